This is an optimization exercise on Yosys and OpenROAD, whose aim is small area, not a production implementation. RTL that was checked went through simulation tests only; none was proved equivalent to the original. Runs are listed by start time; runs that overlapped did not see each other's results, and the first one shown may already differ from the original design. The series may have gaps, and a smaller design here may also do less where the tests do not look. The RTL of runs 4 and 8 was laid out without a check of its function. Power and IR drop assume default switching activity.

--- flow/config.mk ---
export PLATFORM = sky130hd
export DESIGN_NAME = wb_mult_top
export DESIGN_NICKNAME = wb_mult_top
export VERILOG_FILES = /design/flow/design.v
export SDC_FILE = /design/flow/constraint.sdc
export NUM_CORES = 4
export LEC_CHECK = 0
export CAP_MARGIN = 20
export CORE_MARGIN = 2
export CORE_UTILIZATION = 40
export SLEW_MARGIN = 20
--- flow/constraint.sdc ---
create_clock -name core_clock -period 3.5 [get_ports {clk}]
set_input_delay 0.7000 -clock core_clock [delete_from_list [all_inputs] [get_ports {clk}]]
set_output_delay 0.7000 -clock core_clock [all_outputs]
set_load 0.01 [all_outputs]
--- flow/design.v ---
module wb_mult_top
(
    input  logic        clk,
    input  logic        rst,
    input  logic        wb_cyc_i,
    input  logic        wb_stb_i,
    input  logic        wb_we_i,
    input  logic [1:0]  wb_adr_i,
    input  logic [31:0] wb_dat_i,
    output logic [31:0] wb_dat_o,
    output logic        wb_ack_o
);
    localparam logic [2:0] IDLE = 3'b000;
    localparam logic [2:0] S1   = 3'b100;
    localparam logic [2:0] S2   = 3'b101;
    localparam logic [2:0] S3   = 3'b110;
    localparam logic [2:0] S4   = 3'b111;
    localparam logic [2:0] DONE = 3'b001;
    logic [2:0]  state;
    logic        ack_q;
    logic [31:0] op;
    logic [16:0] p_hi;       
    logic [15:0] p_lo;       
    logic [1:0]  bc_one;     
    logic [1:0]  bc_two;
    logic [1:0]  bc_neg;
    logic        busy;
    logic        req;
    logic        op_wr;
    logic        accept;
    logic        start;
    logic [4:0]  w_next;
    logic [17:0] r0;
    logic [17:0] r1;
    logic [20:0] s_row;
    logic [20:0] c_row;
    logic [20:0] sum;
    assign busy   = state[2] & ~(state[1] & state[0]);
    assign req    = wb_cyc_i & wb_stb_i;
    assign op_wr  = req & wb_we_i & (wb_adr_i == 2'd0);
    assign accept = req & ~ack_q & ~(op_wr & busy);
    assign start  = accept & op_wr;
    always_ff @(posedge clk) begin
        if (rst) begin
            state <= IDLE;
            ack_q <= 1'b0;
        end else begin
            ack_q <= accept;
            if (start) begin
                state <= S1;
            end else begin
                case (state)
                    S1:      state <= S2;
                    S2:      state <= S3;
                    S3:      state <= S4;
                    S4:      state <= DONE;
                    default: state <= state;
                endcase
            end
        end
    end
    always_ff @(posedge clk) begin
        if (start) begin
            op <= wb_dat_i;
        end
    end
    always_comb begin
        if (start) begin
            w_next = {wb_dat_i[20:17], 1'b0};
        end else begin
            case (state[1:0])
                2'd0:    w_next = op[24:20];
                2'd1:    w_next = op[28:24];
                default: w_next = {1'b0, op[31:28]};
            endcase
        end
    end
    always_ff @(posedge clk) begin
        for (int k = 0; k < 2; k++) begin
            bc_one[k] <= w_next[2*k+1] ^ w_next[2*k];
            bc_two[k] <= (w_next[2*k+2] & ~w_next[2*k+1] & ~w_next[2*k])
                       | (~w_next[2*k+2] & w_next[2*k+1] & w_next[2*k]);
            bc_neg[k] <= w_next[2*k+2];
        end
    end
    assign r0 = (({18{bc_one[0]}} & {2'b00, op[15:0]}) | ({18{bc_two[0]}} & {1'b0, op[15:0], 1'b0}))
              ^ {18{bc_neg[0]}};
    assign r1 = (({18{bc_one[1]}} & {2'b00, op[15:0]}) | ({18{bc_two[1]}} & {1'b0, op[15:0], 1'b0}))
              ^ {18{bc_neg[1]}};
    always_comb begin
        s_row = '0;
        c_row = '0;
        s_row[1:0] = p_hi[1:0];
        c_row[1:0] = r0[1:0];
        c_row[2]   = bc_neg[1];
        for (int i = 2; i <= 16; i++) begin
            s_row[i]   = p_hi[i] ^ r0[i] ^ r1[i-2];
            c_row[i+1] = (p_hi[i] & r0[i]) | (p_hi[i] & r1[i-2]) | (r0[i] & r1[i-2]);
        end
        s_row[17] = ~p_hi[16] ^ ~r0[17] ^ r1[15];
        c_row[18] = (~p_hi[16] & ~r0[17]) | (~p_hi[16] & r1[15]) | (~r0[17] & r1[15]);
        s_row[18] = ~r1[16];
        s_row[19] = ~r1[17];
        c_row[19] = r1[16];
        s_row[20] = 1'b1;
    end
    assign sum = s_row + c_row + {20'd0, bc_neg[0]};
    always_ff @(posedge clk) begin
        if (start) begin
            p_hi <= {2'b00, wb_dat_i[15:1] & {15{wb_dat_i[16]}}};
        end else if (state[2]) begin
            p_hi <= sum[20:4];
        end
        if (state[2]) begin
            p_lo <= {sum[3:0], p_lo[15:4]};
        end
    end
    always_comb begin
        case (wb_adr_i)
            2'd0:    wb_dat_o = op;
            2'd1:    wb_dat_o = (state == DONE) ? {p_hi[14:0], p_lo, op[0] & op[16]} : 32'd0;
            2'd2:    wb_dat_o = {30'd0, state == DONE, state[2] & (state[1] | state[0])};
            default: wb_dat_o = 32'd0;
        endcase
    end
    assign wb_ack_o = ack_q;
endmodule
--- flow/run.sh ---
#!/bin/bash
# synth_recipe.tcl (not shown) runs the flow's synth.tcl, then flattens the netlist and writes it again
# the make line also repeats each setting of config.mk as NAME=value (left out here)
make -C /OpenROAD-flow-scripts/flow DESIGN_CONFIG=/design/flow/config.mk WORK_HOME=/design/flow/orfs CLKGATE_MAP_FILE= SYNTH_SCRIPT=/design/flow/synth_recipe.tcl finish
==> qor.yml, run 1 <==
run_status:
  status: "timing/DRC/antenna clean"
synthesis:
  ys_seq_area_share_pct: 43.89
  synth-main-ff-cell: "edfxtp_1"
  postSynthCellCount: 443
  synthArstFlopShare_pct: 0
  synthDistinctLibCells: 55
  yosys_warnings: 1
  ys_seq_elements: 75
  avgSynthCellArea_sq_um: 10.96
  synth-edff-count: 63
  synth_nets: 517
  syn-cell-area_sq_mm: 0.004857
die:
  die_area_sq_mm: 0.01304
  ios: 72
  start_util_pct: 40.78
  core_area_sq_mm: 0.01191
  dieWidth_um: 114.2
  rows: 40
  die-height_um: 114.2
finish:
  final_common_cell: "clkdlybuf4s50_1"
  layout.nets: 591
  antenna-diode-count: 0
  fin_cells: 669
  finish.utilization_pct: 52.02
  regArea_sq_mm: 0.002135
  final_cell_mix: "clkdlybuf4s50_1 (71), edfxtp_1 (63), xnor2_1 (39)"
  multi_input_area_sq_mm: 0.002542
  area_delta_synth_final_pct: 27.56
  drive_gt1_share_pct: 10.15
  fill_cells: 1090
timing:
  finalCriticalPeriod_ps: 3351
  setup_viol: 0
  drv_slew: 0
  post-route-period-util_pct: 95.74
  worst_pin_slew_ps: 681.9
  hold_viol_final: 0
  finClkSkew_ps: 9.336
  max_slew_margin_pct: 54.40
  setup_tns_ps: 0
  max_freq_mhz: 298.4
  worst_slack_ps: 149.1
setup_path:
  worstSetupStartpointType: "flop"
  cp.required_ps: 3770
  arrival_ps: 3620
  path_class: "reg -> reg"
  r2r_slack_ps: 150
  crit_fanout: 5
  endpoint_kind: "flop"
clocking:
  cts.htree.levels: 3
  postCtsHoldBufs: 0
  clock_latency_ps: 350
  root_buffer: "clkbuf_16"
  clk_path_buf_depth: 2
  cts_tree: "done"
  clk_pin_slew_ps: 60
  clock-sinks: 75
  numCtsBuffers: 9
drt:
  wire_per_inst_um: 20.40
  drt_iter0_markers: 375
  first_pass_iters: 5
  totalWireLength_mm: 13.65
  drc: 0
  ant_nets: 0
  via_per_inst: 5.680
  num_vias: 3800
global_route:
  antenna_found_initial: 0
  grt_pass1_vias: 3762
  grt-ovfl-total: 0
  grt_usage_pct: 21.89
  grt_max_degree: 34
  grt_pass1_wl_mm: 21.16
place:
  gp_congestion: 0.8960
  dp_cells: 651
  io_buffers: 71
  dp_hpwl_mm: 10.24
  pre_cts_ws_ps: 151.9
power:
  power_mw: 3.242
  p_leak_nw: 2.279
  p_switching_mw: 1.022
  powerDensity_mw_per_mm2: 523.3
  ir_worst_vdd_mv: 0.3180
  p_sw_share_pct: 31.54
  p_int_mw: 2.220
  pwr-share-seq_pct: 33.7
  p_comb_share_pct: 35.3
  p_clk_share_pct: 31.0
worst_hold_path:
  min_path_type: "reg -> reg"
job:
  drv_cap: 0
-- final cells by class --
type,count,area share (%)
Multi-Input combinational cell,318,41.03
Tap cell,147,2.968
Clock inverter,3,0.7068
Sequential cell,75,34.45
Timing Repair Buffer,95,15.19
Clock buffer,13,4.564
Inverter,18,1.090
-- flip-flops by register name, indices dropped and copies added (netlist names) --
register / flops
p_lo: 16
ack_q: 1
bc_two: 2
bc_neg: 2
p_hi: 17
bc_one: 2
state: 3
op: 32
-- cell usage after synthesis, drive strengths merged, types with 2 or more instances --
cell type	instances	area (sq um)
mux2i	8	80.08
a21o	9	67.56
a311oi	2	17.52
inv	18	67.56
and3	3	18.77
nor3	2	15.01
dfxtp	12	240.2
xnor2	39	341.6
nand4	2	12.51
nand3	23	115.1
o31ai	2	15.01
o21ai	24	120.1
clkbuf	24	90.09
a21oi	26	133.9
nor2	19	73.82
nand2	21	86.33
o41ai	2	36.29
ha	18	225.2
a31oi	4	25.02
a22oi	30	225.2
buf	8	47.54
edfxtp	63	1892
fa	17	340.3
a22o	30	262.8
o21bai	2	15.01
xor2	15	131.4
-- layer usage --
metal	routed length [um]	part of all wire [%]	up-vias	track usage, %
met4	350	2.6	0	9.268
li1	-	-	1807	-
met1	5952	44	1832	28.21
met3	875	6.4	26	5.400
met5	0	0	-	0
met2	6468	47	135	35.24
-- cells by family after synthesis --
group / count (synthesis) / synth area share [%]
AND/OR/NAND/NOR: 80 / 8.166
multiplexers: 8 / 1.649
AO/OA/AOI/OAI: 141 / 20.69
buffers and inverters: 50 / 4.224
XOR/XNOR: 54 / 9.737
adder cells (fa/ha/maj): 35 / 11.64
flip-flops: 75 / 43.89
-- critical path: stages (launching register included) --
cell	delay (ps)
edfxtp_1	460
a22oi_1	240
xnor2_1	170
fa_1	450
ha_1	320
buf_4	140
nand2_1	90
o41ai_4	590
a21oi_2	190
buf_4	180
o21ai_1	160
xnor2_1	90
a211oi_2	200
-- worst paths after layout --
check / startpoint / endpoint / depth (start not counted)
worst min register to register: p_lo[12]$_DFFE_PP_ / p_lo[8]$_DFFE_PP_ / 0
worst min-delay path: p_lo[12]$_DFFE_PP_ / p_lo[8]$_DFFE_PP_ / 0
worst max register to register: op[4]$_DFFE_PP_ / p_hi[15]$_SDFFE_PP0P_ / 12
worst max-delay path: op[4]$_DFFE_PP_ / p_hi[15]$_SDFFE_PP0P_ / 12
-- timing repair --
item | 4_1_cts | 5_1_grt
gates resized for setup | 0 | 8
endpoints found under the setup margin | 0 | 11
setup buffers | 0 | 2
-- power groups by stage --
| stage | clock network (mW) | registers [mW] | logic [mW] |
|---|---|---|---|
| 4_1_cts | 1.03 | 1.09 | 1.11 |
| 6_report | 1.01 | 1.09 | 1.14 |
| 3_5_place_dp | 0 | 1.11 | 1.09 |
| 5_1_grt | 1.06 | 1.10 | 1.28 |
| 2_1_floorplan | 0 | 1.09 | 0.788 |
| 3_3_place_gp | 0 | 1.11 | 1.08 |
-- stage by stage --
stage,hold slack [ps],instance area [sq um]
2_1_floorplan,427.3,4858
3_3_place_gp,434.6,5836
3_5_place_dp,439.0,5836
4_1_cts,453.9,6162
5_1_grt,467.3,6196
6_report,454.4,6196
==> run 2: changes to the inputs <==
--- a/flow/design.v
+++ b/flow/design.v
@@ -19,7 +19,7 @@
     logic [2:0]  state;
     logic        ack_q;
     logic [31:0] op;
-    logic [16:0] p_hi;       
+    logic [15:0] p_hi;       
     logic [15:0] p_lo;       
     logic [1:0]  bc_one;     
     logic [1:0]  bc_two;
@@ -32,9 +32,9 @@
     logic [4:0]  w_next;
     logic [17:0] r0;
     logic [17:0] r1;
-    logic [20:0] s_row;
-    logic [20:0] c_row;
-    logic [20:0] sum;
+    logic [19:0] s_row;
+    logic [19:0] c_row;
+    logic [19:0] sum;
     assign busy   = state[2] & ~(state[1] & state[0]);
     assign req    = wb_cyc_i & wb_stb_i;
     assign op_wr  = req & wb_we_i & (wb_adr_i == 2'd0);
@@ -93,23 +93,24 @@
         s_row[1:0] = p_hi[1:0];
         c_row[1:0] = r0[1:0];
         c_row[2]   = bc_neg[1];
-        for (int i = 2; i <= 16; i++) begin
+        for (int i = 2; i <= 15; i++) begin
             s_row[i]   = p_hi[i] ^ r0[i] ^ r1[i-2];
             c_row[i+1] = (p_hi[i] & r0[i]) | (p_hi[i] & r1[i-2]) | (r0[i] & r1[i-2]);
         end
-        s_row[17] = ~p_hi[16] ^ ~r0[17] ^ r1[15];
-        c_row[18] = (~p_hi[16] & ~r0[17]) | (~p_hi[16] & r1[15]) | (~r0[17] & r1[15]);
+        s_row[16] = p_hi[15] ^ r0[16] ^ r1[14];
+        c_row[17] = (p_hi[15] & r0[16]) | (p_hi[15] & r1[14]) | (r0[16] & r1[14]);
+        s_row[17] = ~p_hi[15] ^ ~r0[17] ^ r1[15];
+        c_row[18] = (~p_hi[15] & ~r0[17]) | (~p_hi[15] & r1[15]) | (~r0[17] & r1[15]);
         s_row[18] = ~r1[16];
         s_row[19] = ~r1[17];
         c_row[19] = r1[16];
-        s_row[20] = 1'b1;
     end
-    assign sum = s_row + c_row + {20'd0, bc_neg[0]};
+    assign sum = s_row + c_row + {19'd0, bc_neg[0]};
     always_ff @(posedge clk) begin
         if (start) begin
-            p_hi <= {2'b00, wb_dat_i[15:1] & {15{wb_dat_i[16]}}};
+            p_hi <= {1'b0, wb_dat_i[15:1] & {15{wb_dat_i[16]}}};
         end else if (state[2]) begin
-            p_hi <= sum[20:4];
+            p_hi <= sum[19:4];
         end
         if (state[2]) begin
             p_lo <= {sum[3:0], p_lo[15:4]};
==> run 2 against run 1 <==
Compared with the run above: highest routed layer unchanged; flip-flop and latch count is 1 lower; cell count is 0.15% higher; clock skew is 3.0 ps lower; still clean on timing, DRC and antenna; largest cell class unchanged.
==> qor.yml, run 2 <==
global_route:
  grt_max_degree: 49  # +44%
  grt-ovfl-total: 0  # unchanged
  grt_pass1_wl_mm: 21.63  # +2.3%
  grtUsageMet2_pct: 35.18  # -0.062 points
  grt_pass1_vias: 3789  # +0.72%
  grt_usage_pct: 22.08  # +0.19 points
  grtUsageMet3_pct: 5.113  # -0.29 points
  antenna_found_initial: 0  # unchanged
  use_met1_pct: 29.92  # +1.7 points
  grt.busiest_layer: "met2"
setup_path:
  endpoint_kind: "flop"
  cp.required_ps: 3590  # -180 ps
  path_class: "reg -> reg"
  slowest_stage: "fa_1"
  slowest_delay_ps: 450  # -140 ps
  worstSetupStartpointType: "flop"
  crit_chain: "buf_4, a22oi_1, xnor2_1, fa_1, ha_1, nand2_1, a2111oi_4, o21bai_2, nand3_1, mux2i_1, nand3_1"
  cp_common_cell: "nand3_1"
  crit_fanout: 12  # +7
  arrival_ps: 3390  # -230 ps
  worstRegToRegCells: 11  # -1
  r2r_slack_ps: 200  # +50 ps
power:
  pwr-share-seq_pct: 32.1  # -1.6 points
  powerDensity_mw_per_mm2: 557.4  # +6.5%
  p_leak_nw: 2.110  # -7.4%
  p_clk_share_pct: 25.6  # -5.4 points
  p_sw_share_pct: 36.27  # +4.7 points
  p_switching_mw: 1.256  # +23%
  ir_worst_vdd_mv: 0.4138  # +30%
  power_mw: 3.461  # +6.8%
  p_comb_share_pct: 42.3  # +7.0 points
  p_int_mw: 2.206  # -0.62%
drt:
  drt_iter0_markers: 262  # -30%
  wire_per_inst_um: 20.75  # +1.7%
  totalWireLength_mm: 13.90  # +1.9%
  ant_nets: 0  # unchanged
  first_pass_iters: 5  # unchanged
  num_vias: 3878  # +2.1%
  via_per_inst: 5.788  # +1.9%
  drc: 0  # unchanged
synthesis:
  synth_top_area_share_pct: 38.38  # -0.57 points
  synth_nets: 523  # +1.2%
  synth_top_area_cell: "edfxtp_1"
  postSynthCellCount: 449  # +1.4%
  synthDistinctLibCells: 55  # unchanged
  syn-cell-area_sq_mm: 0.004930  # +1.5%
  yosys.area_share.adder_pct: 11.47  # -0.17 points
  avgSynthCellArea_sq_um: 10.98  # +0.14%
  synthTopCellsByCount: "edfxtp_1 (63), xnor2_1 (41), a22o_1 (30), a22oi_1 (30), nand2_1 (30)"
  yosys_warnings: 1  # unchanged
  synth_comb_area_leader: "compound AO/OA/AOI/OAI gates"
  synth_area_leaders: "edfxtp_1 (38%), xnor2_1 (7.3%), fa_1 (6.9%)"
  synth-edff-count: 63  # unchanged
  synth_compound_area_share_pct: 21.42  # +0.74 points
  synth-xor-area-share_pct: 9.239  # -0.50 points
  synth-simple-area-share_pct: 9.822  # +1.7 points
  synthArstFlopShare_pct: 0  # unchanged
  ys_seq_elements: 74  # -1.3%
  synth_most_common_cell: "edfxtp_1"
  synth-main-ff-cell: "edfxtp_1"
  synth_mux_area_share_pct: 1.827  # +0.18 points
  ys_seq_area_share_pct: 42.84  # -1.1 points
timing:
  drv_slew: 0  # unchanged
  max_slew_margin_pct: 51.34  # -3.1 points
  finClkSkew_ps: 6.304  # -3.032 ps
  grt_setup_unrepaired: "yes"
  fin_hold_ws_ps: 449.7  # -4.739 ps
  finalCriticalPeriod_ps: 3303  # -47.65 ps
  setup_viol: 0  # unchanged
  max_freq_mhz: 302.7  # +1.4%
  hold_viol_final: 0  # unchanged
  worst_pin_slew_ps: 727.6  # +45.63 ps
  post-route-period-util_pct: 94.38  # -1.4 points
finish:
  multi_input_area_sq_mm: 0.002683  # +5.5%
  top_register: "op"
  layout.nets: 592  # +0.17%
  drive_gt1_share_pct: 10.33  # +0.17 points
  final_cell_mix: "clkdlybuf4s50_1 (71), edfxtp_1 (63), xnor2_1 (41)"
  fin_cells: 670  # +0.15%
  area_delta_synth_final_pct: 25.96
  antenna-diode-count: 0  # unchanged
  regArea_sq_mm: 0.002115  # -0.94%
  final_common_cell: "clkdlybuf4s50_1"
  fill_cells: 1096  # +0.55%
  largest_register_ffs: 32  # unchanged
  reg_top3: "op (32), p_hi (16), p_lo (16)"
place:
  gp_congestion: 0.8661  # -3.3%
  dp_cells: 654  # +0.46%
  io_buffers: 71  # unchanged
  dp_hpwl_mm: 10.59  # +3.4%
die:
  rows: 40  # unchanged
  ios: 72  # unchanged
  start_util_pct: 41.04  # +0.26 points
  die-height_um: 115.0  # +0.72%
  die_area_sq_mm: 0.01323  # +1.4%
  dieWidth_um: 115.0  # +0.72%
  core_area_sq_mm: 0.01201  # +0.84%
clocking:
  clk_path_buf_depth: 2  # unchanged
  cts.htree.levels: 3  # unchanged
  root_buffer: "clkbuf_16"
  clk_pin_slew_ps: 60  # about the same
  cts_tree: "done"
  clock_latency_ps: 350  # about the same
  clock-sinks: 74  # -1.3%
  numCtsBuffers: 9  # unchanged
job:
  drv_cap: 0  # unchanged
worst_hold_path:
  min_path_type: "reg -> reg"
  hold_depth: 0  # unchanged
run_status:
  status: "timing/DRC/antenna clean"
## run 2: path summary, 6_finish.rpt
check | start | endpoint
hold / removal | p_lo[9]$_DFFE_PP_ | p_lo[5]$_DFFE_PP_
setup reg to reg | bc_one[1]$_DFF_P_ | p_hi[11]$_DFFE_PP_
hold reg to reg | p_lo[9]$_DFFE_PP_ | p_lo[5]$_DFFE_PP_
setup / recovery | bc_one[1]$_DFF_P_ | p_hi[11]$_DFFE_PP_
## run 2: kinds of logic after synthesis
logic type | Yosys count
muxes | 9
and+or+nand+nor | 96
xor gates and xnor gates | 52
buffers and inverters | 38
adders and majority gates | 35
DFF | 74
AOI/OAI and AO/OA | 145
## run 2: worst max-delay path, delay by kind of cell, from the launching register on
family	cells	cell delay (ps)
flip-flops	1	440
AO/OA/AOI/OAI	3	650
buffers and inverters	1	240
multiplexers	1	200
XOR/XNOR	1	200
AND/OR/NAND/NOR	3	450
adder cells (fa/ha/maj)	2	870
## run 2: power by group through the flow
stage               Combinational [mW]  Sequential [mW]  Clock [mW]
detailed placement                1.42             1.13           0
CTS                               1.43             1.11       0.906
finish                            1.47             1.11       0.886
global route                      1.63             1.11       0.941
floorplan                         1.04             1.10           0
global placement                  1.40             1.13           0
## run 2: area by class of cell
class                           instances  area share, %
Clock buffer                           10          3.848
Clock inverter                          6         0.6246
Inverter                                6         0.3627
Multi-Input combinational cell        337          43.20
Sequential cell                        74          34.05
Tap cell                              147          2.962
Timing Repair Buffer                   90          14.95
## run 2: what timing repair did
item / in CTS / in global routing
gates resized for setup: 0 / 7
setup buffers: 0 / 0
setup endpoints to repair: 0 / 9
hold buffers: 0 / 0
## run 2: routing by layer
metal,vias to the layer above,part of all wire (%)
met4,0,1.9
met5,-,0
li1,1842,-
met1,1906,46
met2,106,47
met3,24,5.1
## run 2: metrics by stage
stage          setup slack, ps  cell area, sq um  TNS (ps)  utilization (%)
2_1_floorplan            80.56              4930         0                -
3_3_place_gp             78.63              5901         0            49.13
3_5_place_dp             53.85              5901         0            49.13
4_1_cts                  38.68              6178         0            51.44
5_1_grt                 -52.95              6210    -62.41            51.70
6_report                 196.8              6210         0            51.70
==> run 3: changes to the inputs <==
==> flow/flow/run.sh (new file) <==
#!/bin/bash
# The standard layout, with the smallest buffer (buf_1) on every port
# instead of the one buffer_ports picks by default.
set -euo pipefail
export BUFFER_PORTS_ARGS="-buffer_cell sky130_fd_sc_hd__buf_1"
bash standard.sh > standard_flow.log 2>&1
==> flow/standard.sh (new file) <==
#!/bin/bash
# synth_recipe.tcl (not shown) runs the flow's synth.tcl, then flattens the netlist and writes it again
# the make line also repeats each setting of config.mk as NAME=value (left out here)
make -C /OpenROAD-flow-scripts/flow DESIGN_CONFIG=/design/flow/config.mk WORK_HOME=/design/flow/orfs CLKGATE_MAP_FILE= SYNTH_SCRIPT=/design/flow/synth_recipe.tcl "${@:-finish}"
--- a/flow/config.mk
+++ b/flow/config.mk
@@ -7,5 +7,6 @@
 export LEC_CHECK = 0
 export CAP_MARGIN = 20
 export CORE_MARGIN = 2
-export CORE_UTILIZATION = 40
+export CORE_UTILIZATION = 65
+export CTS_BUF_LIST = sky130_fd_sc_hd__clkbuf_8
 export SLEW_MARGIN = 20
removed: flow/run.sh
==> run 3 against run 2 <==
Compared with the run above: largest power group unchanged; wire length down 7.0%; critical endpoint is now p_hi[7]$_DFFE_PP_; combinational power barely moved; flip-flop and latch count unchanged; critical path depth decreased by 1; hold slack improved by 14 ps; clock skew rose by 9.1 ps; synthesized area stayed put; still clean on timing, DRC and antenna; highest routed layer unchanged.
==> qor.yml, run 3 <==
setup_path:
  arrival_ps: 3560  # +170 ps
  r2r_slack_ps: 60  # -130 ps
  crit_fanout: 5  # -7
  cp.required_ps: 3620  # +30 ps
  path_class: "reg -> reg"
  endpoint_kind: "flop"
  worstSetupStartpointType: "flop"
finish:
  fin_cells: 625  # -6.7%
  antenna-diode-count: 0  # unchanged
  multi_input_area_sq_mm: 0.002731  # +1.8%
  layout.nets: 595  # +0.51%
  reg_top3: "op (32), p_hi (16), p_lo (16)"
  regArea_sq_mm: 0.002116  # about the same
  final_cell_mix: "buf_1 (71), edfxtp_1 (63), xnor2_1 (40)"
  area_delta_synth_final_pct: 14.31
  finish.utilization_pct: 77.28  # +26 points
  final_common_cell: "buf_1"
  largest_register_ffs: 32  # unchanged
  top_register: "op"
  fill_cells: 504  # -54%
  drive_gt1_share_pct: 12.55  # +2.2 points
synthesis:
  yosys_warnings: 1  # unchanged
  synth_most_common_cell: "edfxtp_1"
  synth_compound_area_share_pct: 21.42  # unchanged
  synth-xor-area-share_pct: 9.239  # unchanged
  synth_nets: 523  # unchanged
  ys_seq_area_share_pct: 42.84  # unchanged
  synthArstFlopShare_pct: 0  # unchanged
  avgSynthCellArea_sq_um: 10.98  # unchanged
  synth-edff-count: 63  # unchanged
  syn-cell-area_sq_mm: 0.004930  # unchanged
  synthTopCellsByCount: "edfxtp_1 (63), xnor2_1 (41), a22o_1 (30), a22oi_1 (30), nand2_1 (30)"
  ys_seq_elements: 74  # unchanged
  yosys.area_share.adder_pct: 11.47  # unchanged
  synth_top_area_cell: "edfxtp_1"
  synth_area_leaders: "edfxtp_1 (38%), xnor2_1 (7.3%), fa_1 (6.9%)"
  postSynthCellCount: 449  # unchanged
  synth_mux_area_share_pct: 1.827  # unchanged
  synth_top_area_share_pct: 38.38  # unchanged
  synth-main-ff-cell: "edfxtp_1"
  synthDistinctLibCells: 55  # unchanged
  synth-simple-area-share_pct: 9.822  # unchanged
  synth_comb_area_leader: "compound AO/OA/AOI/OAI gates"
global_route:
  grt_pass1_wl_mm: 19.57  # -9.5%
  grt-ovfl-total: 0  # unchanged
  grt_pass1_vias: 3631  # -4.2%
  antenna_found_initial: 0  # unchanged
  grt_max_degree: 49  # unchanged
  grt_usage_pct: 31.38  # +9.3 points
drt:
  num_vias: 4030  # +3.9%
  totalWireLength_mm: 12.94  # -7.0%
  via_per_inst: 6.448  # +11%
  first_pass_iters: 5  # unchanged
  wire_per_inst_um: 20.70  # -0.26%
  ant_nets: 0  # unchanged
  drc: 0  # unchanged
  drt_iter0_markers: 358  # +37%
clocking:
  clock-sinks: 74  # unchanged
  root_buffer: "clkbuf_8"
  cts_tree: "done"
  clk_pin_slew_ps: 90  # +30 ps
  numCtsBuffers: 9  # unchanged
  clk_path_buf_depth: 2  # unchanged
  clock_latency_ps: 360  # about the same
  cts.htree.levels: 3  # unchanged
place:
  dp_cells: 603  # -7.8%
  pre_cts_ws_ps: 70.45  # +16.60 ps
  dp_hpwl_mm: 9.512  # -10%
  io_buffers: 71  # unchanged
  gp_congestion: 1.038  # +20%
run_status:
  status: "timing/DRC/antenna clean"
die:
  start_util_pct: 67.60  # +27 points
  die_area_sq_mm: 0.008296  # -37%
  core_area_sq_mm: 0.007292  # -39%
  die-height_um: 91.09  # -21%
  rows: 31  # -23%
  dieWidth_um: 91.09  # -21%
  ios: 72  # unchanged
power:
  p_leak_nw: 1.893  # -10%
  p_sw_share_pct: 37.84  # +1.6 points
  pwr-share-seq_pct: 34.7  # +2.6 points
  ir_worst_vdd_mv: 0.4282  # +3.5%
  p_int_mw: 1.988  # -9.9%
  p_switching_mw: 1.210  # -3.6%
  p_clk_share_pct: 20.2  # -5.4 points
  power_mw: 3.199  # -7.6%
  p_comb_share_pct: 45.1  # +2.8 points
  powerDensity_mw_per_mm2: 567.6  # +1.8%
timing:
  max_freq_mhz: 291.0  # -3.9%
  setup_tns_ps: 0  # unchanged
  drv_slew: 0  # unchanged
  setup_viol: 0  # unchanged
  post-route-period-util_pct: 98.19  # +3.8 points
  max_slew_margin_pct: 37.51  # -14 points
  finClkSkew_ps: 15.44  # +9.138 ps
  hold_viol_final: 0  # unchanged
  worst_slack_ps: 63.52  # -133.3 ps
  worst_pin_slew_ps: 937.4  # +209.9 ps
  finalCriticalPeriod_ps: 3436  # +133.3 ps
job:
  drv_cap: 0  # unchanged
worst_hold_path:
  min_path_type: "reg -> reg"
[run 3: area by class of cell]
cell class	instances	share of cell area, %
sequential	74	37.54
clock buffer	9	2.198
clock inverter	7	1.088
multi-input combinational	337	48.47
tap	99	2.198
timing repair buffer	93	8.104
inverter	6	0.3996
[run 3: final timing paths]
| check | startpoint | end | cells after the start |
|---|---|---|---|
| worst min-delay path | p_lo[6]$_DFFE_PP_ | p_lo[2]$_DFFE_PP_ | 0 |
| worst max register to register | op[2]$_DFFE_PP_ | p_hi[7]$_DFFE_PP_ | 10 |
| worst max-delay path | op[2]$_DFFE_PP_ | p_hi[7]$_DFFE_PP_ | 10 |
| worst min register to register | p_lo[6]$_DFFE_PP_ | p_lo[2]$_DFFE_PP_ | 0 |
[run 3: power groups by stage]
| stage | sequential (mW) | clock, mW | combinational, mW |
|---|---|---|---|
| global placement | 1.13 | 0 | 1.32 |
| global route | 1.11 | 0.684 | 1.62 |
| detailed placement | 1.13 | 0 | 1.36 |
| CTS | 1.11 | 0.647 | 1.37 |
| floorplan | 1.10 | 0 | 1.04 |
| finish | 1.11 | 0.647 | 1.44 |
[run 3: stage by stage]
stage / hold slack, ps / area (sq um)
6_report: 464.1 / 5635
5_1_grt: 476.0 / 5635
4_1_cts: 458.3 / 5509
3_5_place_dp: 438.4 / 5324
3_3_place_gp: 434.2 / 5324
2_1_floorplan: 427.3 / 4930
[run 3: layer usage]
layer | global-route usage, % | vias up | part of all wire [%]
met5 | 0 | - | 0
met4 | 11.11 | 0 | 3.2
met3 | 4.232 | 38 | 8.0
met2 | 50.62 | 231 | 48
met1 | 43.86 | 1910 | 41
li1 | - | 1851 | -
[run 3: cells by family (layout without fill, tap and decap cells)]
logic type	after synthesis	in the layout
AO/OA/AOI/OAI	145	145
AND/OR/NAND/NOR	96	96
flip-flops	74	74
XOR/XNOR	52	52
buffers and inverters	38	115
adder cells (fa/ha/maj)	35	35
multiplexers	9	9
[run 3: repair_timing]
item,4_1_cts,5_1_grt
setup endpoints to repair,0,9
gates resized for setup,0,19
setup buffers,0,6
endpoints found under the hold margin,0,0
hold buffers,0,0
[run 3: worst max-delay path, stage by stage, from the launching register on]
cell and delay [ps]:
edfxtp_1 530, a22oi_1 270, xnor2_1 180, fa_1 460, ha_1 350, a21oi_1 300, o22ai_1 190, o21bai_1 400
nand3_1 210, xnor2_1 220, o21ai_1 70
==> run 4: changes to the inputs <==
--- a/flow/design.v
+++ b/flow/design.v
@@ -105,7 +105,28 @@
         s_row[19] = ~r1[17];
         c_row[19] = r1[16];
     end
-    assign sum = s_row + c_row + {19'd0, bc_neg[0]};
+    always_comb begin
+        logic [19:0] pg;
+        logic [19:0] gg;
+        logic [19:0] pp;
+        pp = s_row ^ c_row;
+        gg = s_row & c_row;
+        pg = pp;
+        gg[0] = gg[0] | (pp[0] & bc_neg[0]);
+        for (int l = 0; l < 5; l++) begin
+            for (int j = (2 << l) - 1; j < 20; j += (2 << l)) begin
+                gg[j] = gg[j] | (pg[j] & gg[j - (1 << l)]);
+                pg[j] = pg[j] & pg[j - (1 << l)];
+            end
+        end
+        for (int l = 3; l >= 0; l--) begin
+            for (int j = 3 * (1 << l) - 1; j < 20; j += (2 << l)) begin
+                gg[j] = gg[j] | (pg[j] & gg[j - (1 << l)]);
+                pg[j] = pg[j] & pg[j - (1 << l)];
+            end
+        end
+        sum = pp ^ {gg[18:0], bc_neg[0]};
+    end
     always_ff @(posedge clk) begin
         if (start) begin
             p_hi <= {1'b0, wb_dat_i[15:1] & {15{wb_dat_i[16]}}};
==> run 4 against run 3 <==
Compared with the run above: the layout now fails its checks (setup timing); total power shrank 2.1%; synthesized area shrank 4.3%; worst setup slack lost 150 ps; clock power grew 16%; wire length grew 1.3%; maximum frequency shrank 4.3%; sequential power is essentially flat; sequential share of layout area shrank 1.4 points.
==> qor.yml, run 4 <==
run_status:
  status: "failed layout checks"
  so.violations: "setup timing"
global_route:
  grt_pass1_vias: 3498  # -3.7%
  antenna_found_initial: 0  # unchanged
  grt_pass1_wl_mm: 18.41  # -5.9%
  grt-ovfl-total: 0  # unchanged
  grt_usage_pct: 32.34  # +0.97 points
  grt_max_degree: 34  # -31%
clocking:
  clk_pin_slew_ps: 80  # about the same
  cts.htree.levels: 3  # unchanged
  clock_latency_ps: 370  # about the same
  numCtsBuffers: 9  # unchanged
  clk_path_buf_depth: 2  # unchanged
  root_buffer: "clkbuf_8"
  cts_tree: "done"
  postCtsHoldBufs: 0  # unchanged
  clock-sinks: 74  # unchanged
timing:
  max_freq_mhz: 278.4  # -4.3%
  finClkSkew_ps: 5.555  # -9.887 ps
  post-route-period-util_pct: 102.6  # +4.4 points
  hold_viol_final: 0  # unchanged
  drv_slew: 0  # unchanged
  setup_tns_ps: -366.2  # -366.2 ps
  grt_setup_unrepaired: "yes"
  max_slew_margin_pct: 37.29  # -0.22 points
  worst_pin_slew_ps: 940.7  # +3.237 ps
  setup_viol: 8  # +8
  worst_slack_ps: -91.34  # -154.9 ps
  finalCriticalPeriod_ps: 3591  # +154.9 ps
  fin_hold_ws_ps: 460.9  # -3.127 ps
synthesis:
  synth_nets: 483  # -7.6%
  postSynthCellCount: 402  # -10%
  yosys_warnings: 1  # unchanged
  yosys.area_share.adder_pct: 15.28  # +3.8 points
  synth-xor-area-share_pct: 8.358  # -0.88 points
  synthArstFlopShare_pct: 0  # unchanged
  avgSynthCellArea_sq_um: 11.73  # +6.8%
  synth-simple-area-share_pct: 7.482  # -2.3 points
  synth_compound_area_share_pct: 17.27  # -4.1 points
  synthTopCellsByCount: "edfxtp_1 (63), xnor2_1 (32), a22o_1 (30), a22oi_1 (30), fa_1 (26)"
  synth_comb_area_leader: "compound AO/OA/AOI/OAI gates"
  synth_top_area_share_pct: 40.12  # +1.7 points
  synth_top_area_cell: "edfxtp_1"
  syn-cell-area_sq_mm: 0.004716  # -4.3%
  synth_most_common_cell: "edfxtp_1"
  synth_area_leaders: "edfxtp_1 (40%), fa_1 (11%), xnor2_1 (5.9%)"
  ys_seq_elements: 74  # unchanged
  synth_mux_area_share_pct: 2.414  # +0.59 points
  synth-edff-count: 63  # unchanged
  synth-main-ff-cell: "edfxtp_1"
  ys_seq_area_share_pct: 44.79  # +1.9 points
  synthDistinctLibCells: 46  # -16%
finish:
  final_common_cell: "buf_1"
  top_register: "op"
  finish.utilization_pct: 82.07  # +4.8 points
  layout.nets: 592  # -0.50%
  fin_cells: 615  # -1.6%
  antenna-diode-count: 0  # unchanged
  drive_gt1_share_pct: 21.90  # +9.4 points
  largest_register_ffs: 32  # unchanged
  finalInstanceArea_sq_mm: 0.005857  # +3.9%
  area_delta_synth_final_pct: 24.20
  final_cell_mix: "buf_1 (71), edfxtp_1 (63), buf_4 (48)"
  reg_top3: "op (32), p_hi (16), p_lo (16)"
  fill_cells: 454  # -9.9%
setup_path:
  slowest_stage: "fa_1"
  path_class: "reg -> reg"
  arrival_ps: 3710  # +150 ps
  cp.required_ps: 3620  # about the same
  worstSetupStartpointType: "flop"
  crit_chain: "buf_4, a22oi_1, xnor2_1, fa_1, ha_4, o2111ai_4, a21oi_2, o32ai_2, buf_4, buf_6, o2bb2ai_4, fa_2, o21ai_1"
  cp_common_cell: "buf_4"
  path_delay_family: "adder cells"
  cp_num_buf_inv: 3  # +3
  crit_fanout: 4  # -1
  slowest_delay_ps: 540  # about the same
  endpoint_kind: "flop"
power:
  pwr-share-seq_pct: 35.4  # +0.7 points
  p_clk_share_pct: 23.9  # +3.7 points
  ir_worst_vdd_mv: 0.3871  # -9.6%
  p_sw_share_pct: 33.82  # -4.0 points
  p_comb_share_pct: 40.7  # -4.4 points
  p_leak_nw: 2.125  # +12%
  p_switching_mw: 1.059  # -13%
  p_int_mw: 2.072  # +4.2%
  powerDensity_mw_per_mm2: 534.6  # -5.8%
  power_mw: 3.131  # -2.1%
place:
  pre_cts_ws_ps: -109.8  # -180.3 ps
  gp_congestion: 0.9132  # -12%
  dp_cells: 583  # -3.3%
  placed_area_sq_mm: 0.005314  # -0.19%
  io_buffers: 71  # unchanged
  dp_hpwl_mm: 8.650  # -9.1%
die:
  rows: 31  # unchanged
  dieWidth_um: 89.18  # -2.1%
  start_util_pct: 66.08  # -1.5 points
  core_area_sq_mm: 0.007137  # -2.1%
  ios: 72  # unchanged
  die-height_um: 89.18  # -2.1%
  die_area_sq_mm: 0.007952  # -4.1%
drt:
  drc: 0  # unchanged
  drt_iter0_markers: 245  # -32%
  via_per_inst: 6.223  # -3.5%
  ant_nets: 0  # unchanged
  num_vias: 3827  # -5.0%
  wire_per_inst_um: 21.30  # +2.9%
  first_pass_iters: 5  # unchanged
  totalWireLength_mm: 13.10  # +1.3%
job:
  drv_cap: 0  # unchanged
worst_hold_path:
  min_path_type: "reg -> reg"
==> run 4: cell families (layout without fill, tap and decap cells) <==
family                   after synthesis  in the layout
AO/OA/AOI/OAI                        111            111
flip-flops                            74             74
AND/OR/NAND/NOR                       68             68
buffers and inverters                 51            165
XOR/XNOR                              45             45
adder cells (fa/ha/maj)               42             42
multiplexers                          11             11
==> run 4: layout make-up <==
type / count / area, sq um / area share, %
Inverter: 25 / 93.84 / 1.602
Clock buffer: 9 / 123.9 / 2.115
Timing Repair Buffer: 124 / 700.7 / 11.96
Sequential cell: 74 / 2120 / 36.19
Clock inverter: 7 / 91.34 / 1.559
Tap cell: 99 / 123.9 / 2.115
Multi-Input combinational cell: 277 / 2604 / 44.46
==> run 4: timing repair <==
action                                  in CTS  in global routing
pin swaps                                    6                 27
setup buffers                                8                  8
gates resized for setup                     15                 34
endpoints found under the hold margin        0                  0
endpoints found under the setup margin       7                 11
==> run 4: routing by layer <==
| metal | GRT usage [%] | up-vias | wire length (um) |
|---|---|---|---|
| li1 | - | 1699 | - |
| met1 | 42.55 | 1863 | 5201 |
| met2 | 50.44 | 221 | 6209 |
| met3 | 9.788 | 44 | 1086 |
| met4 | 13.30 | 0 | 601 |
| met5 | 0 | - | 0 |
==> run 4: power groups by stage <==
stage          registers, mW  logic (mW)  clock network (mW)
6_report                1.11        1.27               0.749
5_1_grt                 1.11        1.40               0.781
4_1_cts                 1.10        1.09               0.748
3_5_place_dp            1.12        1.04                   0
3_3_place_gp            1.12       0.997                   0
2_1_floorplan           1.10       0.745                   0
==> run 4: worst paths after layout <==
| path | start | to | slack, ps | cells past startpoint |
|---|---|---|---|---|
| min reg2reg | p_lo[4]$_DFFE_PP_ | p_lo[0]$_DFFE_PP_ | 460 | 0 |
| max | op[2]$_DFFE_PP_ | p_hi[14]$_DFFE_PP_ | -90 | 13 |
| min | p_lo[4]$_DFFE_PP_ | p_lo[0]$_DFFE_PP_ | 460 | 0 |
| max reg2reg | op[2]$_DFFE_PP_ | p_hi[14]$_DFFE_PP_ | -90 | 13 |
==> run 5: changes to the inputs <==
--- a/flow/design.v
+++ b/flow/design.v
@@ -105,28 +105,7 @@
         s_row[19] = ~r1[17];
         c_row[19] = r1[16];
     end
-    always_comb begin
-        logic [19:0] pg;
-        logic [19:0] gg;
-        logic [19:0] pp;
-        pp = s_row ^ c_row;
-        gg = s_row & c_row;
-        pg = pp;
-        gg[0] = gg[0] | (pp[0] & bc_neg[0]);
-        for (int l = 0; l < 5; l++) begin
-            for (int j = (2 << l) - 1; j < 20; j += (2 << l)) begin
-                gg[j] = gg[j] | (pg[j] & gg[j - (1 << l)]);
-                pg[j] = pg[j] & pg[j - (1 << l)];
-            end
-        end
-        for (int l = 3; l >= 0; l--) begin
-            for (int j = 3 * (1 << l) - 1; j < 20; j += (2 << l)) begin
-                gg[j] = gg[j] | (pg[j] & gg[j - (1 << l)]);
-                pg[j] = pg[j] & pg[j - (1 << l)];
-            end
-        end
-        sum = pp ^ {gg[18:0], bc_neg[0]};
-    end
+    assign sum = s_row + c_row + {19'd0, bc_neg[0]};
     always_ff @(posedge clk) begin
         if (start) begin
             p_hi <= {1'b0, wb_dat_i[15:1] & {15{wb_dat_i[16]}}};
--- a/flow/config.mk
+++ b/flow/config.mk
@@ -7,6 +7,7 @@
 export LEC_CHECK = 0
 export CAP_MARGIN = 20
 export CORE_MARGIN = 2
-export CORE_UTILIZATION = 65
+export CORE_UTILIZATION = 80
 export CTS_BUF_LIST = sky130_fd_sc_hd__clkbuf_8
+export PLACE_DENSITY = 0.8
 export SLEW_MARGIN = 20
==> run 5 against run 4 <==
Compared with the run above: the flow now stops in 5_1_grt; synthesized area rose by 4.5%; synthesized cell count rose by 12%.
==> qor.yml, run 5 <==
synthesis:
  synth-xor-area-share_pct: 9.239  # +0.88 points
  yosys_warnings: 1  # unchanged
  synth_comb_area_leader: "compound AO/OA/AOI/OAI gates"
  synth_mux_area_share_pct: 1.827  # -0.59 points
  ys_seq_area_share_pct: 42.84  # -1.9 points
  ys_seq_elements: 74  # unchanged
  avgSynthCellArea_sq_um: 10.98  # -6.4%
  postSynthCellCount: 449  # +12%
  synthArstFlopShare_pct: 0  # unchanged
  yosys.area_share.adder_pct: 11.47  # -3.8 points
  syn-cell-area_sq_mm: 0.004930  # +4.5%
  synth-simple-area-share_pct: 9.822  # +2.3 points
  synthTopCellsByCount: "edfxtp_1 (63), xnor2_1 (41), a22o_1 (30), a22oi_1 (30), nand2_1 (30)"
  synth_top_area_share_pct: 38.38  # -1.7 points
  synth_top_area_cell: "edfxtp_1"
  synth_area_leaders: "edfxtp_1 (38%), xnor2_1 (7.3%), fa_1 (6.9%)"
  synth-main-ff-cell: "edfxtp_1"
  synthDistinctLibCells: 55  # +20%
  synth_compound_area_share_pct: 21.42  # +4.1 points
  synth_most_common_cell: "edfxtp_1"
  synth_nets: 523  # +8.3%
  synth-edff-count: 63  # unchanged
clocking:
  postCtsHoldBufs: 0  # unchanged
  root_buffer: "clkbuf_8"
  cts.htree.levels: 3  # unchanged
  clock-sinks: 74  # unchanged
  numCtsBuffers: 9  # unchanged
  clk_path_buf_depth: 2  # unchanged
  post-cts-setup-buffers: 0  # -8
die:
  die-height_um: 82.50  # -7.5%
  rows: 28  # -9.7%
  start_util_pct: 82.77  # +17 points
  dieWidth_um: 82.50  # -7.5%
  ios: 72  # unchanged
place:
  dp_cells: 584  # +0.17%
  gp_congestion: 0.9502  # +4.1%
  io_buffers: 71  # unchanged
  placed_area_sq_mm: 0.005319  # about the same
  dp_hpwl_mm: 11.19  # +29%
timing:
  worstEndpointType: "sequential cell input"
  grt-worst-endpoint: "p_hi[6]$_DFFE_PP_/D"
run_status:
  status: "stopped before the end"
  lastStage: "5_1_grt"
  tool.error: "[ERROR GRT-0232] Routing congestion too high. Check the congestion heatmap in the GUI."
global_route:
  grt_usage_pct: 76.10
  grt-ovfl-total: 46
  grt_max_degree: 31
run 5: cells by family after synthesis:
kind of cell,Yosys count
compound gates,145
simple gates,96
flops,74
xor+xnor,52
buf+inv,38
fa+ha+maj,35
mux,9
run 5: worst min path at each step:
stage,slack (ps),startpoint,to,cells after the start
CTS,470,p_lo[8]$_DFFE_PP_,p_lo[4]$_DFFE_PP_,0
floorplan,430,p_lo[4]$_DFFE_PP_,p_lo[0]$_DFFE_PP_,0
global placement,430,p_lo[8]$_DFFE_PP_,p_lo[4]$_DFFE_PP_,0
detailed placement,440,p_lo[8]$_DFFE_PP_,p_lo[4]$_DFFE_PP_,0
run 5: repair_timing:
item | 4_1_cts
gates cloned | 0
pin swaps | 0
endpoints found under the setup margin | 8
gates resized for setup | 9
run 5: power by group through the flow:
stage	Clock (mW)	Sequential, mW	Combinational [mW]
3_3_place_gp	0	1.13	1.32
4_1_cts	0.746	1.11	1.50
2_1_floorplan	0	1.10	1.04
3_5_place_dp	0	1.13	1.41
run 5: per-stage QoR:
stage | worst slack, ps | hold slack, ps
after floorplan | 80.56 | 427.3
after CTS | 17.62 | 470.9
after global placement | 225.1 | 430.5
after detailed placement | -30.22 | 435.6
run 5: per-layer routing:
metal | GRT usage, % | overflow
met4 | 80.49 | 23
met3 | 58.59 | 0
met1 | 75.55 | 0
met2 | 93.31 | 23
met5 | 16.67 | 0
==> run 6: changes to the inputs <==
--- a/flow/config.mk
+++ b/flow/config.mk
@@ -7,7 +7,7 @@
 export LEC_CHECK = 0
 export CAP_MARGIN = 20
 export CORE_MARGIN = 2
-export CORE_UTILIZATION = 80
+export CORE_UTILIZATION = 65
 export CTS_BUF_LIST = sky130_fd_sc_hd__clkbuf_8
-export PLACE_DENSITY = 0.8
+export PLACE_DENSITY = 0.75
 export SLEW_MARGIN = 20
==> run 6 against run 5 <==
Compared with the run above: now clean on timing, DRC and antenna; synthesized area unchanged; synthesized cell count unchanged.
==> qor.yml, run 6 <==
job:
  drv_cap: 0
global_route:
  grt_usage_pct: 32.73
  antenna_found_initial: 0
  grt_pass1_wl_mm: 20.64
  grt-ovfl-total: 0
  grt_max_degree: 41
  grt_pass1_vias: 3891
power:
  powerDensity_mw_per_mm2: 585.4
  power_mw: 3.279
  p_leak_nw: 1.891
  ir_worst_vdd_mv: 0.4632
timing:
  max_slew_margin_pct: 41.35
  drv_slew: 0
  post-route-period-util_pct: 97.17
  hold_viol_final: 0
  fin_hold_ws_ps: 469.0
  finClkSkew_ps: 8.837
  max_freq_mhz: 294.0
  setup_viol: 0
  finalCriticalPeriod_ps: 3401
  worst_pin_slew_ps: 879.7
  setup_tns_ps: 0
drt:
  ant_nets: 0
  totalWireLength_mm: 13.04
  num_vias: 4013
  via_per_inst: 6.431
  drc: 0
  wire_per_inst_um: 20.89
  first_pass_iters: 5
  drt_iter0_markers: 286
finish:
  layout.nets: 594
  fin_cells: 624
  reg_top3: "op (32), p_hi (16), p_lo (16)"
  final_cell_mix: "buf_1 (71), edfxtp_1 (63), xnor2_1 (41)"
  drive_gt1_share_pct: 10.67
  antenna-diode-count: 0
  top_register: "op"
  largest_register_ffs: 32
  final_common_cell: "buf_1"
  regArea_sq_mm: 0.002117
  finalInstanceArea_sq_mm: 0.005602
  area_delta_synth_final_pct: 13.63
  fill_cells: 521
  multi_input_area_sq_mm: 0.002671
synthesis:
  syn-cell-area_sq_mm: 0.004930  # unchanged
  synth_area_leaders: "edfxtp_1 (38%), xnor2_1 (7.3%), fa_1 (6.9%)"
  synth_top_area_share_pct: 38.38  # unchanged
  synth_most_common_cell: "edfxtp_1"
  synth_top_area_cell: "edfxtp_1"
  synthTopCellsByCount: "edfxtp_1 (63), xnor2_1 (41), a22o_1 (30), a22oi_1 (30), nand2_1 (30)"
  synth-edff-count: 63  # unchanged
  synthArstFlopShare_pct: 0  # unchanged
  ys_seq_elements: 74  # unchanged
  synth-main-ff-cell: "edfxtp_1"
  synthDistinctLibCells: 55  # unchanged
  yosys_warnings: 1  # unchanged
  postSynthCellCount: 449  # unchanged
  avgSynthCellArea_sq_um: 10.98  # unchanged
  ys_seq_area_share_pct: 42.84  # unchanged
  synth_nets: 523  # unchanged
place:
  io_buffers: 71  # unchanged
  gp_congestion: 1.001  # +5.3%
  placed_area_sq_mm: 0.005339  # +0.38%
  dp_hpwl_mm: 9.786  # -13%
  dp_cells: 605  # +3.6%
die:
  ios: 72  # unchanged
  rows: 31  # +11%
  die_area_sq_mm: 0.008296
  die-height_um: 91.09  # +10%
  core_area_sq_mm: 0.007292
  start_util_pct: 67.60  # -15 points
  dieWidth_um: 91.09  # +10%
setup_path:
  r2r_end: "p_hi[8]$_DFFE_PP_"
  worstSetupStartpointType: "flop"
  r2r_slack_ps: 100
  arrival_ps: 3510
  cp.required_ps: 3600
  crit_fanout: 5
  worstRegToRegCells: 10
  endpoint_kind: "flop"
  r2r-start: "op[2]$_DFFE_PP_"
  path_class: "reg -> reg"
clocking:
  clock-sinks: 74  # unchanged
  postCtsHoldBufs: 0  # unchanged
  root_buffer: "clkbuf_8"
  clk_path_buf_depth: 2  # unchanged
  clock_latency_ps: 360
  cts.htree.levels: 3  # unchanged
  clk_pin_slew_ps: 80
  numCtsBuffers: 9  # unchanged
  cts_tree: "done"
worst_hold_path:
  min_path_type: "reg -> reg"
  hold_path_end: "p_lo[4]$_DFFE_PP_"
  hold_depth: 0
  hp-start: "p_lo[8]$_DFFE_PP_"
run_status:
  status: "timing/DRC/antenna clean"
[run 6: area by class of cell]
cell class,instances,area share (%)
repair buffers,92,8.019
clock buffers,9,2.211
inverters,6,0.4021
multi-input cells,337,47.69
flip-flops and latches,74,37.79
well taps,99,2.211
clock inverters,7,1.675
[run 6: worst max-delay path by stage]
stage	end	cells past startpoint	from	slack (ps)
finish	p_hi[8]$_DFFE_PP_	10	op[2]$_DFFE_PP_	100
global route	p_hi[13]$_DFFE_PP_	11	bc_two[1]$_DFF_P_	-6
CTS	p_hi[8]$_DFFE_PP_	10	op[4]$_DFFE_PP_	50
detailed placement	p_hi[8]$_DFFE_PP_	10	op[4]$_DFFE_PP_	70
global placement	p_hi[8]$_DFFE_PP_	10	op[4]$_DFFE_PP_	90
floorplan	p_hi[12]$_DFFE_PP_	11	bc_neg[0]$_DFF_P_	80
[run 6: report_power, final]
| part | switching (mW) | internal (mW) |
|---|---|---|
| Combinational | 0.831 | 0.595 |
| Clock | 0.339 | 0.401 |
| Sequential | 0.0547 | 1.06 |
[run 6: layer usage]
layer  up-vias  share of wire, %  global-route usage (%)
met3        34               7.2                   5.975
li1       1841                 -                       -
met1      1933                41                   43.95
met4         0               3.7                   15.53
met2       205                48                   51.79
met5         -                 0                       0
[run 6: critical path: stages, from the launching register on]
cell and delay [ps]:
edfxtp_1 490, a22oi_1 270, xnor2_1 170, fa_1 440, ha_1 390, and3_1 250
a221oi_4 350, a211oi_1 140, nor4_1 320, xor2_1 220, o21ai_0 100
[run 6: timing repair]
action                                  in CTS  in global routing
resized for setup                            0                  7
setup buffers                                0                  3
endpoints found under the setup margin       0                 10
[run 6: stage by stage]
step,util [%],worst slack [ps]
3_3_place_gp,73.22,88.52
4_1_cts,76.20,49.06
2_1_floorplan,-,80.56
3_5_place_dp,73.22,71.83
5_1_grt,76.82,-5.855
6_report,76.82,99.15
[run 6: cell families (layout without fill, tap and decap cells)]
family / Yosys count / after routing / share of synthesized area (%)
AO/OA/AOI/OAI: 145 / 145 / 21.42
adder cells (fa/ha/maj): 35 / 35 / 11.47
XOR/XNOR: 52 / 52 / 9.238
buffers and inverters: 38 / 114 / 3.375
flip-flops: 74 / 74 / 42.84
AND/OR/NAND/NOR: 96 / 96 / 9.823
multiplexers: 9 / 9 / 1.827
==> run 7: changes to the inputs <==
--- a/flow/config.mk
+++ b/flow/config.mk
@@ -7,7 +7,6 @@
 export LEC_CHECK = 0
 export CAP_MARGIN = 20
 export CORE_MARGIN = 2
-export CORE_UTILIZATION = 65
+export CORE_UTILIZATION = 72
 export CTS_BUF_LIST = sky130_fd_sc_hd__clkbuf_8
-export PLACE_DENSITY = 0.75
 export SLEW_MARGIN = 20
==> run 7 against run 6 <==
Compared with the run above: clock power up 9.2%; largest cell class unchanged; core utilization is 6.9 points higher; worst setup slack better by 72 ps.
==> qor.yml, run 7 <==
clocking:
  numCtsBuffers: 9  # unchanged
  postCtsHoldBufs: 0  # unchanged
  clock_latency_ps: 360  # about the same
  clock-sinks: 74  # unchanged
  cts_tree: "done"
  clk_pin_slew_ps: 80  # about the same
  cts.htree.levels: 3  # unchanged
  root_buffer: "clkbuf_8"
  clk_path_buf_depth: 2  # unchanged
worst_hold_path:
  hold_depth: 0  # unchanged
  hp-start: "p_lo[15]$_DFFE_PP_"
  min_path_type: "reg -> reg"
  hold_path_end: "p_lo[11]$_DFFE_PP_"
finish:
  drive_gt1_share_pct: 12.14  # +1.5 points
  layout.nets: 596  # +0.34%
  top_register: "op"
  final_cell_mix: "buf_1 (71), edfxtp_1 (63), xnor2_1 (41)"
  largest_register_ffs: 32  # unchanged
  reg_top3: "op (32), p_hi (16), p_lo (16)"
  area_delta_synth_final_pct: 14.14
  antenna-diode-count: 0  # unchanged
  final_common_cell: "buf_1"
synthesis:
  synth_most_common_cell: "edfxtp_1"
  synth-main-ff-cell: "edfxtp_1"
  synthTopCellsByCount: "edfxtp_1 (63), xnor2_1 (41), a22o_1 (30), a22oi_1 (30), nand2_1 (30)"
  synth_top_area_share_pct: 38.38  # unchanged
  ys_seq_elements: 74  # unchanged
  synth_area_leaders: "edfxtp_1 (38%), xnor2_1 (7.3%), fa_1 (6.9%)"
  avgSynthCellArea_sq_um: 10.98  # unchanged
  yosys_warnings: 1  # unchanged
  synth-edff-count: 63  # unchanged
  postSynthCellCount: 449  # unchanged
  synthDistinctLibCells: 55  # unchanged
  synth_top_area_cell: "edfxtp_1"
  synthArstFlopShare_pct: 0  # unchanged
  syn-cell-area_sq_mm: 0.004930  # unchanged
  ys_seq_area_share_pct: 42.84  # unchanged
  synth_nets: 523  # unchanged
drt:
  first_pass_iters: 6  # +1
  ant_nets: 0  # unchanged
  totalWireLength_mm: 12.90  # -1.0%
  drc: 0  # unchanged
  wire_per_inst_um: 21.26  # +1.7%
  via_per_inst: 6.825  # +6.1%
  drt_iter0_markers: 328  # +15%
  num_vias: 4143  # +3.2%
global_route:
  grt_pass1_wl_mm: 19.47  # -5.7%
  use_met1_pct: 46.15  # +2.2 points
  grt.busiest_layer: "met2"
  antenna_found_initial: 0  # unchanged
  grtUsageMet3_pct: 8.095  # +2.1 points
  grtUsageMet2_pct: 55.24  # +3.5 points
  grt-ovfl-total: 0  # unchanged
  grt_usage_pct: 34.94  # +2.2 points
  grt_pass1_vias: 3821  # -1.8%
  grt_max_degree: 31  # -24%
setup_path:
  arrival_ps: 3440  # -70 ps
  cp.required_ps: 3610  # about the same
  worstRegToRegCells: 11  # +1
  r2r-start: "op[2]$_DFFE_PP_"
  endpoint_kind: "flop"
  r2r_end: "p_hi[10]$_DFFE_PP_"
  path_class: "reg -> reg"
  r2r_slack_ps: 170  # +70 ps
  worstSetupStartpointType: "flop"
  crit_fanout: 7  # +2
die:
  start_util_pct: 73.37  # +5.8 points
  ios: 72  # unchanged
  rows: 30  # -3.2%
  core_area_sq_mm: 0.006719  # -7.9%
  dieWidth_um: 86.75  # -4.8%
  die_area_sq_mm: 0.007525  # -9.3%
  die-height_um: 86.75  # -4.8%
power:
  pwr-share-seq_pct: 32.9  # -1.0 points
  p_sw_share_pct: 36.75  # -0.61 points
  p_leak_nw: 1.916  # +1.3%
  powerDensity_mw_per_mm2: 600.8  # +2.6%
  p_comb_share_pct: 43.2  # -0.3 points
  p_clk_share_pct: 23.9  # +1.3 points
  p_int_mw: 2.138  # +4.1%
  ir_worst_vdd_mv: 0.4700  # +1.5%
  p_switching_mw: 1.242  # +1.4%
  power_mw: 3.381  # +3.1%
run_status:
  status: "timing/DRC/antenna clean"
timing:
  setup_tns_ps: 0  # unchanged
  drv_slew: 0  # unchanged
  setup_viol: 0  # unchanged
  finClkSkew_ps: 7.813  # -1.024 ps
  post-route-period-util_pct: 95.10  # -2.1 points
  finalCriticalPeriod_ps: 3329  # -72.19 ps
  max_slew_margin_pct: 39.32  # -2.0 points
  max_freq_mhz: 300.4  # +2.2%
  worst_pin_slew_ps: 910.2  # +30.55 ps
  hold_viol_final: 0  # unchanged
place:
  gp_congestion: 1.065  # +6.4%
  io_buffers: 71  # unchanged
  dp_hpwl_mm: 9.383  # -4.1%
job:
  drv_cap: 0  # unchanged
run 7: cell counts after synthesis:
Identical to the previous run, type by type.
run 7: through the flow:
stage	instance area (sq um)	worst slack, ps	utilization, %	hold slack [ps]	cells
final	5627	171.3	83.74	465.2	607
after global routing	5627	-10.58	83.74	480.5	607
after CTS	5543	104.9	82.50	469.4	602
after detailed placement	5303	126.4	78.92	440.6	586
after global placement	5303	156.0	78.92	438.5	586
after floorplan	4930	80.56	-	427.3	449
run 7: repair_timing:
item	4_1_cts	5_1_grt
setup buffers	0	5
endpoints found under the setup margin	0	11
gates resized for setup	0	13
run 7: power by group through the flow:
stage	clock network [mW]	registers (mW)	logic, mW
after global routing	0.838	1.12	1.60
after detailed placement	0	1.13	1.35
after floorplan	0	1.10	1.04
final	0.808	1.11	1.46
after CTS	0.802	1.11	1.38
after global placement	0	1.13	1.30
run 7: critical path, stage by stage, from the launching register on:
cell and delay, ps:
edfxtp_1 510, a22oi_1 260, xnor2_1 160, fa_1 440, ha_2 350, a21o_1 210
a221oi_4 360, buf_4 180, a211oi_1 70, nor2_1 270, xor2_1 180, o21ai_0 90
run 7: worst max path at each step:
| stage | startpoint | end | depth (start not counted) |
|---|---|---|---|
| after detailed placement | op[4]$_DFFE_PP_ | p_hi[8]$_DFFE_PP_ | 10 |
| final | op[2]$_DFFE_PP_ | p_hi[10]$_DFFE_PP_ | 11 |
| after CTS | op[4]$_DFFE_PP_ | p_hi[6]$_DFFE_PP_ | 11 |
| after global routing | op[2]$_DFFE_PP_ | p_hi[8]$_DFFE_PP_ | 10 |
| after floorplan | bc_neg[0]$_DFF_P_ | p_hi[12]$_DFFE_PP_ | 11 |
| after global placement | op[4]$_DFFE_PP_ | p_hi[8]$_DFFE_PP_ | 10 |
run 7: layout make-up:
class | instances | area, sq um
clock buffers | 9 | 123.9
clock inverters | 7 | 116.4
fillers | 393 | 1092
inverters | 6 | 22.52
multi-input cells | 337 | 2695
flip-flops and latches | 74 | 2117
well taps | 80 | 100.1
repair buffers | 94 | 451.7
run 7: logic make-up after synthesis:
family	count (synthesis)	synth area share [%]
flops	74	42.84
simple gates	96	9.823
fa+ha+maj	35	11.47
buf+inv	38	3.375
mux	9	1.827
xor+xnor	52	9.238
compound gates	145	21.42
run 7: routing by layer:
| layer | vias to the layer above | part of all wire, % |
|---|---|---|
| li1 | 1849 | - |
| met1 | 1961 | 38 |
| met2 | 284 | 48 |
| met3 | 49 | 10 |
| met4 | 0 | 4.0 |
| met5 | - | 0 |
==> run 8: changes to the inputs <==
--- a/flow/design.v
+++ b/flow/design.v
@@ -105,7 +105,30 @@
         s_row[19] = ~r1[17];
         c_row[19] = r1[16];
     end
-    assign sum = s_row + c_row + {19'd0, bc_neg[0]};
+    always_comb begin
+        logic [19:0] pg;
+        logic [19:0] gg;
+        logic [19:0] pp;
+        logic [19:0] pn;
+        logic [19:0] gn;
+        pp = s_row ^ c_row;
+        gg = s_row & c_row;
+        pg = pp;
+        gg[0] = gg[0] | (pp[0] & bc_neg[0]);
+        for (int l = 0; l < 5; l++) begin
+            pn = pg;
+            gn = gg;
+            for (int j = 0; j < 20; j++) begin
+                if ((j >> l) & 1) begin
+                    gn[j] = gg[j] | (pg[j] & gg[((j >> l) << l) - 1]);
+                    pn[j] = pg[j] & pg[((j >> l) << l) - 1];
+                end
+            end
+            pg = pn;
+            gg = gn;
+        end
+        sum = pp ^ {gg[18:0], bc_neg[0]};
+    end
     always_ff @(posedge clk) begin
         if (start) begin
             p_hi <= {1'b0, wb_dat_i[15:1] & {15{wb_dat_i[16]}}};
--- a/flow/config.mk
+++ b/flow/config.mk
@@ -6,7 +6,9 @@
 export NUM_CORES = 4
 export LEC_CHECK = 0
 export CAP_MARGIN = 20
+export CORE_ASPECT_RATIO = 0.5
 export CORE_MARGIN = 2
-export CORE_UTILIZATION = 72
+export CORE_UTILIZATION = 65
 export CTS_BUF_LIST = sky130_fd_sc_hd__clkbuf_8
+export PLACE_DENSITY = 0.75
 export SLEW_MARGIN = 20
==> run 8 against run 7 <==
Compared with the run above: the layout now fails its checks (setup timing); cell area is 2.9% higher; synthesized cell count is 3.1% lower; maximum frequency is 5.4% lower; die area is 8.4% higher; combinational power is 7% lower; sequential power hardly changed; wire length is 4.6% higher; cell count is 4.0% higher; global-route usage is 1.7 points lower; core utilization is 3.8 points lower; largest cell class unchanged.
==> qor.yml, run 8 <==
place:
  dp_hpwl_mm: 9.711  # +3.5%
  io_buffers: 71  # unchanged
  gp_congestion: 0.9502  # -11%
worst_hold_path:
  min_path_type: "reg -> reg"
timing:
  fin_hold_ws_ps: 465.6  # +0.3830 ps
  finalCriticalPeriod_ps: 3519  # +190.5 ps
  post-route-period-util_pct: 100.5  # +5.4 points
  worst_slack_ps: -19.19  # -190.5 ps
  max_slew_margin_pct: 38.94  # -0.38 points
  drv_slew: 0  # unchanged
  setup_viol: 1  # +1
  grt_setup_unrepaired: "yes"
  finClkSkew_ps: 11.60  # +3.791 ps
  worst_pin_slew_ps: 915.9  # +5.645 ps
  max_freq_mhz: 284.2  # -5.4%
  hold_viol_final: 0  # unchanged
clocking:
  cts_tree: "done"
  cts.htree.levels: 3  # unchanged
  root_buffer: "clkbuf_8"
  clk_path_buf_depth: 2  # unchanged
  numCtsBuffers: 9  # unchanged
  clk_pin_slew_ps: 90  # about the same
  postCtsHoldBufs: 0  # unchanged
  clock-sinks: 74  # unchanged
  clock_latency_ps: 370  # about the same
synthesis:
  synth_mux_area_share_pct: 3.170  # +1.3 points
  synth_comb_area_leader: "compound AO/OA/AOI/OAI gates"
  synth_most_common_cell: "edfxtp_1"
  synth_compound_area_share_pct: 17.23  # -4.2 points
  ys_seq_elements: 74  # unchanged
  synth-main-ff-cell: "edfxtp_1"
  yosys_warnings: 1  # unchanged
  synthDistinctLibCells: 48  # -13%
  ys_seq_area_share_pct: 43.87  # +1.0 points
  synth-edff-count: 63  # unchanged
  synth_area_leaders: "edfxtp_1 (39%), fa_1 (8.7%), a22o_1 (5.3%)"
  yosys.area_share.adder_pct: 13.15  # +1.7 points
  postSynthCellCount: 435  # -3.1%
  synth_nets: 512  # -2.1%
  synthTopCellsByCount: "edfxtp_1 (63), a22oi_1 (30), a22o_1 (29), inv_1 (29), xnor2_1 (27)"
  avgSynthCellArea_sq_um: 11.07  # +0.81%
  syn-cell-area_sq_mm: 0.004815  # -2.3%
  synth-xor-area-share_pct: 8.732  # -0.51 points
  synth_top_area_share_pct: 39.29  # +0.92 points
  synth_top_area_cell: "edfxtp_1"
  synthArstFlopShare_pct: 0  # unchanged
  synth-simple-area-share_pct: 9.278  # -0.54 points
power:
  powerDensity_mw_per_mm2: 545.7  # -9.2%
  p_leak_nw: 2.081  # +8.6%
  power_mw: 3.158  # -6.6%
  ir_worst_vdd_mv: 0.5741  # +22%
setup_path:
  r2r_slack_ps: -20  # -190 ps
  slowest_delay_ps: 550  # +40 ps
  crit_fanout: 4  # -3
  path_delay_family: "adder cells"
  arrival_ps: 3640  # +200 ps
  crit_chain: "buf_4, a22oi_2, xnor2_2, fa_1, ha_4, nand4_1, a211oi_2, nor2_1, o31a_1, fa_2, o21ai_2"
  cp.required_ps: 3620  # about the same
  cp_num_buf_inv: 1  # unchanged
  endpoint_kind: "flop"
  path_class: "reg -> reg"
  slowest_stage: "fa_2"
  worstSetupStartpointType: "flop"
finish:
  reg_top3: "op (32), p_hi (16), p_lo (16)"
  top_register: "op"
  final_common_cell: "buf_1"
  layout.nets: 607  # +1.8%
  fill_cells: 456  # +16%
  area_delta_synth_final_pct: 20.22
  drive_gt1_share_pct: 17.57  # +5.4 points
  final_cell_mix: "buf_1 (71), edfxtp_1 (63), buf_4 (38)"
  antenna-diode-count: 0  # unchanged
  largest_register_ffs: 32  # unchanged
global_route:
  grt_usage_pct: 33.28  # -1.7 points
  grt-ovfl-total: 0  # unchanged
  grt_pass1_vias: 3784  # -0.97%
  grt_pass1_wl_mm: 20.08  # +3.1%
  grt_max_degree: 55  # +77%
  antenna_found_initial: 0  # unchanged
run_status:
  so.violations: "setup timing"
  status: "failed layout checks"
die:
  rows: 22  # -27%
  dieWidth_um: 125.7  # +45%
  die-height_um: 64.86  # -25%
  die_area_sq_mm: 0.008153  # +8.4%
  ios: 72  # unchanged
  core_area_sq_mm: 0.007239  # +7.7%
  start_util_pct: 66.51  # -6.9 points
drt:
  first_pass_iters: 5  # -1
  drc: 0  # unchanged
  num_vias: 3983  # -3.9%
  wire_per_inst_um: 21.38  # +0.60%
  drt_iter0_markers: 366  # +12%
  ant_nets: 0  # unchanged
  totalWireLength_mm: 13.49  # +4.6%
  via_per_inst: 6.312  # -7.5%
job:
  drv_cap: 0  # unchanged
==> run 8: cell count changes in the layout (fill, tap and decap cells not counted), sizes merged, moves of 6 or more <==
cell / previous run / this run
buf: 94 / 111
inv: 7 / 31
o21ai: 28 / 21
nand2: 30 / 18
xnor2: 41 / 27
a21oi: 23 / 17
xor2: 11 / 21
nor2: 13 / 22
==> run 8: worst paths after layout <==
path	startpoint	end	cells past startpoint
worst max-delay path	op[3]$_DFFE_PP_	p_hi[12]$_DFFE_PP_	11
worst min-delay path	p_lo[12]$_DFFE_PP_	p_lo[8]$_DFFE_PP_	0
worst max register to register	op[3]$_DFFE_PP_	p_hi[12]$_DFFE_PP_	11
worst min register to register	p_lo[12]$_DFFE_PP_	p_lo[8]$_DFFE_PP_	0
==> run 8: final cells by class <==
| class | instances | area [sq um] | area share [%] |
|---|---|---|---|
| inverters | 29 | 108.9 | 1.881 |
| multi-input cells | 305 | 2644 | 45.68 |
| flip-flops and latches | 74 | 2123 | 36.68 |
| clock inverters | 7 | 76.32 | 1.319 |
| well taps | 96 | 120.1 | 2.075 |
| clock buffers | 9 | 123.9 | 2.140 |
| repair buffers | 111 | 591.8 | 10.22 |
==> run 8: stage by stage <==
step | worst slack (ps) | util, % | std cells | cell area, sq um | TNS, ps
6_report | -19.19 | 79.95 | 631 | 5788 | -19.19
2_1_floorplan | 41.62 | - | 435 | 4832 | 0
4_1_cts | 5.866 | 77.26 | 624 | 5593 | 0
3_5_place_dp | -129.5 | 73.56 | 602 | 5325 | -211.2
3_3_place_gp | -102.0 | 73.56 | 602 | 5325 | -146.2
5_1_grt | -148.3 | 79.95 | 631 | 5788 | -376.9
==> run 8: where the power goes <==
group	total, mW	internal [mW]	switching (mW)
logic	1.36	0.636	0.725
clock network	0.687	0.334	0.353
registers	1.11	1.05	0.0584
==> run 8: cell families after synthesis <==
logic type               count (synthesis)
AO/OA/AOI/OAI                          118
XOR/XNOR                                48
adder cells (fa/ha/maj)                 38
buffers and inverters                   56
flip-flops                              74
multiplexers                            15
AND/OR/NAND/NOR                         86
==> run 8: metal layers <==
layer,vias up,GRT usage (%),routed length (um)
li1,1786,-,-
met1,1931,44.99,5665
met2,229,50.54,6037
met3,37,11.89,1440
met4,0,10.97,350
met5,-,0,0
==> run 8: what timing repair did <==
| item | in CTS | in global routing |
|---|---|---|
| hold endpoints to repair | 0 | 0 |
| setup buffers | 6 | 7 |
| resized for setup | 8 | 28 |
| pin swaps | 1 | 21 |
| endpoints found under the setup margin | 5 | 7 |
==> run 8: worst reg2reg max path: cells and delay by family (launching register included) <==
family	cells	cell delay (ps)
XOR/XNOR	1	150
AND/OR/NAND/NOR	2	230
buffers and inverters	1	190
flip-flops	1	460
adder cells (fa/ha/maj)	3	1310
AO/OA/AOI/OAI	4	950
==> run 9: changes to the inputs <==
--- a/flow/design.v
+++ b/flow/design.v
@@ -105,30 +105,7 @@
         s_row[19] = ~r1[17];
         c_row[19] = r1[16];
     end
-    always_comb begin
-        logic [19:0] pg;
-        logic [19:0] gg;
-        logic [19:0] pp;
-        logic [19:0] pn;
-        logic [19:0] gn;
-        pp = s_row ^ c_row;
-        gg = s_row & c_row;
-        pg = pp;
-        gg[0] = gg[0] | (pp[0] & bc_neg[0]);
-        for (int l = 0; l < 5; l++) begin
-            pn = pg;
-            gn = gg;
-            for (int j = 0; j < 20; j++) begin
-                if ((j >> l) & 1) begin
-                    gn[j] = gg[j] | (pg[j] & gg[((j >> l) << l) - 1]);
-                    pn[j] = pg[j] & pg[((j >> l) << l) - 1];
-                end
-            end
-            pg = pn;
-            gg = gn;
-        end
-        sum = pp ^ {gg[18:0], bc_neg[0]};
-    end
+    assign sum = s_row + c_row + {19'd0, bc_neg[0]};
     always_ff @(posedge clk) begin
         if (start) begin
             p_hi <= {1'b0, wb_dat_i[15:1] & {15{wb_dat_i[16]}}};
==> run 9 against run 8 <==
Compared with the run above: now clean on timing, DRC and antenna; clock power fell by 15%; core utilization fell by 4.7 points; synthesized area rose by 2.4%; die area rose by 2.3%; wire length rose by 0.66%; clock skew rose by 3.6 ps; hold slack got worse by 7.2 ps; critical path depth fell by 1; combinational power rose by 5%; flip-flop and latch count did not move; largest cell class unchanged.
==> qor.yml, run 9 <==
run_status:
  status: "timing/DRC/antenna clean"
drt:
  totalWireLength_mm: 13.58  # +0.66%
  via_per_inst: 6.581  # +4.3%
  ant_nets: 0  # unchanged
  drt_iter0_markers: 449  # +23%
  wire_per_inst_um: 21.98  # +2.8%
  first_pass_iters: 5  # unchanged
  drc: 0  # unchanged
  num_vias: 4067  # +2.1%
synthesis:
  synth_top_area_cell: "edfxtp_1"
  synth_area_leaders: "edfxtp_1 (38%), xnor2_1 (7.3%), fa_1 (6.9%)"
  yosys_warnings: 1  # unchanged
  synth-edff-count: 63  # unchanged
  synth_most_common_cell: "edfxtp_1"
  ys_seq_elements: 74  # unchanged
  synth_nets: 523  # +2.1%
  avgSynthCellArea_sq_um: 10.98  # -0.80%
  syn-cell-area_sq_mm: 0.004930  # +2.4%
  synthDistinctLibCells: 55  # +15%
  synth-main-ff-cell: "edfxtp_1"
  ys_seq_area_share_pct: 42.84  # -1.0 points
  synthTopCellsByCount: "edfxtp_1 (63), xnor2_1 (41), a22o_1 (30), a22oi_1 (30), nand2_1 (30)"
  synth_top_area_share_pct: 38.38  # -0.92 points
  synthArstFlopShare_pct: 0  # unchanged
  postSynthCellCount: 449  # +3.2%
power:
  pwr-share-seq_pct: 35.6  # +0.4 points
  p_leak_nw: 1.874  # -9.9%
  p_int_mw: 1.908  # -5.6%
  p_clk_share_pct: 18.6  # -3.2 points
  p_comb_share_pct: 45.8  # +2.7 points
  p_sw_share_pct: 39.04  # +3.1 points
  ir_worst_vdd_mv: 0.4352  # -24%
  p_switching_mw: 1.222  # +7.6%
  powerDensity_mw_per_mm2: 565.6  # +3.6%
  power_mw: 3.130  # -0.90%
finish:
  drive_gt1_share_pct: 10.54  # -7.0 points
  fin_cells: 618  # -2.1%
  finish.utilization_pct: 75.30  # -4.7 points
  antenna-diode-count: 0  # unchanged
  reg_top3: "op (32), p_hi (16), p_lo (16)"
  layout.nets: 591  # -2.6%
  final_cell_mix: "buf_1 (71), edfxtp_1 (63), xnor2_1 (41)"
  area_delta_synth_final_pct: 12.26
  largest_register_ffs: 32  # unchanged
  final_common_cell: "buf_1"
  finalInstanceArea_sq_mm: 0.005534  # -4.4%
  top_register: "op"
clocking:
  clk_pin_slew_ps: 90  # about the same
  cts_tree: "done"
  clk_path_buf_depth: 2  # unchanged
  root_buffer: "clkbuf_8"
  cts.htree.levels: 3  # unchanged
  clock_latency_ps: 370  # about the same
  clock-sinks: 74  # unchanged
  numCtsBuffers: 9  # unchanged
global_route:
  grtUsageMet3_pct: 9.365  # -2.5 points
  grt_pass1_wl_mm: 20.56  # +2.4%
  use_met1_pct: 48.75  # +3.8 points
  grt.busiest_layer: "met2"
  grtUsageMet2_pct: 49.40  # -1.1 points
  grt-ovfl-total: 0  # unchanged
  grt_pass1_vias: 3786  # +0.053%
  grt_max_degree: 31  # -44%
  antenna_found_initial: 0  # unchanged
  grt_usage_pct: 33.55  # +0.26 points
setup_path:
  path_class: "reg -> reg"
  arrival_ps: 3420  # -220 ps
  endpoint_kind: "flop"
  cp.required_ps: 3600  # -20 ps
  worstSetupStartpointType: "flop"
  crit_fanout: 7  # +3
timing:
  setup_viol: 0  # -1
  finClkSkew_ps: 15.22  # +3.619 ps
  worst_pin_slew_ps: 835.4  # -80.51 ps
  worst_slack_ps: 181.7  # +200.9 ps
  finalCriticalPeriod_ps: 3318  # -200.9 ps
  grt_setup_unrepaired: "no"
  max_slew_margin_pct: 44.31  # +5.4 points
  drv_slew: 0  # unchanged
  post-route-period-util_pct: 94.81  # -5.7 points
  hold_viol_final: 0  # unchanged
  setup_tns_ps: 0  # +19.19 ps
  max_freq_mhz: 301.4  # +6.1%
  fin_hold_ws_ps: 458.4  # -7.250 ps
job:
  drv_cap: 0  # unchanged
place:
  gp_congestion: 0.9306  # -2.1%
  dp_hpwl_mm: 10.37  # +6.7%
  placed_area_sq_mm: 0.005300  # -0.47%
  io_buffers: 71  # unchanged
  pre_cts_ws_ps: 151.5  # +281.0 ps
  dp_cells: 599  # -0.50%
die:
  die_area_sq_mm: 0.008339  # +2.3%
  core_area_sq_mm: 0.007350  # +1.5%
  ios: 72  # unchanged
  die-height_um: 65.58  # +1.1%
  rows: 22  # unchanged
  start_util_pct: 67.08  # +0.57 points
  dieWidth_um: 127.2  # +1.1%
worst_hold_path:
  min_path_type: "reg -> reg"
run 9: changes by cell type after synthesis, moves of 8 or more:
cell and delta:
nor2_1 -8, o21ai_1 -13, xnor2_1 +14, nand2_1 +12
xor2_1 -10, o21ai_0 +20, inv_1 -23
run 9: kinds of logic after synthesis:
logic type               after synthesis  synth area share [%]
buffers and inverters                 38                 3.375
AO/OA/AOI/OAI                        145                 21.42
adder cells (fa/ha/maj)               35                 11.47
XOR/XNOR                              52                 9.238
AND/OR/NAND/NOR                       96                 9.823
flip-flops                            74                 42.84
multiplexers                           9                 1.827
run 9: path summary, 6_finish.rpt:
path                                    startpoint                  to  slack, ps  cells after the start
worst min register to register  p_lo[15]$_DFFE_PP_  p_lo[11]$_DFFE_PP_        460                      0
worst max register to register     op[3]$_DFFE_PP_   p_hi[8]$_DFFE_PP_        180                     10
worst min-delay path            p_lo[15]$_DFFE_PP_  p_lo[11]$_DFFE_PP_        460                      0
worst max-delay path               op[3]$_DFFE_PP_   p_hi[8]$_DFFE_PP_        180                     10
run 9: repair_timing:
action	CTS	global route
setup buffers	0	3
gates resized for setup	0	12
setup endpoints to repair	0	11
hold buffers	0	0
run 9: area by class of cell:
| cell class | count | area, sq um |
|---|---|---|
| multi-input cells | 337 | 2693 |
| flip-flops and latches | 74 | 2117 |
| fillers | 525 | 1815 |
| repair buffers | 89 | 417.9 |
| clock buffers | 9 | 123.9 |
| well taps | 96 | 120.1 |
| clock inverters | 7 | 40.04 |
| inverters | 6 | 22.52 |
run 9: metal layers:
layer / part of all wire, % / wire length (um)
met2: 42 / 5722
met5: 0 / 0
met1: 43 / 5895
met4: 1.7 / 236
met3: 13 / 1728
run 9: critical path, stage by stage, from the launching register on:
cell	delay, ps
edfxtp_1	510
a22oi_1	220
xnor2_1	170
fa_1	440
ha_1	410
a21o_1	230
a221oi_4	390
a211oi_1	140
nor4_2	280
xor2_1	180
o21ai_0	90
run 9: power by group through the flow:
stage | combinational (mW) | sequential, mW | clock (mW)
floorplan | 1.04 | 1.10 | 0
global placement | 1.32 | 1.13 | 0
detailed placement | 1.36 | 1.13 | 0
CTS | 1.37 | 1.11 | 0.594
global route | 1.59 | 1.12 | 0.623
finish | 1.43 | 1.11 | 0.583
==> run 10: changes to the inputs <==
--- a/flow/config.mk
+++ b/flow/config.mk
@@ -9,6 +9,6 @@
 export CORE_ASPECT_RATIO = 0.5
 export CORE_MARGIN = 2
 export CORE_UTILIZATION = 65
-export CTS_BUF_LIST = sky130_fd_sc_hd__clkbuf_8
+export CTS_BUF_LIST = sky130_fd_sc_hd__clkbuf_4 sky130_fd_sc_hd__clkbuf_8
 export PLACE_DENSITY = 0.75
 export SLEW_MARGIN = 20
==> run 10 against run 9 <==
Compared with the run above: synthesized cell count is the same; core utilization shrank 0.051 points; first-iteration DRC count grew 8.0%; largest power group unchanged.
==> qor.yml, run 10 <==
run_status:
  status: "timing/DRC/antenna clean"
synthesis:
  synthTopCellsByCount: "edfxtp_1 (63), xnor2_1 (41), a22o_1 (30), a22oi_1 (30), nand2_1 (30)"
  postSynthCellCount: 449  # unchanged
  synth_mux_area_share_pct: 1.827  # unchanged
  yosys_warnings: 1  # unchanged
  synth_area_leaders: "edfxtp_1 (38%), xnor2_1 (7.3%), fa_1 (6.9%)"
  synth-xor-area-share_pct: 9.239  # unchanged
  synth_compound_area_share_pct: 21.42  # unchanged
  synth_top_area_share_pct: 38.38  # unchanged
  synthDistinctLibCells: 55  # unchanged
  avgSynthCellArea_sq_um: 10.98  # unchanged
  synth_nets: 523  # unchanged
  syn-cell-area_sq_mm: 0.004930  # unchanged
  ys_seq_area_share_pct: 42.84  # unchanged
  ys_seq_elements: 74  # unchanged
  yosys.area_share.adder_pct: 11.47  # unchanged
  synth_top_area_cell: "edfxtp_1"
  synth-edff-count: 63  # unchanged
  synthArstFlopShare_pct: 0  # unchanged
  synth_comb_area_leader: "compound AO/OA/AOI/OAI gates"
  synth-simple-area-share_pct: 9.822  # unchanged
  synth-main-ff-cell: "edfxtp_1"
  synth_most_common_cell: "edfxtp_1"
worst_hold_path:
  hold_depth: 0  # unchanged
  min_path_type: "reg -> reg"
timing:
  hold_viol_final: 0  # unchanged
  max_slew_margin_pct: 42.57  # -1.7 points
  finalCriticalPeriod_ps: 3312  # -5.972 ps
  setup_tns_ps: 0  # unchanged
  grt_setup_unrepaired: "no"
  finClkSkew_ps: 11.98  # -3.242 ps
  post-route-period-util_pct: 94.64  # -0.17 points
  drv_slew: 0  # unchanged
  max_freq_mhz: 301.9  # +0.18%
  worst_pin_slew_ps: 861.4  # +26.03 ps
  setup_viol: 0  # unchanged
finish:
  layout.nets: 590  # -0.17%
  antenna-diode-count: 0  # unchanged
  fin_cells: 617  # -0.16%
  largest_register_ffs: 32  # unchanged
  final_cell_mix: "buf_1 (71), edfxtp_1 (63), xnor2_1 (41)"
  reg_top3: "op (32), p_hi (16), p_lo (16)"
  top_register: "op"
  area_delta_synth_final_pct: 12.18  # about the same
  finish.utilization_pct: 75.25  # about the same
  drive_gt1_share_pct: 10.56  # +0.020 points
  final_common_cell: "buf_1"
  finalInstanceArea_sq_mm: 0.005530  # about the same
place:
  gp_congestion: 0.9306  # unchanged
  dp_hpwl_mm: 10.37  # unchanged
  dp_cells: 599  # unchanged
  io_buffers: 71  # unchanged
  placed_area_sq_mm: 0.005300  # unchanged
setup_path:
  cp_num_buf_inv: 2  # +2
  path_class: "reg -> reg"
  cp.required_ps: 3610  # about the same
  crit_fanout: 13  # +6
  slowest_delay_ps: 460  # -50 ps
  crit_cells: 12  # +2
  worstRegToRegCells: 12  # +2
  cp_common_cell: "xnor2_1"
  path_delay_family: "adder cells"
  worstSetupStartpointType: "flop"
  slowest_stage: "fa_1"
  endpoint_kind: "flop"
  arrival_ps: 3420  # about the same
  crit_chain: "buf_6, a22oi_1, xnor2_1, fa_1, ha_1, buf_4, nand2_1, o22ai_2, o21bai_1, nand3_1, xnor2_1, o21ai_1"
power:
  ir_worst_vdd_mv: 0.4366  # +0.32%
  power_mw: 3.155  # +0.81%
  p_leak_nw: 1.866  # -0.44%
  powerDensity_mw_per_mm2: 570.5  # +0.88%
drt:
  wire_per_inst_um: 22.03  # +0.23%
  totalWireLength_mm: 13.59  # about the same
  ant_nets: 0  # unchanged
  via_per_inst: 6.626  # +0.68%
  met1_length_mm: 6.061  # +2.8%
  drt_iter0_markers: 485  # +8.0%
  drc: 0  # unchanged
  dr_wl_met2_mm: 5.764  # +0.73%
  first_pass_iters: 5  # unchanged
  top_layer: "met4"
  num_vias: 4088  # +0.52%
  wl_met3_mm: 1.549  # -10%
die:
  core_area_sq_mm: 0.007350  # unchanged
  rows: 22  # unchanged
  start_util_pct: 67.08  # unchanged
  die_area_sq_mm: 0.008339  # unchanged
  ios: 72  # unchanged
  die-height_um: 65.58  # unchanged
  dieWidth_um: 127.2  # unchanged
job:
  drv_cap: 0  # unchanged
global_route:
  grt_pass1_vias: 3767  # -0.50%
  grt_max_degree: 31  # unchanged
  grt_usage_pct: 33.43  # -0.12 points
  grt-ovfl-total: 0  # unchanged
  grt_pass1_wl_mm: 20.51  # -0.24%
  antenna_found_initial: 0  # unchanged
clocking:
  clock_latency_ps: 370  # about the same
  numCtsBuffers: 9  # unchanged
  clk_path_buf_depth: 2  # unchanged
  root_buffer: "clkbuf_8"
  cts_tree: "done"
  postCtsHoldBufs: 0  # unchanged
  cts.htree.levels: 3  # unchanged
  clk_pin_slew_ps: 90  # about the same
  clock-sinks: 74  # unchanged
[run 10: cell types whose count changed in the layout (fill, tap and decap cells not counted), sizes merged]
| cell | before | now |
|---|---|---|
| buf | 89 | 88 |
| clkbuf | 9 | 12 |
| inv | 10 | 7 |
[run 10: routing by layer]
layer,GRT usage [%],up-vias
li1,-,1835
met1,48.77,1992
met2,49.13,237
met3,9.202,24
met4,9.753,0
met5,0,-
[run 10: cell type report]
class / count / area, sq um
Clock buffer: 12 / 146.4
Clock inverter: 4 / 28.78
Fill cell: 528 / 1819
Inverter: 6 / 22.52
Multi-Input combinational cell: 337 / 2686
Sequential cell: 74 / 2116
Tap cell: 96 / 120.1
Timing Repair Buffer: 88 / 410.4
[run 10: worst paths after layout]
kind / slack (ps) / endpoint / startpoint
setup / recovery: 190 / p_hi[7]$_DFFE_PP_ / bc_one[1]$_DFF_P_
hold / removal: 450 / p_lo[2]$_DFFE_PP_ / p_lo[6]$_DFFE_PP_
setup reg to reg: 190 / p_hi[7]$_DFFE_PP_ / bc_one[1]$_DFF_P_
hold reg to reg: 450 / p_lo[2]$_DFFE_PP_ / p_lo[6]$_DFFE_PP_
[run 10: cell families (layout without fill, tap and decap cells)]
kind of cell | count (synthesis) | after routing
AO/OA/AOI/OAI | 145 | 145
buffers and inverters | 38 | 110
adder cells (fa/ha/maj) | 35 | 35
AND/OR/NAND/NOR | 96 | 96
flip-flops | 74 | 74
XOR/XNOR | 52 | 52
multiplexers | 9 | 9
[run 10: worst register-to-register path, delay by kind of cell, from the launching register on]
family,cells,cell delay (ps)
buffers and inverters,2,380
adder cells (fa/ha/maj),2,790
AO/OA/AOI/OAI,4,630
AND/OR/NAND/NOR,2,360
XOR/XNOR,2,470
flip-flops,1,440
[run 10: report_power, final]
group | total [mW] | leakage [nW] | internal, mW | switching, mW
Combinational | 1.43 | 1.11 | 0.596 | 0.832
Clock | 0.614 | 0.0951 | 0.283 | 0.330
Sequential | 1.11 | 0.661 | 1.06 | 0.0559
[run 10: what timing repair did]
item / 4_1_cts / 5_1_grt
setup buffers: 0 / 2
endpoints found under the setup margin: 0 / 11
resized for setup: 0 / 10
[run 10: through the flow]
step                setup WS (ps)  hold slack, ps
floorplan                   80.56           427.3
global placement            201.4           431.3
detailed placement          151.5           438.8
CTS                         97.34           450.6
global route                12.87           465.0
finish                      187.7           452.3
==> run 11: changes to the inputs <==
--- a/flow/config.mk
+++ b/flow/config.mk
@@ -9,6 +9,8 @@
 export CORE_ASPECT_RATIO = 0.5
 export CORE_MARGIN = 2
 export CORE_UTILIZATION = 65
-export CTS_BUF_LIST = sky130_fd_sc_hd__clkbuf_4 sky130_fd_sc_hd__clkbuf_8
+export CTS_BUF_LIST = sky130_fd_sc_hd__clkbuf_8
+export CTS_CLUSTER_DIAMETER = 100
+export CTS_CLUSTER_SIZE = 25
 export PLACE_DENSITY = 0.75
 export SLEW_MARGIN = 20
==> run 11 against run 10 <==
Compared with the run above: combinational power about the same; wire length about the same; via count decreased by 0.51%.
==> qor.yml, run 11 <==
run_status:
  status: "timing/DRC/antenna clean"
finish:
  regArea_sq_mm: 0.002117  # about the same
  top_register: "op"
  largest_register_ffs: 32  # unchanged
  drive_gt1_share_pct: 10.54  # -0.020 points
  antenna-diode-count: 0  # unchanged
  reg_top3: "op (32), p_hi (16), p_lo (16)"
  fill_cells: 525  # -0.57%
  finish.utilization_pct: 75.30  # about the same
  final_common_cell: "buf_1"
  final_cell_mix: "buf_1 (71), edfxtp_1 (63), xnor2_1 (41)"
  area_delta_synth_final_pct: 12.26  # about the same
  layout.nets: 591  # +0.17%
  multi_input_area_sq_mm: 0.002693  # +0.23%
synthesis:
  synthDistinctLibCells: 55  # unchanged
  syn-cell-area_sq_mm: 0.004930  # unchanged
  synth_most_common_cell: "edfxtp_1"
  synth_nets: 523  # unchanged
  ys_seq_elements: 74  # unchanged
  synthArstFlopShare_pct: 0  # unchanged
  synth-edff-count: 63  # unchanged
  avgSynthCellArea_sq_um: 10.98  # unchanged
  ys_seq_area_share_pct: 42.84  # unchanged
  synthTopCellsByCount: "edfxtp_1 (63), xnor2_1 (41), a22o_1 (30), a22oi_1 (30), nand2_1 (30)"
  yosys_warnings: 1  # unchanged
  synth-main-ff-cell: "edfxtp_1"
  synth_area_leaders: "edfxtp_1 (38%), xnor2_1 (7.3%), fa_1 (6.9%)"
  postSynthCellCount: 449  # unchanged
  synth_top_area_cell: "edfxtp_1"
  synth_top_area_share_pct: 38.38  # unchanged
place:
  gp_congestion: 0.9306  # unchanged
  io_buffers: 71  # unchanged
  dp_hpwl_mm: 10.37  # unchanged
timing:
  max_slew_margin_pct: 44.31  # +1.7 points
  hold_viol_final: 0  # unchanged
  drv_slew: 0  # unchanged
  setup_viol: 0  # unchanged
  grt_setup_unrepaired: "no"
  post-route-period-util_pct: 94.81  # +0.17 points
  worst_pin_slew_ps: 835.4  # -26.03 ps
  max_freq_mhz: 301.4  # -0.18%
  finalCriticalPeriod_ps: 3318  # +5.972 ps
  finClkSkew_ps: 15.22  # +3.242 ps
  setup_tns_ps: 0  # unchanged
clocking:
  clk_pin_slew_ps: 90  # about the same
  cts_tree: "done"
  clk_path_buf_depth: 2  # unchanged
  numCtsBuffers: 9  # unchanged
  clock_latency_ps: 370  # about the same
  cts.htree.levels: 3  # unchanged
  root_buffer: "clkbuf_8"
  clock-sinks: 74  # unchanged
setup_path:
  crit_cells: 10  # -2
  r2r-start: "op[3]$_DFFE_PP_"
  cp.required_ps: 3600  # about the same
  crit_fanout: 7  # -6
  cp_num_buf_inv: 0  # -2
  path_class: "reg -> reg"
  r2r_end: "p_hi[8]$_DFFE_PP_"
  cp-startpoint: "op[3]$_DFFE_PP_"
  slowest_stage: "edfxtp_1"
  worstRegToRegCells: 10  # -2
  r2r_slack_ps: 180  # about the same
  arrival_ps: 3420  # about the same
  crit_chain: "a22oi_1, xnor2_1, fa_1, ha_1, a21o_1, a221oi_4, a211oi_1, nor4_2, xor2_1, o21ai_0"
  endpoint: "p_hi[8]$_DFFE_PP_"
  slowest_delay_ps: 510  # +50 ps
  endpoint_kind: "flop"
  path_delay_family: "compound AO/OA/AOI/OAI gates"
  worstSetupStartpointType: "flop"
power:
  p_int_mw: 1.908  # -1.5%
  p_comb_share_pct: 45.8  # +0.5 points
  pwr-share-seq_pct: 35.6  # +0.3 points
  p_sw_share_pct: 39.04  # +0.42 points
  p_switching_mw: 1.222  # +0.27%
  powerDensity_mw_per_mm2: 565.6  # -0.87%
  ir_worst_vdd_mv: 0.4352  # -0.31%
  p_leak_nw: 1.874  # +0.45%
  p_clk_share_pct: 18.6  # -0.8 points
die:
  start_util_pct: 67.08  # unchanged
  ios: 72  # unchanged
  dieWidth_um: 127.2  # unchanged
  rows: 22  # unchanged
  die-height_um: 65.58  # unchanged
  core_area_sq_mm: 0.007350  # unchanged
  die_area_sq_mm: 0.008339  # unchanged
worst_hold_path:
  hold_depth: 0  # unchanged
  min_path_type: "reg -> reg"
global_route:
  grt_usage_pct: 33.55  # +0.12 points
  grtUsageMet2_pct: 49.40  # +0.27 points
  grt_max_degree: 31  # unchanged
  grt.busiest_layer: "met2"
  grt-ovfl-total: 0  # unchanged
  grt_pass1_wl_mm: 20.56  # +0.24%
  use_met1_pct: 48.75  # about the same
  antenna_found_initial: 0  # unchanged
  grtUsageMet3_pct: 9.365  # +0.16 points
  grt_pass1_vias: 3786  # +0.50%
drt:
  drt_iter0_markers: 449  # -7.4%
  num_vias: 4067  # -0.51%
  drc: 0  # unchanged
  via_per_inst: 6.581  # -0.67%
  wire_per_inst_um: 21.98  # -0.23%
  totalWireLength_mm: 13.58  # about the same
  first_pass_iters: 5  # unchanged
  ant_nets: 0  # unchanged
job:
  drv_cap: 0  # unchanged
[run 11: cell count changes in the layout (fill, tap and decap cells not counted)]
cell / delta
nor4_2: +1
nor4_1: -1
dfxtp_1: -1
dfxtp_2: +1
clkbuf_4: -3
buf_4: +1
inv_1: +3
[run 11: power by group through the flow]
stage	Clock, mW	Sequential (mW)	Combinational, mW
4_1_cts	0.594	1.11	1.37
2_1_floorplan	0	1.10	1.04
6_report	0.583	1.11	1.43
5_1_grt	0.623	1.12	1.59
3_3_place_gp	0	1.13	1.32
3_5_place_dp	0	1.13	1.36
[run 11: metrics by stage]
step | hold WS (ps) | cell area [sq um] | cells | power [mW] | setup slack (ps)
after CTS | 451.4 | 5464 | 615 | 3.074 | 74.09
after detailed placement | 438.8 | 5300 | 599 | 2.488 | 151.5
after global routing | 465.2 | 5534 | 618 | 3.329 | 5.661
after floorplan | 427.3 | 4930 | 449 | 2.148 | 80.56
final | 458.4 | 5534 | 618 | 3.130 | 181.7
after global placement | 431.3 | 5300 | 599 | 2.449 | 201.4
[run 11: area by class of cell]
| cell class | instances | share of cell area, % |
|---|---|---|
| flip-flops and latches | 74 | 38.25 |
| well taps | 96 | 2.170 |
| inverters | 6 | 0.4070 |
| repair buffers | 89 | 7.551 |
| clock inverters | 7 | 0.7235 |
| multi-input cells | 337 | 48.65 |
| clock buffers | 9 | 2.238 |
[run 11: timing repair]
item	CTS	global route
endpoints found under the setup margin	0	11
resized for setup	0	12
hold endpoints to repair	0	0
hold buffers	0	0
setup buffers	0	3
[run 11: metal layers]
| metal | up-vias | wire [um] |
|---|---|---|
| li1 | 1839 | - |
| met1 | 1960 | 5895 |
| met2 | 241 | 5722 |
| met3 | 27 | 1728 |
| met4 | 0 | 236 |
| met5 | - | 0 |
[run 11: worst min-delay path by stage]
stage	start	endpoint	slack, ps
floorplan	p_lo[4]$_DFFE_PP_	p_lo[0]$_DFFE_PP_	430
global placement	p_lo[12]$_DFFE_PP_	p_lo[8]$_DFFE_PP_	430
detailed placement	p_lo[8]$_DFFE_PP_	p_lo[4]$_DFFE_PP_	440
CTS	p_lo[15]$_DFFE_PP_	p_lo[11]$_DFFE_PP_	450
global route	p_lo[14]$_DFFE_PP_	p_lo[10]$_DFFE_PP_	470
finish	p_lo[15]$_DFFE_PP_	p_lo[11]$_DFFE_PP_	460
[run 11: cells by family after synthesis]
family,count (synthesis),synth area share (%)
xor gates and xnor gates,52,9.238
and+or+nand+nor,96,9.823
muxes,9,1.827
AOI/OAI and AO/OA,145,21.42
adders and majority gates,35,11.47
DFF,74,42.84
buffers and inverters,38,3.375
==> run 12: changes to the inputs <==
--- a/flow/config.mk
+++ b/flow/config.mk
@@ -6,11 +6,9 @@
 export NUM_CORES = 4
 export LEC_CHECK = 0
 export CAP_MARGIN = 20
-export CORE_ASPECT_RATIO = 0.5
+export CORE_ASPECT_RATIO = 0.33
 export CORE_MARGIN = 2
 export CORE_UTILIZATION = 65
 export CTS_BUF_LIST = sky130_fd_sc_hd__clkbuf_8
-export CTS_CLUSTER_DIAMETER = 100
-export CTS_CLUSTER_SIZE = 25
 export PLACE_DENSITY = 0.75
 export SLEW_MARGIN = 20
==> run 12 against run 11 <==
Compared with the run above: die area increased by 0.81%; core utilization increased by 0.26 points; still clean on timing, DRC and antenna; cell count increased by 1.1%; flip-flop and latch count unchanged; non-clock buffer count increased by 3; register-to-register slack got worse by 50 ps; synthesized cell count unchanged; sequential share of layout area decreased by 0.28 points; wire length increased by 7.1%; combinational power increased by 3%; synthesized area unchanged.
==> qor.yml, run 12 <==
timing:
  post-route-period-util_pct: 96.14  # +1.3 points
  max_slew_margin_pct: 38.39  # -5.9 points
  worst_pin_slew_ps: 924.1  # +88.78 ps
  setup_viol: 0  # unchanged
  max_freq_mhz: 297.2  # -1.4%
  drv_slew: 0  # unchanged
  finalCriticalPeriod_ps: 3365  # +46.63 ps
  hold_viol_final: 0  # unchanged
  finClkSkew_ps: 4.319  # -10.90 ps
synthesis:
  synth-main-ff-cell: "edfxtp_1"
  synth_area_leaders: "edfxtp_1 (38%), xnor2_1 (7.3%), fa_1 (6.9%)"
  synthTopCellsByCount: "edfxtp_1 (63), xnor2_1 (41), a22o_1 (30), a22oi_1 (30), nand2_1 (30)"
  syn-cell-area_sq_mm: 0.004930  # unchanged
  synth_most_common_cell: "edfxtp_1"
  synth-edff-count: 63  # unchanged
  synth_nets: 523  # unchanged
  synthDistinctLibCells: 55  # unchanged
  postSynthCellCount: 449  # unchanged
  synth_top_area_share_pct: 38.38  # unchanged
  avgSynthCellArea_sq_um: 10.98  # unchanged
  ys_seq_elements: 74  # unchanged
  ys_seq_area_share_pct: 42.84  # unchanged
  yosys_warnings: 1  # unchanged
  synthArstFlopShare_pct: 0  # unchanged
  synth_top_area_cell: "edfxtp_1"
setup_path:
  crit_fanout: 5  # -2
  path_class: "reg -> reg"
  endpoint_kind: "flop"
  cp.required_ps: 3730  # +130 ps
  worstSetupStartpointType: "flop"
  arrival_ps: 3590  # +170 ps
finish:
  top_register: "op"
  drive_gt1_share_pct: 11.81  # +1.3 points
  fill_cells: 533  # +1.5%
  area_delta_synth_final_pct: 13.22
  fin_cells: 625  # +1.1%
  final_common_cell: "buf_1"
  final_cell_mix: "buf_1 (71), edfxtp_1 (63), xnor2_1 (40)"
  layout.nets: 594  # +0.51%
  reg_top3: "op (32), p_hi (16), p_lo (16)"
  largest_register_ffs: 32  # unchanged
  antenna-diode-count: 0  # unchanged
  finalInstanceArea_sq_mm: 0.005582  # +0.86%
power:
  powerDensity_mw_per_mm2: 582.2  # +2.9%
  p_leak_nw: 1.881  # +0.32%
  p_sw_share_pct: 38.80  # -0.24 points
  ir_worst_vdd_mv: 0.4090  # -6.0%
  p_comb_share_pct: 45.2  # -0.6 points
  p_int_mw: 1.989  # +4.2%
  p_switching_mw: 1.261  # +3.2%
  p_clk_share_pct: 20.5  # +1.9 points
  pwr-share-seq_pct: 34.4  # -1.2 points
global_route:
  grt_max_degree: 36  # +16%
  grt-ovfl-total: 0  # unchanged
  grt_usage_pct: 36.19  # +2.6 points
  antenna_found_initial: 0  # unchanged
  grt_pass1_vias: 3756  # -0.79%
  grt_pass1_wl_mm: 21.56  # +4.9%
run_status:
  status: "timing/DRC/antenna clean"
drt:
  dr_wl_met2_mm: 5.602  # -2.1%
  drt_iter0_markers: 563  # +25%
  wl_met3_mm: 2.517  # +46%
  num_vias: 4115  # +1.2%
  top_layer: "met4"
  drc: 0  # unchanged
  ant_nets: 0  # unchanged
  via_per_inst: 6.584  # about the same
  totalWireLength_mm: 14.55  # +7.1%
  first_pass_iters: 5  # unchanged
  met1_length_mm: 6.297  # +6.8%
  wire_per_inst_um: 23.28  # +5.9%
place:
  dp_hpwl_mm: 11.10  # +7.1%
  placed_area_sq_mm: 0.005315  # +0.28%
  io_buffers: 71  # unchanged
  dp_cells: 606  # +1.2%
  gp_congestion: 1.007  # +8.2%
clocking:
  postCtsHoldBufs: 0  # unchanged
  cts_tree: "done"
  clk_pin_slew_ps: 80  # about the same
  root_buffer: "clkbuf_8"
  clock-sinks: 74  # unchanged
  cts.htree.levels: 3  # unchanged
  numCtsBuffers: 9  # unchanged
  clock_latency_ps: 360  # about the same
  clk_path_buf_depth: 2  # unchanged
die:
  rows: 18  # -18%
  die-height_um: 54.03  # -18%
  core_area_sq_mm: 0.007387  # +0.51%
  start_util_pct: 66.73  # -0.34 points
  dieWidth_um: 155.6  # +22%
  die_area_sq_mm: 0.008407  # +0.81%
  ios: 72  # unchanged
worst_hold_path:
  min_path_type: "reg -> reg"
job:
  drv_cap: 0  # unchanged
run 12: layout make-up:
| class | count | area (sq um) | area share, % |
|---|---|---|---|
| clock buffer | 9 | 123.9 | 2.219 |
| inverter | 6 | 22.52 | 0.4035 |
| multi-input combinational | 337 | 2696 | 48.31 |
| sequential | 74 | 2120 | 37.97 |
| clock inverter | 7 | 70.07 | 1.255 |
| timing repair buffer | 92 | 424.2 | 7.599 |
| tap | 100 | 125.1 | 2.242 |
run 12: cell families (layout without fill, tap and decap cells):
kind of cell / count (synthesis) / count (layout) / synth area share [%]
mux: 9 / 9 / 1.827
flops: 74 / 74 / 42.84
simple gates: 96 / 96 / 9.823
buf+inv: 38 / 114 / 3.375
xor+xnor: 52 / 52 / 9.238
compound gates: 145 / 145 / 21.42
fa+ha+maj: 35 / 35 / 11.47
run 12: power groups by stage:
| stage | Sequential [mW] | Clock (mW) | Combinational, mW |
|---|---|---|---|
| floorplan | 1.10 | 0 | 1.04 |
| global placement | 1.13 | 0 | 1.32 |
| detailed placement | 1.13 | 0 | 1.36 |
| CTS | 1.11 | 0.673 | 1.39 |
| global route | 1.12 | 0.706 | 1.61 |
| finish | 1.12 | 0.665 | 1.47 |
run 12: timing repair:
action / in CTS / in global routing
setup endpoints to repair: 1 / 12
gates resized for setup: 1 / 13
pin swaps: 0 / 3
setup buffers: 0 / 3
run 12: stage by stage:
step           setup WS [ps]  utilization, %  hold WS (ps)  power (mW)  TNS [ps]
3_5_place_dp          -13.69           71.95         437.6       2.498    -13.69
6_report               135.1           75.56         454.8       3.250         0
4_1_cts                40.53           74.73         448.4       3.177         0
2_1_floorplan          80.56               -         427.3       2.148         0
5_1_grt               -1.746           75.56         456.9       3.438    -1.746
3_3_place_gp           124.7           71.95         433.3       2.454         0
run 12: worst max-delay path, stage by stage (launching register included):
cell      delay [ps]
edfxtp_1         500
a22oi_1          260
xnor2_1          170
fa_1             470
ha_2             420
and3_1           220
a221oi_4          70
buf_4            170
a211oi_1         240
nor2_1           120
or4_1            490
nand3_1          100
run 12: metal layers:
metal	vias to the layer above	track usage, %
met5	-	0
met4	0	7.492
met3	20	16.99
met2	302	49.41
met1	1949	51.92
li1	1844	-
run 12: worst paths after layout:
path / from / end / slack [ps] / cells past startpoint
worst min-delay path: p_lo[10]$_DFFE_PP_ / p_lo[6]$_DFFE_PP_ / 450 / 0
worst max register to register: op[2]$_DFFE_PP_ / p_hi[14]$_DFFE_PP_ / 140 / 11
worst min register to register: p_lo[10]$_DFFE_PP_ / p_lo[6]$_DFFE_PP_ / 450 / 0
worst max-delay path: op[2]$_DFFE_PP_ / p_hi[14]$_DFFE_PP_ / 140 / 11
==> run 13: changes to the inputs <==
--- a/flow/config.mk
+++ b/flow/config.mk
@@ -6,9 +6,9 @@
 export NUM_CORES = 4
 export LEC_CHECK = 0
 export CAP_MARGIN = 20
-export CORE_ASPECT_RATIO = 0.33
+export CORE_ASPECT_RATIO = 0.5
 export CORE_MARGIN = 2
-export CORE_UTILIZATION = 65
+export CORE_UTILIZATION = 70
 export CTS_BUF_LIST = sky130_fd_sc_hd__clkbuf_8
-export PLACE_DENSITY = 0.75
+export PLACE_DENSITY = 0.8
 export SLEW_MARGIN = 20
==> run 13 against run 12 <==
Compared with the run above: register-to-register slack worse by 20 ps; total power is 1.9% lower; still clean; cell area is 1.1% lower; combinational power hardly changed; critical path depth is 1 lower; die area is 7.6% lower; core utilization is 6.2 points higher.
==> qor.yml, run 13 <==
finish:
  largest_register_ffs: 32  # unchanged
  reg_top3: "op (32), p_hi (16), p_lo (16)"
  multi_input_area_sq_mm: 0.002701  # +0.19%
  final_cell_mix: "buf_1 (71), edfxtp_1 (63), xnor2_1 (40)"
  drive_gt1_share_pct: 10.58  # -1.2 points
  antenna-diode-count: 0  # unchanged
  fill_cells: 394  # -26%
  final_common_cell: "buf_1"
  layout.nets: 589  # -0.84%
  top_register: "op"
  regArea_sq_mm: 0.002121  # about the same
  area_delta_synth_final_pct: 12.01
synthesis:
  synth_top_area_share_pct: 38.38  # unchanged
  yosys_warnings: 1  # unchanged
  ys_seq_area_share_pct: 42.84  # unchanged
  synth-edff-count: 63  # unchanged
  syn-cell-area_sq_mm: 0.004930  # unchanged
  synthDistinctLibCells: 55  # unchanged
  synth_most_common_cell: "edfxtp_1"
  synthTopCellsByCount: "edfxtp_1 (63), xnor2_1 (41), a22o_1 (30), a22oi_1 (30), nand2_1 (30)"
  synth-main-ff-cell: "edfxtp_1"
  synth_top_area_cell: "edfxtp_1"
  synth_nets: 523  # unchanged
  ys_seq_elements: 74  # unchanged
  synthArstFlopShare_pct: 0  # unchanged
  postSynthCellCount: 449  # unchanged
  avgSynthCellArea_sq_um: 10.98  # unchanged
  synth_area_leaders: "edfxtp_1 (38%), xnor2_1 (7.3%), fa_1 (6.9%)"
drt:
  ant_nets: 0  # unchanged
  totalWireLength_mm: 14.62  # +0.48%
  first_pass_iters: 6  # +1
  via_per_inst: 6.905  # +4.9%
  drc: 0  # unchanged
  wire_per_inst_um: 23.88  # +2.6%
  num_vias: 4226  # +2.7%
  drt_iter0_markers: 558  # -0.89%
setup_path:
  crit_fanout: 8  # +3
  arrival_ps: 3490  # -100 ps
  endpoint_kind: "flop"
  cp.required_ps: 3610  # -120 ps
  cp-startpoint: "op[12]$_DFFE_PP_"
  r2r-start: "op[12]$_DFFE_PP_"
  worstSetupStartpointType: "flop"
  path_class: "reg -> reg"
worst_hold_path:
  min_path_type: "reg -> reg"
  hp-start: "p_lo[12]$_DFFE_PP_"
timing:
  worst_slack_ps: 117.3  # -17.76 ps
  setup_viol: 0  # unchanged
  hold_viol_final: 0  # unchanged
  fin_hold_ws_ps: 471.8  # +17.03 ps
  finClkSkew_ps: 5.444  # +1.125 ps
  drv_slew: 0  # unchanged
  finalCriticalPeriod_ps: 3383  # +17.76 ps
  worst_pin_slew_ps: 928.4  # +4.242 ps
  max_freq_mhz: 295.6  # -0.52%
  max_slew_margin_pct: 38.11  # -0.28 points
  post-route-period-util_pct: 96.65  # +0.51 points
place:
  pre_cts_ws_ps: 66.35  # +80.03 ps
  io_buffers: 71  # unchanged
  dp_hpwl_mm: 10.96  # -1.2%
  gp_congestion: 1.060  # +5.3%
die:
  core_area_sq_mm: 0.006753  # -8.6%
  rows: 21  # +3
  ios: 72  # unchanged
  die-height_um: 63.34  # +17%
  start_util_pct: 73.00  # +6.3 points
  die_area_sq_mm: 0.007771  # -7.6%
  dieWidth_um: 122.7  # -21%
clocking:
  clock-sinks: 74  # unchanged
  post-cts-setup-buffers: 0  # unchanged
  ctsResizeCount: 0  # -1
  numCtsBuffers: 9  # unchanged
  clk_pin_slew_ps: 80  # about the same
  clk_path_buf_depth: 2  # unchanged
  postCtsHoldBufs: 0  # unchanged
  cts_tree: "done"
  clock_latency_ps: 360  # about the same
  cts.htree.levels: 3  # unchanged
  root_buffer: "clkbuf_8"
global_route:
  grt_pass1_vias: 4071  # +8.4%
  grt_usage_pct: 39.56  # +3.4 points
  grt_pass1_wl_mm: 22.41  # +3.9%
  grt-ovfl-total: 0  # unchanged
  antenna_found_initial: 0  # unchanged
  grt_max_degree: 31  # -14%
job:
  drv_cap: 0  # unchanged
power:
  ir_worst_vdd_mv: 0.5014  # +23%
  powerDensity_mw_per_mm2: 577.6  # -0.79%
  p_leak_nw: 1.858  # -1.2%
run_status:
  status: "timing/DRC/antenna clean"
run 13: cell count changes in the layout (fill, tap and decap cells not counted), sizes merged:
| cell | delta |
|---|---|
| buf | -5 |
| bufinv | -1 |
| clkinv | -3 |
| inv | +3 |
| clkbuf | +1 |
run 13: routing by layer:
layer | GRT usage [%] | share of wire, % | vias up
li1 | - | - | 1837
met1 | 54.96 | 39 | 1997
met2 | 58.43 | 43 | 339
met3 | 13.86 | 15 | 53
met4 | 12.50 | 3.0 | 0
met5 | 0 | 0 | -
run 13: worst max-delay path, stage by stage (launching register included):
cell      delay [ps]
edfxtp_1         540
a22oi_1          330
xnor2_2          180
fa_1             460
ha_1             430
a21oi_1          280
o21ai_0          200
a31oi_1          230
o21ai_1          130
nor3_1           270
o31ai_2           90
run 13: worst paths after layout:
path	end	slack, ps	cells after the start
setup / recovery	p_hi[13]$_DFFE_PP_	120	10
hold / removal	p_lo[8]$_DFFE_PP_	470	0
setup reg to reg	p_hi[13]$_DFFE_PP_	120	10
hold reg to reg	p_lo[8]$_DFFE_PP_	470	0
run 13: final cells by class:
cell class	count	share of cell area (%)
Tap cell	92	2.085
Timing Repair Buffer	87	7.070
Sequential cell	74	38.41
Inverter	6	0.4079
Multi-Input combinational cell	337	48.92
Clock buffer	10	2.493
Clock inverter	6	0.6118
run 13: logic make-up (layout without fill, tap and decap cells):
group	after synthesis	count (layout)	share of synthesized area [%]
xor+xnor	52	52	9.238
simple gates	96	96	9.823
flops	74	74	42.84
buf+inv	38	109	3.375
fa+ha+maj	35	35	11.47
compound gates	145	145	21.42
mux	9	9	1.827
run 13: through the flow:
step                cell area, sq um  setup TNS, ps  util (%)  std cells  power (mW)
floorplan                       4930              0         -        449       2.148
global placement                5290              0     78.34        596       2.446
detailed placement              5290              0     78.34        596       2.517
CTS                             5461              0     80.88        612       3.108
global route                    5522         -53.65     81.77        612       3.361
finish                          5522              0     81.77        612       3.189
run 13: power by group:
part | total, mW | switching, mW | internal (mW)
Combinational | 1.47 | 0.871 | 0.603
Clock | 0.601 | 0.329 | 0.272
Sequential | 1.11 | 0.0564 | 1.06
Total | 3.19 | 1.26 | 1.93

afterwards: timing with drivers on the ports:
No port has a modelled driver above. Below, the same layouts with a new extraction and two added sets of constraints. Step 1 assumes that a clkbuf_16 drives the clock port and a buf_2 every other input. Step 2, shift: input delay + t, output delay - t, t = (earliest + latest rising clock arrival at the registers) / 2. This alone moves slack from input paths to output paths. Three values: no drivers, after step 1, after step 2; two values: the first two.
run	t (ns)	slack for setup (ns)	clock arrival spread, ns
run 1	0.387	0.149 / 0.149 / 0.149	0.010 / 0.009
run 2	0.388	0.197 / 0.197 / 0.197	0.006 / 0.007
run 3	0.382	0.064 / 0.064 / 0.064	0.015 / 0.015
run 4	0.396	-0.091 / -0.091 / -0.091	0.005 / 0.006
run 6	0.389	0.099 / 0.099 / 0.099	0.009 / 0.009
run 7	0.391	0.171 / 0.171 / 0.171	0.008 / 0.008
run 8	0.399	-0.019 / -0.019 / -0.019	0.012 / 0.012
run 9	0.392	0.182 / 0.182 / 0.182	0.016 / 0.016
run 10	0.395	0.188 / 0.188 / 0.188	0.013 / 0.013
run 11	0.392	0.182 / 0.182 / 0.182	0.016 / 0.016
run 12	0.396	0.135 / 0.135 / 0.135	0.005 / 0.005
run 13	0.384	0.117 / 0.117 / 0.117	0.005 / 0.006
